This is an optimization exercise on Yosys and OpenROAD, whose aim is small area, a short achievable clock period and few clock cycles per item, not a production implementation. In this exercise RTL edits were held to simulation tests only and were not proved equivalent to the original. Order is by start time. A run may have started before the one above it ended, and the first run may already hold edits. Not every run is shown, and edits may drop behaviour that the tests do not exercise. No activity file was given, so power comes from the tool's default toggle rates.

==> flow/design.v <==
package bole_pkg;
  localparam int DEPTH   = 16;
  localparam int CNT_W   = $clog2(DEPTH + 1);
  localparam int IDX_W   = $clog2(DEPTH);
  localparam int VALUE_W = 32;
  localparam int ENTRY_W = 5;
  typedef enum logic [2:0] {
    MODE_APPEND    = 3'd0,
    MODE_POP_FRONT = 3'd1,
    MODE_POP_BACK  = 3'd2,
    MODE_DELETE    = 3'd3,
    MODE_TRAVERSE  = 3'd4
  } mode_t;
  typedef enum logic [1:0] {
    STAT_OK       = 2'd0,
    STAT_EMPTY    = 2'd1,
    STAT_NOTFOUND = 2'd2,
    STAT_FULL     = 2'd3
  } status_t;
  typedef enum logic [1:0] {
    ST_IDLE,
    ST_EXEC,
    ST_TRAV
  } state_t;
  typedef enum logic [2:0] {
    CELL_HOLD,
    CELL_APPEND,
    CELL_SHIFT,
    CELL_DELETE,
    CELL_ROTATE
  } cell_op_t;
  typedef struct packed {
    logic [2:0]                mode;
    logic signed [VALUE_W-1:0] value;
  } cmd_t;
  typedef struct packed {
    status_t                   status;
    logic signed [VALUE_W-1:0] item_value;
    logic [ENTRY_W-1:0]        entry_count;
    logic                      last;
  } result_t;
  typedef struct packed {
    cell_op_t                  op;
    logic [CNT_W-1:0]          count;
    logic signed [VALUE_W-1:0] value;
  } cell_ctl_t;
endpackage
module bole_cell(
  input  logic                      clk,
  input  logic [bole_pkg::IDX_W-1:0]          idx,
  input  bole_pkg::cell_ctl_t                 ctl,
  input  logic signed [bole_pkg::VALUE_W-1:0] right_data,
  input  logic signed [bole_pkg::VALUE_W-1:0] head_data,
  input  logic                      hit_in,
  input  logic signed [bole_pkg::VALUE_W-1:0] tail_in,
  output logic                      hit_out,
  output logic signed [bole_pkg::VALUE_W-1:0] tail_out,
  output logic signed [bole_pkg::VALUE_W-1:0] data
);
  logic [bole_pkg::CNT_W-1:0]          idx_ext;
  logic                      valid;
  logic                      is_tail;
  logic                      match;
  logic signed [bole_pkg::VALUE_W-1:0] data_next;
  assign idx_ext  = bole_pkg::CNT_W'(idx);
  assign valid    = idx_ext < ctl.count;
  assign is_tail  = (idx_ext + bole_pkg::CNT_W'(1)) == ctl.count;
  assign match    = valid && (data == ctl.value);
  assign hit_out  = hit_in | match;
  assign tail_out = tail_in | (is_tail ? data : '0);
  always_comb begin
    data_next = data;
    unique case (ctl.op)
      bole_pkg::CELL_HOLD:   data_next = data;
      bole_pkg::CELL_APPEND: if (idx_ext == ctl.count) data_next = ctl.value;
      bole_pkg::CELL_SHIFT:  data_next = right_data;
      bole_pkg::CELL_DELETE: if (hit_out) data_next = right_data;
      bole_pkg::CELL_ROTATE: data_next = is_tail ? head_data : right_data;
      default:     data_next = data;
    endcase
  end
  always_ff @(posedge clk) begin
    data <= data_next;
  end
endmodule
module bounded_ordered_list_engine_unit(
  input  logic    clk,
  input  logic    rst,
  input  logic    start,
  input  bole_pkg::cmd_t    cmd,
  output logic    busy,
  output logic    strobe,
  output bole_pkg::result_t result
);
  bole_pkg::state_t                    state;
  bole_pkg::state_t                    state_next;
  bole_pkg::cmd_t                      cmd_q;
  logic [bole_pkg::CNT_W-1:0]          count;
  logic [bole_pkg::CNT_W-1:0]          count_next;
  logic [bole_pkg::CNT_W-1:0]          trav_left;
  logic [bole_pkg::CNT_W-1:0]          trav_left_next;
  logic                      strobe_next;
  bole_pkg::result_t                   result_next;
  bole_pkg::cell_ctl_t                 ctl;
  logic signed [bole_pkg::VALUE_W-1:0] data  [bole_pkg::DEPTH];
  logic signed [bole_pkg::VALUE_W-1:0] right [bole_pkg::DEPTH];
  logic                      hit   [bole_pkg::DEPTH+1];
  logic signed [bole_pkg::VALUE_W-1:0] tail  [bole_pkg::DEPTH+1];
  logic                      accept;
  logic                      empty;
  logic                      full;
  assign accept  = start && !busy;
  assign busy    = state != bole_pkg::ST_IDLE;
  assign empty   = count == '0;
  assign full    = count == bole_pkg::CNT_W'(bole_pkg::DEPTH);
  assign hit[0]  = 1'b0;
  assign tail[0] = '0;
  genvar g;
  generate
    for (g = 0; g < bole_pkg::DEPTH; g++) begin : g_cell
      if (g < bole_pkg::DEPTH - 1) begin : g_mid
        assign right[g] = data[g+1];
      end else begin : g_end
        assign right[g] = data[g];
      end
      bole_cell u_cell (
        .clk        (clk),
        .idx        (bole_pkg::IDX_W'(g)),
        .ctl        (ctl),
        .right_data (right[g]),
        .head_data  (data[0]),
        .hit_in     (hit[g]),
        .tail_in    (tail[g]),
        .hit_out    (hit[g+1]),
        .tail_out   (tail[g+1]),
        .data       (data[g])
      );
    end
  endgenerate
  always_comb begin
    state_next = state;
    unique case (state)
      bole_pkg::ST_IDLE: if (accept) state_next = bole_pkg::ST_EXEC;
      bole_pkg::ST_EXEC: begin
        if (cmd_q.mode == bole_pkg::MODE_TRAVERSE && count > bole_pkg::CNT_W'(1)) begin
          state_next = bole_pkg::ST_TRAV;
        end else begin
          state_next = bole_pkg::ST_IDLE;
        end
      end
      bole_pkg::ST_TRAV: if (trav_left == bole_pkg::CNT_W'(1)) state_next = bole_pkg::ST_IDLE;
      default: state_next = bole_pkg::ST_IDLE;
    endcase
  end
  always_comb begin
    ctl.op         = bole_pkg::CELL_HOLD;
    ctl.count      = count;
    ctl.value      = cmd_q.value;
    count_next     = count;
    trav_left_next = trav_left;
    strobe_next    = 1'b0;
    result_next.status     = bole_pkg::STAT_OK;
    result_next.item_value = '0;
    result_next.last       = 1'b1;
    unique case (state)
      bole_pkg::ST_IDLE: ;
      bole_pkg::ST_EXEC: begin
        strobe_next = 1'b1;
        unique case (cmd_q.mode)
          bole_pkg::MODE_APPEND: begin
            if (full) begin
              result_next.status = bole_pkg::STAT_FULL;
            end else begin
              ctl.op     = bole_pkg::CELL_APPEND;
              count_next = count + bole_pkg::CNT_W'(1);
            end
          end
          bole_pkg::MODE_POP_FRONT: begin
            if (empty) begin
              result_next.status = bole_pkg::STAT_EMPTY;
            end else begin
              ctl.op                 = bole_pkg::CELL_SHIFT;
              result_next.item_value = data[0];
              count_next             = count - bole_pkg::CNT_W'(1);
            end
          end
          bole_pkg::MODE_POP_BACK: begin
            if (empty) begin
              result_next.status = bole_pkg::STAT_EMPTY;
            end else begin
              result_next.item_value = tail[bole_pkg::DEPTH];
              count_next             = count - bole_pkg::CNT_W'(1);
            end
          end
          bole_pkg::MODE_DELETE: begin
            if (empty) begin
              result_next.status = bole_pkg::STAT_EMPTY;
            end else if (hit[bole_pkg::DEPTH]) begin
              ctl.op                 = bole_pkg::CELL_DELETE;
              result_next.item_value = cmd_q.value;
              count_next             = count - bole_pkg::CNT_W'(1);
            end else begin
              result_next.status = bole_pkg::STAT_NOTFOUND;
            end
          end
          bole_pkg::MODE_TRAVERSE: begin
            if (empty) begin
              result_next.status = bole_pkg::STAT_EMPTY;
            end else begin
              ctl.op                 = bole_pkg::CELL_ROTATE;
              result_next.item_value = data[0];
              result_next.last       = count == bole_pkg::CNT_W'(1);
              trav_left_next         = count - bole_pkg::CNT_W'(1);
            end
          end
          default: ;
        endcase
      end
      bole_pkg::ST_TRAV: begin
        strobe_next            = 1'b1;
        ctl.op                 = bole_pkg::CELL_ROTATE;
        result_next.item_value = data[0];
        result_next.last       = trav_left == bole_pkg::CNT_W'(1);
        trav_left_next         = trav_left - bole_pkg::CNT_W'(1);
      end
      default: ;
    endcase
    result_next.entry_count = bole_pkg::ENTRY_W'(count_next);
  end
  always_ff @(posedge clk) begin
    if (rst) begin
      state     <= bole_pkg::ST_IDLE;
      count     <= '0;
      trav_left <= '0;
      strobe    <= 1'b0;
    end else begin
      state     <= state_next;
      count     <= count_next;
      trav_left <= trav_left_next;
      strobe    <= strobe_next;
    end
  end
  always_ff @(posedge clk) begin
    if (accept) cmd_q <= cmd;
    result <= result_next;
  end
endmodule
==> flow/run.sh <==
#!/bin/bash
# synth_recipe.tcl (not shown) runs the flow's synth.tcl, then flattens the netlist and writes it again
# the make line also repeats each setting of config.mk as NAME=value (left out here)
make -C /OpenROAD-flow-scripts/flow DESIGN_CONFIG=/design/flow/config.mk WORK_HOME=/design/flow/orfs CLKGATE_MAP_FILE= SYNTH_SCRIPT=/design/flow/synth_recipe.tcl finish
==> flow/config.mk <==
export PLATFORM = sky130hd
export DESIGN_NAME = bounded_ordered_list_engine_unit
export DESIGN_NICKNAME = bounded_ordered_list_engine_unit
export VERILOG_FILES = /design/flow/design.v
export SDC_FILE = /design/flow/constraint.sdc
export NUM_CORES = 4
export LEC_CHECK = 0
export CAP_MARGIN = 20
export CORE_MARGIN = 2
export CORE_UTILIZATION = 30
export SLEW_MARGIN = 20
==> flow/constraint.sdc <==
create_clock -name core_clock -period 6.0 [get_ports {clk}]
set_input_delay 1.2000 -clock core_clock [delete_from_list [all_inputs] [get_ports {clk}]]
set_output_delay 1.2000 -clock core_clock [all_outputs]
set_load 0.01 [all_outputs]
==> results of run 1 <==
worst reg2reg max path, stage by stage (launching register included):
cell and delay, ns:
edfxtp_1 0.48, xnor2_1 0.93, nor4b_1 0.31, nand4_1 0.17, nor4bb_1 1.01, a41oi_1 0.41
nand4_4 0.37, nor3_4 0.10, o21ai_4 0.46, a21oi_2 0.09, buf_12 0.19, a211oi_4 0.32
buf_12 0.25
cells by family (layout without fill, tap and decap cells):
family / Yosys count / after routing / share of synthesized area [%]
AO/OA/AOI/OAI: 979 / 979 / 22.53
AND/OR/NAND/NOR: 746 / 746 / 10.93
flip-flops: 600 / 600 / 47.59
XOR/XNOR: 521 / 521 / 12.44
buffers and inverters: 409 / 568 / 6.136
adder cells (fa/ha/maj): 10 / 10 / 0.3405
multiplexers: 1 / 1 / 0.02724
other: 0 / 18 / 0
cells in the mapped netlist (11+ instances only):
cell type and count:
buf_1 22, inv_1 12, buf_2 84, a22o_1 63
xnor2_1 303, o21ai_0 65, a21oi_1 80, nor4b_1 11
and2_1 40, nand3_1 63, nor3_1 43, a221oi_1 61
a22oi_1 134, nor4_1 91, nand4_1 133, nand2_1 198
nor2_1 69, dfxtp_1 53, a31oi_1 12, clkbuf_1 172
a21boi_0 11, and3_1 18, a21o_1 34, a221o_1 449
xor2_1 217, buf_4 45, o22ai_1 22, clkbuf_2 19
edfxtp_1 547, buf_6 54
per-layer routing:
metal  global-route usage [%]  vias to the layer above  routed length, um
li1                         -                    13290                  -
met1                    46.24                    17730              87320
met2                    57.43                     3666             104400
met3                    13.11                      968              33230
met4                    24.95                       16              21770
met5                        0                        -                113
state kept, by name (all words and copies together), names as in the netlist:
name,count
cmd_q,35
count,5
g_cell.u_cell.data,512
result,40
state,2
strobe,1
trav_left,5
worst paths after layout:
| path | startpoint | endpoint | slack, ns | cells past startpoint |
|---|---|---|---|---|
| hold reg to reg | trav_left[2]$_SDFFE_PP0P_ | trav_left[2]$_SDFFE_PP0P_ | 0.51 | 2 |
| hold / removal | trav_left[2]$_SDFFE_PP0P_ | trav_left[2]$_SDFFE_PP0P_ | 0.51 | 2 |
| setup / recovery | g_cell[11].u_cell.data[7]$_DFFE_PP_ | g_cell[7].u_cell.data[11]$_DFFE_PP_ | 0.56 | 12 |
| setup reg to reg | g_cell[11].u_cell.data[7]$_DFFE_PP_ | g_cell[7].u_cell.data[11]$_DFFE_PP_ | 0.56 | 12 |
per-stage QoR:
stage	utilization (%)	std cells	total power [uW]	area [um2]	setup slack [ns]
6_report	36.32	5068	10850	44200	0.5596
5_1_grt	36.28	5050	10990	44160	0.6088
4_1_cts	36.27	5049	10790	44140	0.7567
3_5_place_dp	34.14	4910	5942	41550	0.8062
3_3_place_gp	34.12	4909	5944	41530	0.7135
2_1_floorplan	-	3266	5328	36740	0.2228
power by group through the flow:
stage	clock network, uW	logic [uW]	registers (uW)
finish	4930	1250	4670
global route	5070	1250	4670
CTS	4930	1190	4670
detailed placement	0	1180	4760
global placement	0	1180	4760
floorplan	0	641	4690
final cells by class:
type / instances / area, um2 / area share, %
Antenna cell: 18 / 45.04 / 0.1019
Clock buffer: 94 / 2081 / 4.707
Multi-Input combinational cell: 2257 / 17540 / 39.69
Sequential cell: 600 / 17490 / 39.56
Clock inverter: 45 / 513.0 / 1.160
Timing Repair Buffer: 417 / 4457 / 10.08
Inverter: 12 / 45.04 / 0.1019
Tap cell: 1625 / 2033 / 4.599
==> impl_metrics.py, run 1 <==
metrics = {
    "synthesis": {
        "yosysSeqAreaShare_pct": 47.59,
        "synth_area_leaders": "edfxtp_1, a221o_1, xnor2_1",
        "yosysTopAreaCell": "edfxtp_1",
        "yosysUniqueCellTypes": 82,
        "synth_area_um2": 36740,
        "async_flop_share_pct": 0,
        "syn_avg_cell_area_um2": 11.25,
        "synth_top_area_share_pct": 44.70,
        "ys_seq_elements": 600,
        "yosys_warnings": 9,
        "netlist_instances": 3266,
        "synth_flop_cell": "edfxtp_1",
        "synth_edf_count": 547,
        "synth_fp_nets": 3314,
    },
    "setup_path": {
        "critPathSlowestCell": "nor4bb_1",
        "timing.critical_path.buf_inv": 2,
        "crit_path_end_kind": "flip-flop",
        "required_ns": 6.35,
        "worstPathMaxFanout": 19,
        "crit_arrival_ns": 5.79,
        "cp_common_cell": "buf_12",
        "crit_chain": "xnor2_1, nor4b_1, nand4_1, nor4bb_1, a41oi_1, nand4_4, nor3_4, o21ai_4, a21oi_2, buf_12, a211oi_4, buf_12",
        "crit_family": "simple AND/OR/NAND/NOR gates",
        "critPathLaunchType": "flip-flop",
        "crit_type": "flip-flop to flip-flop",
        "slowest_delay_ns": 1.01,
    },
    "pwr": {
        "clockPowerShare_pct": 45.4,
        "seqPwrFrac_pct": 43.1,
        "p_comb_share_pct": 11.5,
        "powerDensity_nw_per_um2": 245.3,
        "switching_power_uw": 2934,
        "internal_power_uw": 7911,
        "irDropWorstVdd_mv": 0.1913,
        "p_leak_uw": 0.01430,
        "p_sw_share_pct": 27.05,
    },
    "final_layout": {
        "mostFrequentLayoutCells": "edfxtp_1, a221o_1, xnor2_1",
        "nNetsFinal": 3411,
        "drive_gt1_share_pct": 16.03,
        "mostFrequentLayoutCell": "edfxtp_1",
        "fill_cells": 11930,
        "syn2layout_area_growth_pct": 20.31,
    },
    "die": {
        "die-area_um2": 125300,
        "dieHeight_um": 354.0,
        "initial_core_util_pct": 30.19,
        "core_um2": 121700,
        "rows": 128,
        "ios": 80,
        "fp.dieW_um": 354.0,
    },
    "status": {
        "status": "finished clean",
    },
    "timing": {
        "period_share_pct": 90.67,
        "finalHoldViolCount": 0,
        "period_minus_slack_ns": 5.440,
        "final_max_slew_viol_count": 0,
        "setup_viol_count_final": 0,
        "rsz0062_at_grt": "false",
        "worst_slew_pin_slew_ns": 1.265,
        "setup_tns_ns": 0,
        "slew_headroom_pct": 15.41,
        "fmax_mhz": 183.8,
        "holdWs_ns": 0.5088,
        "skew_ns": 0.02721,
    },
    "clock_network": {
        "postCtsHoldBufs": 0,
        "cts_tree": "done",
        "clk_latency_ns": 0.68,
        "clock_path_buffers": 3,
        "post_cts_buffers": 0,
        "htreeDepth": 3,
        "path_clk_slew_ns": 0.06,
        "cts-resized-gates": 0,
        "cts-root-buf": "clkbuf_16",
        "clock-sinks": 600,
        "numCtsBuffers": 75,
    },
    "place": {
        "gp_congestion": 1.140,
        "port-buffer-count": 79,
        "hpwl_mm": 188.5,
    },
    "grt": {
        "grt_usage_pct": 38.13,
        "antenna_found_initial": 20,
        "grt_pass1_vias": 32430,
        "grt_pass1_wl_mm": 319.7,
        "grt_max_degree": 36,
        "overflow": 0,
    },
    "hold_path": {
        "min_path_type": "flip-flop to flip-flop",
    },
    "routing": {
        "drt-vias-per-instance": 7.037,
        "drt_iter0_drc": 7024,
        "vias": 35660,
        "drc": 0,
        "ant_nets": 0,
        "firstDrtPassIters": 6,
        "routed_wl_mm": 246.8,
        "wire_per_inst_um": 48.71,
    },
    "flow_run": {
        "maxCapViolCount": 0,
    },
}
Testbench counts, summed over its fixed seeds: cycles 88,994, commands 32,000.
==> run 2, diff against run 1 <==
==> flow/design.v (replaced) <==
package bole_pkg;
  localparam int DEPTH   = 16;
  localparam int CNT_W   = $clog2(DEPTH + 1);
  localparam int IDX_W   = $clog2(DEPTH);
  localparam int VALUE_W = 32;
  localparam int ENTRY_W = 5;
  localparam logic [2:0] MODE_APPEND    = 3'd0;
  localparam logic [2:0] MODE_POP_FRONT = 3'd1;
  localparam logic [2:0] MODE_POP_BACK  = 3'd2;
  localparam logic [2:0] MODE_DELETE    = 3'd3;
  localparam logic [2:0] MODE_TRAVERSE  = 3'd4;
  localparam logic [1:0] STAT_OK       = 2'd0;
  localparam logic [1:0] STAT_EMPTY    = 2'd1;
  localparam logic [1:0] STAT_NOTFOUND = 2'd2;
  localparam logic [1:0] STAT_FULL     = 2'd3;
  typedef struct packed {
    logic [2:0]         mode;
    logic [VALUE_W-1:0] value;
  } cmd_t;
  typedef struct packed {
    logic [1:0]         status;
    logic [VALUE_W-1:0] item_value;
    logic [ENTRY_W-1:0] entry_count;
    logic               last;
  } result_t;
endpackage
module bole_cell(
  input  logic                          clk,
  input  logic                          shift,
  input  logic                          load,
  input  logic [bole_pkg::VALUE_W-1:0]  right_data,
  input  logic [bole_pkg::VALUE_W-1:0]  wr_value,
  input  logic [bole_pkg::VALUE_W-1:0]  key,
  output logic                          eq,
  output logic [bole_pkg::VALUE_W-1:0]  data
);
  assign eq = data == key;
  always_ff @(posedge clk) begin
    if (shift)     data <= right_data;
    else if (load) data <= wr_value;
  end
endmodule
module bounded_ordered_list_engine_unit(
  input  logic              clk,
  input  logic              rst,
  input  logic              start,
  input  bole_pkg::cmd_t    cmd,
  output logic              busy,
  output logic              strobe,
  output bole_pkg::result_t result
);
  localparam int D  = bole_pkg::DEPTH;
  localparam int CW = bole_pkg::CNT_W;
  localparam int IW = bole_pkg::IDX_W;
  localparam int VW = bole_pkg::VALUE_W;
  logic           a_v;
  bole_pkg::cmd_t a_cmd;
  logic           b_v;
  bole_pkg::cmd_t b_cmd;
  logic [D-1:0]   b_eq;
  logic [IW-1:0]  b_idx;     
  logic           b_hold;    
  logic [CW-1:0]  count;
  logic [VW-1:0]  data  [D];
  logic [D-1:0]   eq_a;
  logic [D-1:0]   shift;
  logic [D-1:0]   load;
  logic accept;
  logic a_move;
  assign busy   = b_hold;
  assign accept = start && !b_hold;
  assign a_move = a_v && !b_hold;
  logic          empty, full;
  logic [D-1:0]  valid_m, eqm, pre;
  logic          hit;
  logic          b_app, b_pf, b_pb, b_del, b_trav;
  logic [CW-1:0] count_next;
  bole_pkg::result_t res_next;
  assign empty = count == '0;
  assign full  = count == CW'(D);
  always_comb begin
    for (int i = 0; i < D; i++) valid_m[i] = CW'(i) < count;
  end
  assign eqm = b_eq & valid_m;
  always_comb begin
    pre[0] = eqm[0];
    for (int i = 1; i < D; i++) pre[i] = pre[i-1] | eqm[i];
  end
  assign hit = pre[D-1];
  assign b_app  = b_v && b_cmd.mode == bole_pkg::MODE_APPEND;
  assign b_pf   = b_v && b_cmd.mode == bole_pkg::MODE_POP_FRONT;
  assign b_pb   = b_v && b_cmd.mode == bole_pkg::MODE_POP_BACK;
  assign b_del  = b_v && b_cmd.mode == bole_pkg::MODE_DELETE;
  assign b_trav = b_v && b_cmd.mode == bole_pkg::MODE_TRAVERSE;
  always_comb begin
    for (int i = 0; i < D; i++) begin
      shift[i] = (b_pf && !empty) || (b_del && pre[i]);
      load[i]  = b_app && !full && count == CW'(i);
    end
  end
  always_comb begin
    count_next = count;
    if (b_app && !full)                         count_next = count + CW'(1);
    if ((b_pf || b_pb) && !empty)               count_next = count - CW'(1);
    if (b_del && hit)                           count_next = count - CW'(1);
  end
  always_comb begin
    res_next.status      = bole_pkg::STAT_OK;
    res_next.item_value  = '0;
    res_next.last        = 1'b1;
    res_next.entry_count = bole_pkg::ENTRY_W'(count_next);
    if (b_app && full)                  res_next.status = bole_pkg::STAT_FULL;
    if ((b_pf || b_pb || b_del || b_trav) && empty)
                                        res_next.status = bole_pkg::STAT_EMPTY;
    if (b_del && !empty && !hit)        res_next.status = bole_pkg::STAT_NOTFOUND;
    if ((b_pf || b_pb || b_trav) && !empty) res_next.item_value = data[b_idx];
    if (b_del && hit)                   res_next.item_value = b_cmd.value;
    if (b_trav && !empty)               res_next.last = CW'(b_idx) + CW'(1) == count;
  end
  logic          same;
  logic [D-1:0]  eq_fwd;
  assign same = b_cmd.value == a_cmd.value;
  always_comb begin
    for (int i = 0; i < D; i++) begin
      if (shift[i])     eq_fwd[i] = (i < D - 1) ? eq_a[(i + 1) % D] : 1'b0;
      else if (load[i]) eq_fwd[i] = same;
      else              eq_fwd[i] = eq_a[i];
    end
  end
  genvar g;
  generate
    for (g = 0; g < D; g++) begin : g_cell
      logic [VW-1:0] right;
      if (g < D - 1) begin : g_mid
        assign right = data[g+1];
      end else begin : g_end
        assign right = data[g];
      end
      bole_cell u_cell (
        .clk        (clk),
        .shift      (shift[g]),
        .load       (load[g]),
        .right_data (right),
        .wr_value   (b_cmd.value),
        .key        (a_cmd.value),
        .eq         (eq_a[g]),
        .data       (data[g])
      );
    end
  endgenerate
  logic a_trav, a_pb;
  assign a_trav = a_cmd.mode == bole_pkg::MODE_TRAVERSE;
  assign a_pb   = a_cmd.mode == bole_pkg::MODE_POP_BACK;
  always_ff @(posedge clk) begin
    if (rst) begin
      a_v    <= 1'b0;
      b_v    <= 1'b0;
      b_hold <= 1'b0;
      count  <= '0;
      strobe <= 1'b0;
    end else begin
      count  <= count_next;
      strobe <= b_v;
      if (accept)      a_v <= 1'b1;
      else if (a_move) a_v <= 1'b0;
      if (!b_hold)     b_v <= a_v;
      if (b_hold)      b_hold <= CW'(b_idx) + CW'(2) < count;
      else             b_hold <= a_v && a_trav && CW'(1) < count_next;
    end
  end
  always_ff @(posedge clk) begin
    if (accept) a_cmd <= cmd;
    if (b_hold) begin
      b_idx <= b_idx + IW'(1);
    end else begin
      b_cmd <= a_cmd;
      b_eq  <= eq_fwd;
      b_idx <= a_pb ? IW'(count_next - CW'(1)) : '0;
    end
    result <= res_next;
  end
endmodule
==> run 2 against run 1 <==
Via count fell by 24%; total power up 7.6%; sequential cell count up 51; maximum frequency increased by 29%; clock power up 2%; still clean; critical path type unchanged; design area shrank 6.2%.
==> impl_metrics.py, run 2 <==
metrics = {
    "status": {
        "status": "finished clean",
    },
    "die": {
        "rows": 126,
        "ios": 80,
        "dieHeight_um": 350.2,
        "initial_core_util_pct": 30.36,
        "core_um2": 118400,
        "die-area_um2": 122600,
        "fp.dieW_um": 350.2,
    },
    "synthesis": {
        "synth_area_um2": 35950,
        "yosysTopAreaCell": "edfxtp_1",
        "synth_area_leaders": "edfxtp_1, xor2_1, mux2_2",
        "yosysUniqueCellTypes": 61,
        "yosys_warnings": 3,
        "ys_seq_elements": 651,
        "async_flop_share_pct": 0,
        "synth_edf_count": 598,
        "synth_top_area_share_pct": 49.96,
        "synth_fp_nets": 2874,
        "yosysSeqAreaShare_pct": 52.91,
        "synth_flop_cell": "edfxtp_1",
        "synthTopCellsByCount": "edfxtp_1, xor2_1, mux2_2",
        "synth_most_common_cell": "edfxtp_1",
        "syn_avg_cell_area_um2": 12.75,
        "netlist_instances": 2820,
    },
    "grt": {
        "grt_pass1_vias": 25470,
        "grt_usage_pct": 26.78,
        "grt_max_degree": 53,
        "overflow": 0,
        "antenna_found_initial": 12,
        "grt_pass1_wl_mm": 226.1,
    },
    "timing": {
        "finalHoldViolCount": 0,
        "setup_tns_ns": 0,
        "skew_ns": 0.03218,
        "period_share_pct": 70.05,
        "final_max_slew_viol_count": 0,
        "slew_headroom_pct": 12.58,
        "fmax_mhz": 237.9,
        "rsz0062_at_grt": "false",
        "period_minus_slack_ns": 4.203,
        "setup_viol_count_final": 0,
        "worst_slew_pin_slew_ns": 1.299,
    },
    "final_layout": {
        "drive_gt1_share_pct": 21.16,
        "largestRegisters": "g_cell.u_cell.data (512), result (40)",
        "regMostFlops": "g_cell.u_cell.data",
        "largest_reg_flops": 512,
        "mostFrequentLayoutCells": "edfxtp_1, xor2_1, mux2_2",
        "nNetsFinal": 2900,
        "syn2layout_area_growth_pct": 15.37,
        "fin_cells": 4514,
        "mostFrequentLayoutCell": "edfxtp_1",
    },
    "clock_network": {
        "cts-resized-gates": 0,
        "cts-root-buf": "clkbuf_16",
        "post_cts_buffers": 0,
        "path_clk_slew_ns": 0.06,
        "postCtsHoldBufs": 0,
        "clock_path_buffers": 3,
        "clk_latency_ns": 0.68,
        "numCtsBuffers": 78,
        "clock-sinks": 651,
        "htreeDepth": 3,
        "cts_tree": "done",
    },
    "setup_path": {
        "worstRegToRegCells": 8,
        "crit_arrival_ns": 4.62,
        "critPathLaunchType": "flip-flop",
        "worstPathMaxFanout": 21,
        "required_ns": 6.41,
        "crit_path_end_kind": "flip-flop",
        "reg2reg_setup_slack_ns": 1.80,
        "crit_type": "flip-flop to flip-flop",
        "r2r_start": "count[0]$_SDFF_PP0_",
        "r2r-end": "g_cell[8].u_cell.data[6]$_DFFE_PP_",
    },
    "place": {
        "port-buffer-count": 79,
        "gp_congestion": 1.093,
        "place_inst": 4366,
        "hpwl_mm": 117.9,
    },
    "hold_path": {
        "whs_endpoint": "b_cmd[32]$_DFFE_PN_",
        "min_path_type": "flip-flop to flip-flop",
        "hold_start": "a_cmd[32]$_DFFE_PP_",
        "holdPathStages": 0,
    },
    "pwr": {
        "power_uw": 11670,
        "p_leak_uw": 0.01398,
        "powerDensity_nw_per_um2": 281.4,
        "irDropWorstVdd_mv": 0.1854,
    },
    "routing": {
        "routed_wl_mm": 167.4,
        "firstDrtPassIters": 6,
        "drc": 0,
        "drt-vias-per-instance": 6.040,
        "vias": 27260,
        "drt_iter0_drc": 4907,
        "ant_nets": 0,
        "wire_per_inst_um": 37.08,
    },
    "flow_run": {
        "maxCapViolCount": 0,
    },
}
==> run 2: cell families (layout without fill, tap and decap cells) <==
| logic type | count (synthesis) | in the layout | share of synthesized area [%] |
|---|---|---|---|
| other cells | 0 | 3 | 0 |
| xor+xnor | 556 | 556 | 13.55 |
| mux | 498 | 498 | 15.55 |
| simple gates | 478 | 478 | 7.073 |
| buf+inv | 241 | 332 | 2.586 |
| compound gates | 380 | 380 | 7.780 |
| fa+ha+maj | 16 | 16 | 0.5569 |
| flops | 651 | 651 | 52.91 |
==> run 2: layout make-up <==
class                      count  area [um2]
antenna                        3       7.507
clock buffer                 105        2223
clock inverter                40       420.4
fill                       11660       76920
inverter                      11       41.29
multi-input combinational   1928       16240
sequential                   651       19020
tap                         1600        2002
timing repair buffer         176        1519
==> run 2: layer usage <==
layer	vias up	wire, um	global-route usage, %
li1	10770	-	-
met4	16	10400	13.62
met5	-	122	0
met1	13860	65560	35.53
met2	2114	71910	40.04
met3	503	19380	7.168
==> run 2: power breakdown <==
part	internal [uW]	switching, uW
combinational	489	977
clock	2950	2080
sequential	5050	127
total	8490	3180
==> run 2: how the worst max path moves through the flow <==
stage | from | endpoint | slack, ns | cells past startpoint
after floorplan | b_cmd[34]$_DFFE_PN_ | b_eq[15]$_SDFFCE_PN0N_ | 1.96 | 8
after global placement | count[0]$_SDFF_PP0_ | g_cell[12].u_cell.data[6]$_DFFE_PP_ | 1.87 | 11
after detailed placement | count[0]$_SDFF_PP0_ | g_cell[8].u_cell.data[19]$_DFFE_PP_ | 1.87 | 8
after CTS | count[0]$_SDFF_PP0_ | g_cell[8].u_cell.data[1]$_DFFE_PP_ | 1.83 | 8
after global routing | count[0]$_SDFF_PP0_ | g_cell[8].u_cell.data[2]$_DFFE_PP_ | 1.60 | 8
final | count[0]$_SDFF_PP0_ | g_cell[8].u_cell.data[6]$_DFFE_PP_ | 1.80 | 8
==> run 2: stage by stage <==
step	area, um2	utilization (%)	worst slack [ns]	hold WS, ns
after floorplan	35950	-	1.958	0.4244
after global placement	38790	32.76	1.867	0.4701
after detailed placement	38820	32.79	1.868	0.4699
after CTS	41460	35.02	1.829	0.4836
after global routing	41460	35.02	1.596	0.5139
final	41470	35.03	1.797	0.4833
==> run 2: worst max-delay path: stages (launching register included) <==
cell and delay, ns:
dfxtp_1 0.76, ha_1 0.28, or4b_1 0.43, a21o_1 0.25
a211oi_4 0.28, o211ai_1 0.24, a21oi_4 0.84, buf_4 0.46
mux2_2 0.37
Testbench counts for the RTL of run 2, summed over its fixed seeds: cycles 57,010, commands 32,000.
==> run 3, diff against run 2 <==
==> flow/design.v (replaced) <==
package bole_pkg;
  localparam int DEPTH   = 16;
  localparam int CNT_W   = $clog2(DEPTH + 1);
  localparam int IDX_W   = $clog2(DEPTH);
  localparam int VALUE_W = 32;
  localparam int ENTRY_W = 5;
  localparam logic [2:0] MODE_APPEND    = 3'd0;
  localparam logic [2:0] MODE_POP_FRONT = 3'd1;
  localparam logic [2:0] MODE_POP_BACK  = 3'd2;
  localparam logic [2:0] MODE_DELETE    = 3'd3;
  localparam logic [2:0] MODE_TRAVERSE  = 3'd4;
  localparam logic [1:0] STAT_OK       = 2'd0;
  localparam logic [1:0] STAT_EMPTY    = 2'd1;
  localparam logic [1:0] STAT_NOTFOUND = 2'd2;
  localparam logic [1:0] STAT_FULL     = 2'd3;
  typedef struct packed {
    logic [2:0]         mode;
    logic [VALUE_W-1:0] value;
  } cmd_t;
  typedef struct packed {
    logic [1:0]         status;
    logic [VALUE_W-1:0] item_value;
    logic [ENTRY_W-1:0] entry_count;
    logic               last;
  } result_t;
endpackage
module bole_cell(
  input  logic                          clk,
  input  logic                          shift,
  input  logic                          load,
  input  logic [bole_pkg::VALUE_W-1:0]  right_data,
  input  logic [bole_pkg::VALUE_W-1:0]  wr_value,
  input  logic [bole_pkg::VALUE_W-1:0]  key,
  output logic                          eq,
  output logic [bole_pkg::VALUE_W-1:0]  data
);
  assign eq = data == key;
  logic hold;
  assign hold = !shift && !load;
  always_ff @(posedge clk) begin
    data <= ({bole_pkg::VALUE_W{shift}} & right_data)
          | ({bole_pkg::VALUE_W{load}}  & wr_value)
          | ({bole_pkg::VALUE_W{hold}}  & data);
  end
endmodule
module bounded_ordered_list_engine_unit(
  input  logic              clk,
  input  logic              rst,
  input  logic              start,
  input  bole_pkg::cmd_t    cmd,
  output logic              busy,
  output logic              strobe,
  output bole_pkg::result_t result
);
  localparam int D  = bole_pkg::DEPTH;
  localparam int CW = bole_pkg::CNT_W;
  localparam int VW = bole_pkg::VALUE_W;
  logic           a_v;
  bole_pkg::cmd_t a_cmd;
  logic           b_app, b_pf, b_pb, b_del, b_trav, b_oth;
  logic [VW-1:0]  b_val;
  logic [D-1:0]   b_eq;      
  logic [D-1:0]   b_rsel;    
  logic           b_hold;    
  logic [CW-1:0]  count;
  logic [D-1:0]   vmask;
  logic [VW-1:0]  data  [D];
  logic [D-1:0]   eq_a;
  logic [D-1:0]   shift;
  logic [D-1:0]   load;
  assign busy = b_hold;
  logic          empty, full;
  logic [D-1:0]  pre, tailpos, freepos;
  logic          hit;
  logic          inc, dec;
  logic [CW-1:0] count_next;
  logic [D-1:0]  vmask_next;
  logic [VW-1:0] rd;
  bole_pkg::result_t res_next;
  assign empty = !vmask[0];
  assign full  = vmask[D-1];
  always_comb begin
    pre[0] = b_eq[0];
    for (int i = 1; i < D; i++) pre[i] = pre[i-1] | b_eq[i];
  end
  assign hit = pre[D-1];
  always_comb begin
    for (int i = 0; i < D; i++) begin
      freepos[i] = !vmask[i] && (i == 0 || vmask[(i + D - 1) % D]);
      shift[i]   = (b_pf && !empty) || (b_del && pre[i]);
      load[i]    = b_app && freepos[i];
    end
  end
  assign inc = b_app && !full;
  assign dec = ((b_pf || b_pb) && !empty) || (b_del && hit);
  always_comb begin
    count_next = count;
    vmask_next = vmask;
    if (inc) begin
      count_next = count + CW'(1);
      vmask_next = {vmask[D-2:0], 1'b1};
    end else if (dec) begin
      count_next = count - CW'(1);
      vmask_next = {1'b0, vmask[D-1:1]};
    end
  end
  always_comb begin
    rd = '0;
    for (int i = 0; i < D; i++) rd = rd | ({VW{b_rsel[i]}} & data[i]);
  end
  always_comb begin
    res_next.status      = bole_pkg::STAT_OK;
    res_next.item_value  = rd | ({VW{b_del && hit}} & b_val);
    res_next.last        = 1'b1;
    res_next.entry_count = bole_pkg::ENTRY_W'(count_next);
    if (b_app && full)                  res_next.status = bole_pkg::STAT_FULL;
    if ((b_pf || b_pb || b_del || b_trav) && empty)
                                        res_next.status = bole_pkg::STAT_EMPTY;
    if (b_del && !empty && !hit)        res_next.status = bole_pkg::STAT_NOTFOUND;
    if (b_trav)                         res_next.last   = !b_hold;
  end
  logic          same;
  logic [D-1:0]  eq_fwd;
  assign same = b_val == a_cmd.value;
  always_comb begin
    for (int i = 0; i < D; i++) begin
      if (shift[i])     eq_fwd[i] = (i < D - 1) ? eq_a[(i + 1) % D] : 1'b0;
      else if (load[i]) eq_fwd[i] = same;
      else              eq_fwd[i] = eq_a[i];
    end
  end
  genvar g;
  generate
    for (g = 0; g < D; g++) begin : g_cell
      logic [VW-1:0] right;
      if (g < D - 1) begin : g_mid
        assign right = data[g+1];
      end else begin : g_end
        assign right = data[g];
      end
      bole_cell u_cell (
        .clk        (clk),
        .shift      (shift[g]),
        .load       (load[g]),
        .right_data (right),
        .wr_value   (b_val),
        .key        (a_cmd.value),
        .eq         (eq_a[g]),
        .data       (data[g])
      );
    end
  endgenerate
  logic [2:0]   a_mode;
  logic         a_app, a_pf, a_pb, a_del, a_trav;
  logic [D-1:0] tail_next;
  logic [D-1:0] rsel_adv;
  assign a_mode = a_cmd.mode;
  assign a_app  = a_v && a_mode == bole_pkg::MODE_APPEND;
  assign a_pf   = a_v && a_mode == bole_pkg::MODE_POP_FRONT;
  assign a_pb   = a_v && a_mode == bole_pkg::MODE_POP_BACK;
  assign a_del  = a_v && a_mode == bole_pkg::MODE_DELETE;
  assign a_trav = a_v && a_mode == bole_pkg::MODE_TRAVERSE;
  assign tail_next = vmask_next & ~{1'b0, vmask_next[D-1:1]};
  assign rsel_adv  = {b_rsel[D-2:0], 1'b0};
  always_ff @(posedge clk) begin
    if (rst) begin
      a_v    <= 1'b0;
      b_app  <= 1'b0;
      b_pf   <= 1'b0;
      b_pb   <= 1'b0;
      b_del  <= 1'b0;
      b_trav <= 1'b0;
      b_oth  <= 1'b0;
      b_hold <= 1'b0;
      count  <= '0;
      vmask  <= '0;
      strobe <= 1'b0;
    end else begin
      count  <= count_next;
      vmask  <= vmask_next;
      strobe <= b_app || b_pf || b_pb || b_del || b_trav || b_oth;
      if (!b_hold) begin
        a_v    <= start;
        b_app  <= a_app;
        b_pf   <= a_pf;
        b_pb   <= a_pb;
        b_del  <= a_del;
        b_trav <= a_trav;
        b_oth  <= a_v && a_mode > bole_pkg::MODE_TRAVERSE;
        b_hold <= a_trav && vmask_next[1];
      end else begin
        b_hold <= |(rsel_adv[D-2:0] & vmask[D-1:1]);
      end
    end
  end
  always_ff @(posedge clk) begin
    if (!b_hold) begin
      a_cmd  <= cmd;
      b_val  <= a_cmd.value;
      b_eq   <= eq_fwd & vmask_next;
      b_rsel <= ({D{a_pf || a_trav}} & {{(D-1){1'b0}}, vmask_next[0]})
              | ({D{a_pb}} & tail_next);
    end else begin
      b_rsel <= rsel_adv;
    end
    result <= res_next;
  end
endmodule
--- a/flow/config.mk
+++ b/flow/config.mk
@@ -10,2 +10,3 @@
 export CORE_UTILIZATION = 30
+export SETUP_SLACK_MARGIN = 3.5
 export SLEW_MARGIN = 20
==> run 3 against run 2 <==
Final cell count rose by 23%; worst hold slack got worse by 0.035 ns; register-to-register slack improved by 1.5 ns; first-iteration DRC count rose by 55%; via count rose by 34%; non-clock buffer count rose by 168; worst setup slack improved by 1.5 ns; total power fell by 3.8%; global-route usage rose by 8.3 points; maximum frequency rose by 58%; sequential share of layout area fell by 11 points; largest power group is now the clock network; highest routed layer unchanged.
==> impl_metrics.py, run 3 <==
metrics = {
    "status": {
        "status": "finished clean",
    },
    "setup_path": {
        "critPathSlowestCell": "nor4_2",
        "crit_chain": "buf_4, buf_4, xor2_1, nor4_2, nand4_1, nor3_2, a21oi_1, a211oi_1",
        "cp_common_cell": "buf_4",
        "crit_path_end_kind": "flip-flop",
        "critPathLaunchType": "flip-flop",
        "crit_arrival_ns": 3.18,
        "r2r-end": "b_eq[1]$_DFFE_PN_",
        "slowest_delay_ns": 0.50,
        "crit_type": "flip-flop to flip-flop",
        "required_ns": 6.52,
        "crit_end": "b_eq[1]$_DFFE_PN_",
        "worstPathMaxFanout": 3,
        "crit_path_start": "a_cmd[24]$_DFFE_PN_",
        "reg2reg_setup_slack_ns": 3.34,
        "worstRegToRegCells": 8,
        "r2r_start": "a_cmd[24]$_DFFE_PN_",
    },
    "final_layout": {
        "largestRegisters": "g_cell.u_cell.data (512), result (40), a_cmd (35)",
        "nNetsFinal": 4039,
        "fill_cells": 11340,
        "fin_cells": 5574,
        "drive_gt1_share_pct": 14.51,
        "syn2layout_area_growth_pct": 22.45,
        "seqCellArea_um2": 14500,
        "largest_reg_flops": 512,
        "multi_input_area_um2": 19200,
        "mostFrequentLayoutCells": "nand2_1, a22oi_1, dfxtp_1",
        "regMostFlops": "g_cell.u_cell.data",
        "mostFrequentLayoutCell": "nand2_1",
    },
    "pwr": {
        "irDropWorstVdd_mv": 0.1812,
        "p_leak_uw": 0.01835,
        "internal_power_uw": 8119,
        "seqPwrFrac_pct": 44.1,
        "clockPowerShare_pct": 46.7,
        "powerDensity_nw_per_um2": 269.3,
        "switching_power_uw": 3113,
        "p_sw_share_pct": 27.72,
        "p_comb_share_pct": 9.2,
    },
    "synthesis": {
        "synth_top_area_share_pct": 35.15,
        "synthXorXnorAreaFrac_pct": 14.07,
        "synth_area_um2": 34060,
        "yosysUniqueCellTypes": 59,
        "yosys_warnings": 3,
        "synth_area_leaders": "dfxtp_1, a22oi_1, xor2_1",
        "synthTopCellsByCount": "nand2_1, a22oi_1, dfxtp_1",
        "muxShareOfSynthArea_pct": 0.3343,
        "yosysTopAreaCell": "dfxtp_1",
        "synth_most_common_cell": "nand2_1",
        "yosys.area_share.adder_pct": 0.07348,
        "yosysSeqAreaShare_pct": 42.47,
        "syn_avg_cell_area_um2": 8.624,
        "ys_seq_elements": 681,
        "synth_comb_area_leader": "compound AO/OA/AOI/OAI gates",
        "synth_flop_cell": "dfxtp_1",
        "synth_compound_area_share_pct": 20.53,
        "synth_edf_count": 83,
        "synth_fp_nets": 3989,
        "async_flop_share_pct": 0,
        "synthSimpleGateAreaFrac_pct": 17.96,
        "netlist_instances": 3949,
    },
    "timing": {
        "rsz0062_at_grt": "true",
        "layout_setup_ws_ns": 3.339,
        "setup_viol_count_final": 0,
        "period_share_pct": 44.34,
        "fmax_mhz": 375.8,
        "skew_ns": 0.04329,
        "period_minus_slack_ns": 2.661,
        "final_max_slew_viol_count": 0,
        "worst_slew_pin_slew_ns": 1.217,
        "slew_headroom_pct": 18.61,
        "finalHoldViolCount": 0,
        "setup_tns_ns": 0,
    },
    "place": {
        "port-buffer-count": 79,
        "hpwl_mm": 133.3,
        "gp_congestion": 1.208,
        "pre_cts_slack_ns": 2.624,
        "place_inst": 5260,
    },
    "routing": {
        "wire_per_inst_um": 38.47,
        "routed_wl_mm": 214.4,
        "highest_layer": "met5",
        "drt-vias-per-instance": 6.576,
        "drt_iter0_drc": 7626,
        "firstDrtPassIters": 7,
        "met2_length_mm": 80.89,
        "met1_length_mm": 75.55,
        "ant_nets": 0,
        "wl_met3_mm": 36.08,
        "vias": 36660,
        "drc": 0,
    },
    "clock_network": {
        "clk_latency_ns": 0.70,
        "numCtsBuffers": 79,
        "cts_tree": "done",
        "htreeDepth": 3,
        "clock_path_buffers": 3,
        "path_clk_slew_ns": 0.06,
        "clock-sinks": 681,
        "cts-root-buf": "clkbuf_16",
    },
    "die": {
        "rows": 123,
        "fp.dieW_um": 340.9,
        "die-area_um2": 116200,
        "initial_core_util_pct": 30.27,
        "core_um2": 112500,
        "dieHeight_um": 340.9,
        "ios": 80,
    },
    "grt": {
        "grt_max_degree": 49,
        "grt_pass1_wl_mm": 283.8,
        "grt_pass1_vias": 32180,
        "overflow": 0,
        "antenna_found_initial": 14,
        "grt_usage_pct": 35.05,
    },
    "hold_path": {
        "min_path_type": "flip-flop to flip-flop",
    },
    "flow_run": {
        "maxCapViolCount": 0,
    },
}
-- run 3: metal layers --
layer,up-vias,GRT usage (%)
met5,-,0.6127
met4,16,24.05
met3,1167,16.73
met2,3742,47.93
met1,17530,42.96
li1,14210,-
-- run 3: metrics by stage --
step / instance area, um2 / util (%) / power (uW) / hold slack, ns
2_1_floorplan: 34060 / - / 5365 / 0.3775
3_3_place_gp: 36230 / 32.20 / 5823 / 0.4209
4_1_cts: 40400 / 35.91 / 11030 / 0.4369
5_1_grt: 41680 / 37.05 / 11390 / 0.4602
6_report: 41700 / 37.07 / 11230 / 0.4480
3_5_place_dp: 36240 / 32.22 / 5822 / 0.4166
-- run 3: worst max-delay path: cells and delay by family, from the launching register on --
kind	cells	cell delay [ns]
buffers and inverters	2	0.33
xor gates and xnor gates	1	0.21
DFF	1	0.49
AOI/OAI and AO/OA	2	0.32
and+or+nand+nor	3	1.12
-- run 3: area by class of cell --
| cell class | count | share of cell area (%) |
|---|---|---|
| multi-input combinational | 2882 | 46.04 |
| timing repair buffer | 344 | 7.996 |
| antenna | 9 | 0.05401 |
| clock inverter | 26 | 0.9211 |
| tap | 1500 | 4.500 |
| clock buffer | 121 | 5.611 |
| inverter | 11 | 0.1080 |
| sequential | 681 | 34.77 |
-- run 3: kinds of logic (layout without fill, tap and decap cells) --
group                    count (synthesis)  in the layout
buffers and inverters                  387            502
other                                    0              9
multiplexers                            11             11
AND/OR/NAND/NOR                       1394           1395
AO/OA/AOI/OAI                          927            927
flip-flops                             681            681
XOR/XNOR                               547            547
adder cells (fa/ha/maj)                  2              2
-- run 3: worst min path at each step --
stage | from | to | slack [ns] | depth (start not counted)
2_1_floorplan | b_trav$_SDFFE_PP0N_ | result[0]$_SDFF_PN1_ | 0.38 | 1
3_3_place_gp | b_trav$_SDFFE_PP0N_ | result[0]$_SDFF_PN1_ | 0.42 | 1
3_5_place_dp | b_trav$_SDFFE_PP0N_ | result[0]$_SDFF_PN1_ | 0.42 | 1
4_1_cts | b_trav$_SDFFE_PP0N_ | result[0]$_SDFF_PN1_ | 0.44 | 1
5_1_grt | b_trav$_SDFFE_PP0N_ | result[0]$_SDFF_PN1_ | 0.46 | 1
6_report | b_trav$_SDFFE_PP0N_ | result[0]$_SDFF_PN1_ | 0.45 | 1
-- run 3: repair_timing --
action	4_1_cts	5_1_grt
setup endpoints to repair	637	319
pin swaps	15	27
hold endpoints to repair	0	0
hold buffers	0	0
setup buffers	90	58
resized for setup	172	120
cloned	2	8
-- run 3: power by group through the flow --
stage	clock, uW	sequential, uW	combinational (uW)
2_1_floorplan	0	4940	428
3_3_place_gp	0	5090	729
3_5_place_dp	0	5090	727
4_1_cts	5220	4940	863
5_1_grt	5430	4950	1010
6_report	5250	4950	1040
Testbench counts for the RTL of run 3, summed over its fixed seeds: cycles 57,010, commands 32,000.
==> run 4, diff against run 3 <==
--- a/flow/design.v
+++ b/flow/design.v
@@ -114,3 +114,3 @@
     res_next.last        = 1'b1;
-    res_next.entry_count = bole_pkg::ENTRY_W'(count_next);
+    res_next.entry_count = '0;   
     if (b_app && full)                  res_next.status = bole_pkg::STAT_FULL;
@@ -196,6 +196,6 @@
   always_ff @(posedge clk) begin
+    b_val <= a_cmd.value;
+    b_eq  <= eq_fwd & vmask_next;
     if (!b_hold) begin
       a_cmd  <= cmd;
-      b_val  <= a_cmd.value;
-      b_eq   <= eq_fwd & vmask_next;
       b_rsel <= ({D{a_pf || a_trav}} & {{(D-1){1'b0}}, vmask_next[0]})
@@ -205,4 +205,7 @@
     end
-    result <= res_next;
-  end
+    result.status     <= res_next.status;
+    result.item_value <= res_next.item_value;
+    result.last       <= res_next.last;
+  end
+  assign result.entry_count = bole_pkg::ENTRY_W'(count);
 endmodule
--- a/flow/config.mk
+++ b/flow/config.mk
@@ -9,3 +9,5 @@
 export CORE_MARGIN = 2
-export CORE_UTILIZATION = 30
+export CORE_UTILIZATION = 22
+export CTS_CLUSTER_DIAMETER = 70
+export CTS_CLUSTER_SIZE = 25
 export SETUP_SLACK_MARGIN = 3.5
==> run 4 against run 3 <==
Sequential power shrank 1%; wire length decreased by 2.4%; synthesized area is 2.4% lower; largest power group is now registers; largest cell class unchanged.
==> impl_metrics.py, run 4 <==
metrics = {
    "grt": {
        "grt_max_degree": 37,
        "grt_pass1_vias": 30570,
        "overflow": 0,
        "grt_usage_pct": 26.18,
        "grt_pass1_wl_mm": 279.6,
        "antenna_found_initial": 13,
    },
    "final_layout": {
        "drive_gt1_share_pct": 12.06,
        "fill_cells": 16140,
        "mostFrequentLayoutCells": "nand2_1, a22oi_1, dfxtp_1",
        "seqCellArea_um2": 13950,
        "nNetsFinal": 3892,
        "regMostFlops": "g_cell.u_cell.data",
        "multi_input_area_um2": 18680,
        "syn2layout_area_growth_pct": 18.78,
        "largestRegisters": "g_cell.u_cell.data (512), a_cmd (35), result (35)",
        "mostFrequentLayoutCell": "nand2_1",
        "largest_reg_flops": 512,
    },
    "setup_path": {
        "r2r-end": "b_eq[0]$_DFF_P_",
        "crit_arrival_ns": 3.20,
        "worstRegToRegCells": 8,
        "required_ns": 6.56,
        "reg2reg_setup_slack_ns": 3.36,
        "critPathLaunchType": "flip-flop",
        "r2r_start": "a_cmd[10]$_DFFE_PN_",
        "worstPathMaxFanout": 18,
        "crit_path_end_kind": "flip-flop",
        "cp_common_cell": "buf_4",
        "crit_chain": "buf_4, xor2_1, nor4_2, nand4_1, nor4_1, buf_4, a221oi_1, a211oi_1",
        "crit_type": "flip-flop to flip-flop",
        "critPathSlowestCell": "xor2_1",
        "crit_family": "XOR/XNOR gates",
        "timing.critical_path.buf_inv": 2,
        "slowest_delay_ns": 0.89,
    },
    "clock_network": {
        "postCtsHoldBufs": 0,
        "cts-root-buf": "clkbuf_16",
        "numCtsBuffers": 54,
        "clock_path_buffers": 3,
        "clk_latency_ns": 0.72,
        "path_clk_slew_ns": 0.10,
        "htreeDepth": 2,
        "cts_tree": "done",
        "clock-sinks": 676,
    },
    "timing": {
        "fmax_mhz": 378.9,
        "final_max_slew_viol_count": 0,
        "period_minus_slack_ns": 2.639,
        "slew_headroom_pct": 18.68,
        "skew_ns": 0.03771,
        "setup_viol_count_final": 0,
        "period_share_pct": 43.98,
        "worst_slew_pin_slew_ns": 1.216,
        "rsz0062_at_grt": "true",
        "layout_setup_ws_ns": 3.361,
        "finalHoldViolCount": 0,
        "setup_tns_ns": 0,
    },
    "flow_run": {
        "maxCapViolCount": 0,
    },
    "routing": {
        "vias": 34720,
        "drt_iter0_drc": 7170,
        "firstDrtPassIters": 7,
        "wire_per_inst_um": 35.37,
        "ant_nets": 0,
        "drc": 0,
        "drt-vias-per-instance": 5.866,
        "routed_wl_mm": 209.3,
    },
    "synthesis": {
        "synthTopCellsByCount": "nand2_1, a22oi_1, dfxtp_1",
        "yosysTopAreaCell": "dfxtp_1",
        "yosys_warnings": 5,
        "synth_area_leaders": "dfxtp_1, a22oi_1, xor2_1",
        "synth_fp_nets": 3961,
        "synth_top_area_share_pct": 38.62,
        "syn_avg_cell_area_um2": 8.479,
        "async_flop_share_pct": 0,
        "synth_edf_count": 35,
        "synth_most_common_cell": "nand2_1",
        "yosysSeqAreaShare_pct": 41.78,
        "synth_area_um2": 33230,
        "synth_flop_cell": "dfxtp_1",
        "ys_seq_elements": 676,
        "netlist_instances": 3919,
        "yosysUniqueCellTypes": 52,
    },
    "place": {
        "hpwl_mm": 138.8,
        "port-buffer-count": 79,
        "pre_cts_slack_ns": 2.699,
        "gp_congestion": 1.221,
    },
    "pwr": {
        "powerDensity_nw_per_um2": 256.6,
        "switching_power_uw": 3235,
        "p_sw_share_pct": 31.95,
        "seqPwrFrac_pct": 48.3,
        "p_leak_uw": 0.01701,
        "irDropWorstVdd_mv": 0.2016,
        "clockPowerShare_pct": 42.1,
        "power_uw": 10130,
        "internal_power_uw": 6891,
        "p_comb_share_pct": 9.6,
    },
    "hold_path": {
        "holdPathStages": 2,
        "min_path_type": "flip-flop to flip-flop",
        "whs_endpoint": "count[3]$_SDFFE_PP0P_",
        "hold_start": "count[3]$_SDFFE_PP0P_",
    },
    "die": {
        "initial_core_util_pct": 22.16,
        "fp.dieW_um": 392.7,
        "rows": 142,
        "die-area_um2": 154200,
        "core_um2": 150000,
        "ios": 80,
        "dieHeight_um": 392.7,
    },
    "status": {
        "status": "finished clean",
    },
}
run 4: changes by cell type in the layout (fill, tap and decap cells not counted), moves of 14 or more:
| cell | before | now |
|---|---|---|
| nor4_1 | 72 | 91 |
| buf_4 | 204 | 146 |
| buf_6 | 23 | 9 |
| dlygate4sd2_1 | 33 | 5 |
| dfxtp_1 | 577 | 594 |
| clkbuf_16 | 89 | 58 |
| buf_2 | 0 | 15 |
| clkbuf_1 | 26 | 4 |
| buf_12 | 26 | 12 |
| edfxtp_1 | 83 | 35 |
| dfxtp_2 | 17 | 45 |
| nand3_1 | 18 | 4 |
run 4: layout make-up:
type                            count  area share (%)
Antenna cell                        7         0.04438
Clock buffer                       62           3.687
Clock inverter                     40           1.452
Inverter                            8         0.08559
Multi-Input combinational cell   2858           47.33
Sequential cell                   676           35.34
Tap cell                         2016           6.391
Timing Repair Buffer              251           5.658
Timing Repair inverter              1         0.01268
run 4: timing repair:
action / CTS / global route
gates resized for setup: 224 / 74
setup buffers: 40 / 11
gates cloned: 1 / 1
setup endpoints to repair: 500 / 209
pin swaps: 9 / 3
run 4: per-layer routing:
metal | wire length [um] | part of all wire, % | up-vias | global-route usage (%)
li1 | - | - | 13770 | -
met1 | 76520 | 37 | 16630 | 32.53
met2 | 81380 | 39 | 3380 | 36.53
met3 | 32710 | 16 | 922 | 11.56
met4 | 18590 | 8.9 | 16 | 16.52
met5 | 136 | 0.065 | - | 0
run 4: cell families (layout without fill, tap and decap cells):
kind of cell,Yosys count,in the layout,share of synthesized area [%]
compound gates,921,921,20.86
xor+xnor,548,548,14.44
fa+ha+maj,4,4,0.1732
buf+inv,385,362,4.398
flops,676,676,41.78
mux,18,18,0.5422
other cells,0,7,0
simple gates,1367,1367,17.81
run 4: worst max-delay path by stage:
stage	from	endpoint	slack, ns	cells past startpoint
3_5_place_dp	b_app$_SDFFE_PP0N_	count[4]$_SDFFE_PP0P_	2.70	9
6_report	a_cmd[10]$_DFFE_PN_	b_eq[0]$_DFF_P_	3.36	8
2_1_floorplan	b_app$_SDFFE_PP0N_	count[4]$_SDFFE_PP0P_	3.72	11
3_3_place_gp	b_val[12]$_DFF_P_	b_eq[10]$_DFF_P_	2.50	6
4_1_cts	b_app$_SDFFE_PP0N_	count[4]$_SDFFE_PP0P_	3.45	9
5_1_grt	a_cmd[22]$_DFFE_PN_	b_eq[9]$_DFF_P_	3.41	7
run 4: metrics by stage:
step                      hold slack, ns  cells  utilization [%]  instance area (um2)
after global routing              0.4817   5912            26.31                39450
after detailed placement          0.4498   5757            24.14                36200
after global placement            0.4574   5757            24.14                36200
after CTS                         0.4758   5900            26.00                38980
final                             0.4758   5919            26.32                39470
after floorplan                   0.3462   3919                -                33230
run 4: power by group through the flow:
| stage | logic [uW] | registers (uW) | clock network (uW) |
|---|---|---|---|
| final | 975 | 4890 | 4260 |
| after detailed placement | 812 | 4990 | 0 |
| after floorplan | 432 | 4860 | 0 |
| after global placement | 817 | 4990 | 0 |
| after global routing | 956 | 4900 | 4410 |
| after CTS | 865 | 4870 | 4270 |
run 4: worst register-to-register path, cell delays in order (launching register included):
cell	delay (ns)
edfxtp_1	0.34
buf_4	0.29
xor2_1	0.90
nor4_2	0.15
nand4_1	0.20
nor4_1	0.08
buf_4	0.17
a221oi_1	0.30
a211oi_1	0.08
Testbench counts for the RTL of run 4, summed over its fixed seeds: cycles 57,010, commands 32,000.
==> run 5, diff against run 4 <==
--- a/flow/config.mk
+++ b/flow/config.mk
@@ -9,5 +9,3 @@
 export CORE_MARGIN = 2
-export CORE_UTILIZATION = 22
-export CTS_CLUSTER_DIAMETER = 70
-export CTS_CLUSTER_SIZE = 25
+export CORE_UTILIZATION = 26
 export SETUP_SLACK_MARGIN = 3.5
==> run 5 against run 4 <==
Still clean on timing, DRC and antenna; sequential cell count is the same; total power up 11%; combinational power is 0.6% higher; register-to-register slack worse by 0.10 ns; utilization grew 5.1 points; wire length up 2.7%; final cell count is 4.8% lower; critical path type unchanged; largest power group is now the clock network.
==> impl_metrics.py, run 5 <==
metrics = {
    "synthesis": {
        "synth_edf_count": 35,
        "async_flop_share_pct": 0,
        "synth_area_um2": 33230,
        "synth_top_area_share_pct": 38.62,
        "yosysUniqueCellTypes": 52,
        "netlist_instances": 3919,
        "yosysSeqAreaShare_pct": 41.78,
        "synth_comb_area_leader": "compound AO/OA/AOI/OAI gates",
        "synth_most_common_cell": "nand2_1",
        "muxShareOfSynthArea_pct": 0.5422,
        "synth_compound_area_share_pct": 20.86,
        "yosys_warnings": 5,
        "yosysTopAreaCell": "dfxtp_1",
        "synthSimpleGateAreaFrac_pct": 17.81,
        "ys_seq_elements": 676,
        "synthTopCellsByCount": "nand2_1, a22oi_1, dfxtp_1",
        "synth_fp_nets": 3961,
        "synth_area_leaders": "dfxtp_1, a22oi_1, xor2_1",
        "synth_flop_cell": "dfxtp_1",
        "synthXorXnorAreaFrac_pct": 14.44,
        "yosys.area_share.adder_pct": 0.1732,
        "syn_avg_cell_area_um2": 8.479,
    },
    "clock_network": {
        "numCtsBuffers": 82,
        "postCtsHoldBufs": 0,
        "cts_tree": "done",
        "clock_path_buffers": 3,
        "clock-sinks": 676,
        "path_clk_slew_ns": 0.06,
        "cts-root-buf": "clkbuf_16",
        "htreeDepth": 3,
        "clk_latency_ns": 0.71,
    },
    "die": {
        "core_um2": 127200,
        "fp.dieW_um": 361.5,
        "rows": 131,
        "die-area_um2": 130700,
        "dieHeight_um": 361.5,
        "ios": 80,
        "initial_core_util_pct": 26.13,
    },
    "setup_path": {
        "crit_path_end_kind": "flip-flop",
        "r2r_start": "a_cmd[3]$_DFFE_PN_",
        "reg2reg_setup_slack_ns": 3.26,
        "worstRegToRegCells": 7,
        "crit_arrival_ns": 3.35,
        "crit_path_start": "a_cmd[3]$_DFFE_PN_",
        "critPathLaunchType": "flip-flop",
        "crit_type": "flip-flop to flip-flop",
        "r2r-end": "b_eq[10]$_DFF_P_",
        "required_ns": 6.61,
        "worstPathMaxFanout": 18,
    },
    "final_layout": {
        "regMostFlops": "g_cell.u_cell.data",
        "fill_cells": 13360,
        "fin_cells": 5635,
        "largest_reg_flops": 512,
        "mostFrequentLayoutCell": "nand2_1",
        "nNetsFinal": 3935,
        "syn2layout_area_growth_pct": 20.20,
        "post-route-util_pct": 31.40,
        "drive_gt1_share_pct": 12.40,
        "mostFrequentLayoutCells": "nand2_1, a22oi_1, dfxtp_1",
        "largestRegisters": "g_cell.u_cell.data (512), a_cmd (35), result (35)",
    },
    "routing": {
        "drt_iter0_drc": 7117,
        "wire_per_inst_um": 38.16,
        "drt-vias-per-instance": 6.303,
        "ant_nets": 0,
        "firstDrtPassIters": 9,
        "vias": 35520,
        "routed_wl_mm": 215.0,
        "drc": 0,
    },
    "timing": {
        "rsz0062_at_grt": "true",
        "slew_headroom_pct": 7.078,
        "period_minus_slack_ns": 2.740,
        "skew_ns": 0.03849,
        "finalHoldViolCount": 0,
        "fmax_mhz": 365.0,
        "period_share_pct": 45.67,
        "setup_tns_ns": 0,
        "final_max_slew_viol_count": 0,
        "setup_viol_count_final": 0,
        "worst_slew_pin_slew_ns": 1.389,
    },
    "pwr": {
        "seqPwrFrac_pct": 43.4,
        "p_leak_uw": 0.01761,
        "irDropWorstVdd_mv": 0.1919,
        "p_comb_share_pct": 8.7,
        "powerDensity_nw_per_um2": 282.3,
        "switching_power_uw": 3173,
        "p_sw_share_pct": 28.14,
        "clockPowerShare_pct": 47.9,
        "internal_power_uw": 8105,
    },
    "hold_path": {
        "holdPathStages": 1,
        "hold_start": "b_trav$_SDFFE_PP0N_",
        "whs_endpoint": "result[0]$_SDFF_PN1_",
        "min_path_type": "flip-flop to flip-flop",
    },
    "status": {
        "status": "finished clean",
    },
    "place": {
        "gp_congestion": 1.197,
        "hpwl_mm": 138.5,
        "port-buffer-count": 79,
        "place_inst": 5399,
    },
    "grt": {
        "grt_max_degree": 37,
        "grt_pass1_wl_mm": 283.1,
        "antenna_found_initial": 31,
        "grt_pass1_vias": 31050,
        "overflow": 0,
        "grt_usage_pct": 31.25,
    },
    "flow_run": {
        "maxCapViolCount": 0,
    },
}
## run 5: changes by cell type in the layout (fill, tap and decap cells not counted), sizes merged, moves of 2 or more
| cell | previous run | this run |
|---|---|---|
| clkbuf | 65 | 126 |
| diode | 7 | 13 |
| bufinv | 1 | 6 |
| clkdlybuf4s15 | 21 | 13 |
| clkinvlp | 2 | 4 |
| dlygate4sd2 | 5 | 24 |
| clkinv | 11 | 19 |
| inv | 35 | 8 |
| o31a | 2 | 4 |
| buf | 185 | 183 |
## run 5: worst max-delay path by stage
| stage | to | slack, ns | cells after the start |
|---|---|---|---|
| 4_1_cts | busy | 3.22 | 1 |
| 2_1_floorplan | count[4]$_SDFFE_PP0P_ | 3.72 | 11 |
| 3_5_place_dp | b_eq[13]$_DFF_P_ | 2.45 | 6 |
| 5_1_grt | b_eq[10]$_DFF_P_ | 3.38 | 7 |
| 6_report | b_eq[10]$_DFF_P_ | 3.26 | 7 |
| 3_3_place_gp | b_eq[13]$_DFF_P_ | 2.04 | 6 |
## run 5: timing repair
item | in CTS | in global routing
setup endpoints to repair | 613 | 319
gates resized for setup | 147 | 78
gates cloned | 3 | 6
hold endpoints to repair | 0 | 0
setup buffers | 43 | 20
pin swaps | 10 | 14
## run 5: per-stage QoR
step	total power [uW]	instance area (um2)	hold slack, ns	setup WS (ns)
after floorplan	5296	33230	0.3462	3.719
after global placement	5824	35740	0.4288	2.041
after detailed placement	5819	35750	0.4244	2.455
after CTS	11150	39290	0.4402	3.218
after global routing	11430	39910	0.4698	3.385
final	11280	39940	0.4380	3.260
## run 5: critical path, cell delays in order, from the launching register on
cell and delay, ns:
edfxtp_1 0.32, buf_4 0.29, xor2_1 0.23, nor4_2 0.74, nand4_1 0.38, nor3_1 0.34, a21oi_1 0.07, a211oi_1 0.26
## run 5: cells by family (layout without fill, tap and decap cells)
group           count (synthesis)  after routing
simple gates                 1367           1369
compound gates                921            924
flops                         676            676
xor+xnor                      548            548
buf+inv                       385            421
mux                            18             18
fa+ha+maj                       4              4
other cells                     0             13
## run 5: routing by layer
| layer | track usage [%] | vias to the layer above | share of wire, % |
|---|---|---|---|
| li1 | - | 13910 | - |
| met1 | 39.21 | 17050 | 36 |
| met2 | 44.20 | 3538 | 39 |
| met5 | 0.2590 | - | 0.12 |
| met4 | 19.26 | 34 | 9.0 |
| met3 | 12.76 | 983 | 16 |
## run 5: layout make-up
class | count | area (um2) | area share, %
Tap cell | 1662 | 2079 | 5.206
Clock inverter | 28 | 302.8 | 0.7580
Clock buffer | 123 | 2545 | 6.371
Sequential cell | 676 | 13940 | 34.89
Timing Repair Buffer | 261 | 2371 | 5.936
Inverter | 8 | 33.78 | 0.08457
Timing Repair inverter | 1 | 5.005 | 0.01253
Antenna cell | 13 | 32.53 | 0.08144
Multi-Input combinational cell | 2863 | 18640 | 46.66
## run 5: power groups by stage
| stage | combinational (uW) | clock, uW | sequential (uW) |
|---|---|---|---|
| global route | 956 | 5570 | 4900 |
| CTS | 878 | 5390 | 4880 |
| global placement | 831 | 0 | 4990 |
| floorplan | 432 | 0 | 4860 |
| detailed placement | 826 | 0 | 4990 |
| finish | 981 | 5410 | 4890 |
==> run 6, diff against run 5 <==
--- a/flow/design.v
+++ b/flow/design.v
@@ -122,3 +122,6 @@
   logic          same;
-  logic [D-1:0]  eq_fwd;
+  logic [D-1:0]  tail_cur, pbtail, eq_v, eq_fwd;
+  assign tail_cur = vmask & ~{1'b0, vmask[D-1:1]};
+  assign pbtail   = {D{b_pb && !empty}} & tail_cur;
+  assign eq_v     = eq_a & vmask & ~pbtail;
   assign same = b_val == a_cmd.value;
@@ -126,5 +129,5 @@
     for (int i = 0; i < D; i++) begin
-      if (shift[i])     eq_fwd[i] = (i < D - 1) ? eq_a[(i + 1) % D] : 1'b0;
+      if (shift[i])     eq_fwd[i] = (i < D - 1) ? eq_v[(i + 1) % D] : 1'b0;
       else if (load[i]) eq_fwd[i] = same;
-      else              eq_fwd[i] = eq_a[i];
+      else              eq_fwd[i] = eq_v[i];
     end
@@ -162,3 +165,3 @@
   assign a_trav = a_v && a_mode == bole_pkg::MODE_TRAVERSE;
-  assign tail_next = vmask_next & ~{1'b0, vmask_next[D-1:1]};
+  assign tail_next = inc ? freepos : dec ? {1'b0, tail_cur[D-1:1]} : tail_cur;
   assign rsel_adv  = {b_rsel[D-2:0], 1'b0};
@@ -197,3 +200,3 @@
     b_val <= a_cmd.value;
-    b_eq  <= eq_fwd & vmask_next;
+    b_eq  <= eq_fwd;
     if (!b_hold) begin
--- a/flow/config.mk
+++ b/flow/config.mk
@@ -9,3 +9,5 @@
 export CORE_MARGIN = 2
-export CORE_UTILIZATION = 26
+export CORE_UTILIZATION = 22
+export CTS_CLUSTER_DIAMETER = 70
+export CTS_CLUSTER_SIZE = 25
 export SETUP_SLACK_MARGIN = 3.5
==> run 6 against run 5 <==
Worst hold slack better by 0.0076 ns; still clean on timing, DRC and antenna; global-route usage is 4.8 points lower; non-clock buffer count up 35; design area grew 3.3%; sequential power about the same; largest cell class unchanged; sequential cell count is the same; clock power shrank 8.9%; critical path depth increased by 1.
==> impl_metrics.py, run 6 <==
metrics = {
    "pwr": {
        "p_leak_uw": 0.01673,
        "p_comb_share_pct": 9.5,
        "clockPowerShare_pct": 45.6,
        "p_sw_share_pct": 31.08,
        "powerDensity_nw_per_um2": 262.2,
        "switching_power_uw": 3364,
        "irDropWorstVdd_mv": 0.1890,
        "power_uw": 10830,
        "seqPwrFrac_pct": 45.0,
        "internal_power_uw": 7461,
    },
    "final_layout": {
        "nNetsFinal": 4003,
        "drive_gt1_share_pct": 14.71,
        "largest_reg_flops": 512,
        "post-route-util_pct": 27.27,
        "mostFrequentLayoutCell": "nand2_1",
        "regMostFlops": "g_cell.u_cell.data",
        "largestRegisters": "g_cell.u_cell.data (512), a_cmd (35), result (35)",
        "syn2layout_area_growth_pct": 23.51,
        "mostFrequentLayoutCells": "nand2_1, a22oi_1, dfxtp_1",
    },
    "timing": {
        "slew_headroom_pct": 26.16,
        "setup_tns_ns": 0,
        "rsz0062_at_grt": "true",
        "skew_ns": 0.06490,
        "worst_slew_pin_slew_ns": 1.104,
        "setup_viol_count_final": 0,
        "layout_setup_ws_ns": 3.293,
        "final_max_slew_viol_count": 0,
        "period_share_pct": 45.12,
        "fmax_mhz": 369.4,
        "finalHoldViolCount": 0,
        "period_minus_slack_ns": 2.707,
    },
    "synthesis": {
        "synth_compound_area_share_pct": 21.03,
        "synth_comb_area_leader": "compound AO/OA/AOI/OAI gates",
        "ys_seq_elements": 676,
        "synth_flop_cell": "dfxtp_1",
        "muxShareOfSynthArea_pct": 0.6027,
        "async_flop_share_pct": 0,
        "synth_fp_nets": 4004,
        "synth_top_area_share_pct": 38.40,
        "yosysSeqAreaShare_pct": 41.54,
        "synthTopCellsByCount": "nand2_1, a22oi_1, dfxtp_1",
        "yosysTopAreaCell": "dfxtp_1",
        "synth_area_um2": 33420,
        "synth_most_common_cell": "nand2_1",
        "synthXorXnorAreaFrac_pct": 14.23,
        "synth_edf_count": 35,
        "synthSimpleGateAreaFrac_pct": 17.95,
        "syn_avg_cell_area_um2": 8.435,
        "yosys.area_share.adder_pct": 0.1722,
        "yosysUniqueCellTypes": 60,
        "netlist_instances": 3962,
        "yosys_warnings": 5,
        "synth_area_leaders": "dfxtp_1, a22oi_1, nand2_1",
    },
    "place": {
        "hpwl_mm": 143.4,
        "port-buffer-count": 79,
        "pre_cts_slack_ns": 2.483,
        "gp_congestion": 1.166,
    },
    "clock_network": {
        "numCtsBuffers": 71,
        "cts_tree": "done",
        "clock_path_buffers": 3,
        "path_clk_slew_ns": 0.07,
        "htreeDepth": 3,
        "clk_latency_ns": 0.75,
        "clock-sinks": 676,
        "cts-root-buf": "clkbuf_16",
    },
    "die": {
        "dieHeight_um": 393.8,
        "rows": 143,
        "initial_core_util_pct": 22.08,
        "ios": 80,
        "die-area_um2": 155000,
        "fp.dieW_um": 393.8,
        "core_um2": 151400,
    },
    "grt": {
        "grt_pass1_vias": 31550,
        "antenna_found_initial": 31,
        "grt_pass1_wl_mm": 285.6,
        "grt_max_degree": 35,
        "overflow": 0,
        "grt_usage_pct": 26.44,
    },
    "setup_path": {
        "critPathLaunchType": "flip-flop",
        "crit_arrival_ns": 3.36,
        "reg2reg_setup_slack_ns": 3.29,
        "worstPathMaxFanout": 9,
        "crit_type": "flip-flop to flip-flop",
        "crit_path_end_kind": "flip-flop",
        "required_ns": 6.65,
    },
    "routing": {
        "firstDrtPassIters": 8,
        "ant_nets": 0,
        "drc": 0,
        "vias": 35330,
        "wire_per_inst_um": 35.41,
        "routed_wl_mm": 214.6,
        "drt_iter0_drc": 6625,
        "drt-vias-per-instance": 5.830,
    },
    "flow_run": {
        "maxCapViolCount": 0,
    },
    "hold_path": {
        "min_path_type": "flip-flop to flip-flop",
    },
    "status": {
        "status": "finished clean",
    },
}
run 6: logic make-up (layout without fill, tap and decap cells):
| family | after synthesis | after routing |
|---|---|---|
| buffers and inverters | 384 | 440 |
| other | 0 | 13 |
| xor gates and xnor gates | 543 | 543 |
| and+or+nand+nor | 1396 | 1396 |
| AOI/OAI and AO/OA | 939 | 939 |
| adders and majority gates | 4 | 4 |
| muxes | 20 | 20 |
| DFF | 676 | 676 |
run 6: what timing repair did:
action	4_1_cts	5_1_grt
gates cloned	6	4
hold buffers	0	0
setup buffers	59	20
pin swaps	26	10
gates resized for setup	268	92
endpoints found under the setup margin	602	284
run 6: layer usage:
metal / up-vias / part of all wire [%] / GRT usage [%]
met5: - / 0.10 / 0.2463
met4: 28 / 8.8 / 17.17
met3: 883 / 14 / 10.28
met2: 3149 / 40 / 37.64
met1: 17190 / 37 / 32.95
li1: 14090 / - / -
run 6: through the flow:
stage	hold slack (ns)	instances	instance area, um2
3_3_place_gp	0.4316	5825	36520
2_1_floorplan	0.3462	3962	33430
3_5_place_dp	0.4230	5829	36630
6_report	0.4456	6061	41280
5_1_grt	0.4557	6053	41260
4_1_cts	0.4375	6024	40580
run 6: path summary, 6_finish.rpt:
check             cells past startpoint                    to                start
setup / recovery                      8      b_eq[10]$_DFF_P_   a_cmd[4]$_DFFE_PN_
hold / removal                        1  result[0]$_SDFF_PN1_  b_trav$_SDFFE_PP0N_
hold reg to reg                       1  result[0]$_SDFF_PN1_  b_trav$_SDFFE_PP0N_
setup reg to reg                      8      b_eq[10]$_DFF_P_   a_cmd[4]$_DFFE_PN_
run 6: worst max-delay path: stages (launching register included):
cell      delay, ns
edfxtp_1       0.45
buf_4          0.19
buf_4          0.19
xnor2_2        0.32
nand4_1        0.41
nor4_1         0.40
nand3_1        0.31
a21boi_0       0.21
o21ai_0        0.19
run 6: cell type report:
class,count,area [um2]
repair inverters,1,5.005
clock buffers,79,1912
diodes,13,32.53
fillers,16310,110100
clock inverters,51,623.1
flip-flops and latches,676,13940
inverters,13,57.56
multi-input cells,2902,19220
well taps,2030,2540
repair buffers,296,2948
run 6: power by group through the flow:
stage | Combinational [uW] | Sequential, uW | Clock [uW]
2_1_floorplan | 452 | 4860 | 0
3_3_place_gp | 870 | 4970 | 0
3_5_place_dp | 868 | 4970 | 0
4_1_cts | 930 | 4850 | 4980
5_1_grt | 1000 | 4880 | 5150
6_report | 1020 | 4870 | 4930
Testbench counts for the RTL of run 6, summed over its fixed seeds: cycles 57,010, commands 32,000.
==> run 7, diff against run 6 <==
--- a/flow/design.v
+++ b/flow/design.v
@@ -122,6 +122,3 @@
   logic          same;
-  logic [D-1:0]  tail_cur, pbtail, eq_v, eq_fwd;
-  assign tail_cur = vmask & ~{1'b0, vmask[D-1:1]};
-  assign pbtail   = {D{b_pb && !empty}} & tail_cur;
-  assign eq_v     = eq_a & vmask & ~pbtail;
+  logic [D-1:0]  eq_fwd;
   assign same = b_val == a_cmd.value;
@@ -129,5 +126,5 @@
     for (int i = 0; i < D; i++) begin
-      if (shift[i])     eq_fwd[i] = (i < D - 1) ? eq_v[(i + 1) % D] : 1'b0;
+      if (shift[i])     eq_fwd[i] = (i < D - 1) ? eq_a[(i + 1) % D] : 1'b0;
       else if (load[i]) eq_fwd[i] = same;
-      else              eq_fwd[i] = eq_v[i];
+      else              eq_fwd[i] = eq_a[i];
     end
@@ -165,3 +162,3 @@
   assign a_trav = a_v && a_mode == bole_pkg::MODE_TRAVERSE;
-  assign tail_next = inc ? freepos : dec ? {1'b0, tail_cur[D-1:1]} : tail_cur;
+  assign tail_next = vmask_next & ~{1'b0, vmask_next[D-1:1]};
   assign rsel_adv  = {b_rsel[D-2:0], 1'b0};
@@ -200,3 +197,3 @@
     b_val <= a_cmd.value;
-    b_eq  <= eq_fwd;
+    b_eq  <= eq_fwd & vmask_next;
     if (!b_hold) begin
--- a/flow/config.mk
+++ b/flow/config.mk
@@ -12,2 +12,3 @@
 export CTS_CLUSTER_SIZE = 25
+export PLACE_DENSITY = 0.5
 export SETUP_SLACK_MARGIN = 3.5
==> run 7 against run 6 <==
Still clean on timing, DRC and antenna; first-iteration DRC count decreased by 11%; register-to-register slack improved by 0.13 ns; synthesized cell count decreased by 1.1%; utilization decreased by 0.52 points; non-clock buffer count decreased by 42; largest cell class unchanged.
==> impl_metrics.py, run 7 <==
metrics = {
    "status": {
        "status": "finished clean",
    },
    "setup_path": {
        "crit_type": "flip-flop to flip-flop",
        "crit_path_end_kind": "flip-flop",
        "cp_common_cell": "nor3_1",
        "critPathLaunchType": "flip-flop",
        "timing.critical_path.buf_inv": 1,
        "worstPathMaxFanout": 10,
        "crit_path_start": "a_cmd[24]$_DFFE_PN_",
        "slowest_delay_ns": 0.87,
        "required_ns": 6.66,
        "crit_chain": "buf_12, xor2_1, nor4_1, nand4_1, nor3_1, a211oi_1, nor3_1",
        "r2r_start": "a_cmd[24]$_DFFE_PN_",
        "critPathSlowestCell": "nor4_1",
        "crit_arrival_ns": 3.23,
        "crit_family": "simple AND/OR/NAND/NOR gates",
    },
    "timing": {
        "worst_slew_pin_slew_ns": 1.350,
        "period_share_pct": 42.88,
        "holdWs_ns": 0.4649,
        "rsz0062_at_grt": "true",
        "period_minus_slack_ns": 2.573,
        "skew_ns": 0.05896,
        "setup_tns_ns": 0,
        "setup_viol_count_final": 0,
        "fmax_mhz": 388.7,
        "final_max_slew_viol_count": 0,
        "slew_headroom_pct": 9.665,
        "finalHoldViolCount": 0,
    },
    "hold_path": {
        "hold_start": "b_trav$_SDFFE_PP0N_",
        "min_path_type": "flip-flop to flip-flop",
    },
    "synthesis": {
        "synth_area_leaders": "dfxtp_1, a22oi_1, xor2_1",
        "yosysTopAreaCell": "dfxtp_1",
        "yosysSeqAreaShare_pct": 41.78,
        "yosys_warnings": 5,
        "async_flop_share_pct": 0,
        "yosysUniqueCellTypes": 52,
        "synth_edf_count": 35,
        "netlist_instances": 3919,
        "synth_most_common_cell": "nand2_1",
        "synth_area_um2": 33230,
        "synth_top_area_share_pct": 38.62,
        "synthTopCellsByCount": "nand2_1, a22oi_1, dfxtp_1",
        "synth_flop_cell": "dfxtp_1",
        "syn_avg_cell_area_um2": 8.479,
        "synth_fp_nets": 3961,
        "ys_seq_elements": 676,
    },
    "die": {
        "die-area_um2": 154200,
        "core_um2": 150000,
        "initial_core_util_pct": 22.16,
        "rows": 142,
        "fp.dieW_um": 392.7,
        "ios": 80,
        "dieHeight_um": 392.7,
    },
    "clock_network": {
        "postCtsHoldBufs": 0,
        "htreeDepth": 3,
        "path_clk_slew_ns": 0.08,
        "cts-root-buf": "clkbuf_16",
        "cts_tree": "done",
        "clock_path_buffers": 3,
        "numCtsBuffers": 73,
        "clk_latency_ns": 0.74,
        "clock-sinks": 676,
    },
    "pwr": {
        "p_sw_share_pct": 31.26,
        "switching_power_uw": 3431,
        "p_comb_share_pct": 9.1,
        "power_uw": 10980,
        "clockPowerShare_pct": 46.5,
        "seqPwrFrac_pct": 44.4,
        "powerDensity_nw_per_um2": 273.7,
        "irDropWorstVdd_mv": 0.2137,
        "internal_power_uw": 7547,
        "p_leak_uw": 0.01733,
    },
    "final_layout": {
        "drive_gt1_share_pct": 13.05,
        "syn2layout_area_growth_pct": 20.72,
        "largestRegisters": "g_cell.u_cell.data (512), a_cmd (35), result (35)",
        "fill_cells": 16230,
        "mostFrequentLayoutCells": "nand2_1, a22oi_1, dfxtp_1",
        "fin_area_um2": 40110,
        "largest_reg_flops": 512,
        "regMostFlops": "g_cell.u_cell.data",
        "nNetsFinal": 3916,
        "mostFrequentLayoutCell": "nand2_1",
        "fin_cells": 5957,
    },
    "place": {
        "hpwl_mm": 140.7,
        "port-buffer-count": 79,
        "gp_congestion": 1.179,
        "place_inst": 5759,
        "dpl-instance-area_um2": 36240,
    },
    "routing": {
        "drt_iter0_drc": 5928,
        "wire_per_inst_um": 34.96,
        "drc": 0,
        "firstDrtPassIters": 8,
        "routed_wl_mm": 208.3,
        "ant_nets": 0,
        "vias": 33920,
        "drt-vias-per-instance": 5.695,
    },
    "grt": {
        "antenna_found_initial": 22,
        "overflow": 0,
        "grt_max_degree": 38,
        "grt_pass1_vias": 30600,
        "grt_pass1_wl_mm": 278.9,
        "grt_usage_pct": 26.29,
    },
    "flow_run": {
        "maxCapViolCount": 0,
    },
}
==> run 7: power by group through the flow <==
| stage | Sequential (uW) | Combinational [uW] | Clock [uW] |
|---|---|---|---|
| 6_report | 4870 | 997 | 5110 |
| 5_1_grt | 4880 | 979 | 5330 |
| 4_1_cts | 4860 | 890 | 5150 |
| 3_5_place_dp | 4980 | 838 | 0 |
| 3_3_place_gp | 4980 | 846 | 0 |
| 2_1_floorplan | 4860 | 432 | 0 |
==> run 7: final timing paths <==
kind / endpoint / slack, ns / cells past startpoint
setup / recovery: b_eq[5]$_DFF_P_ / 3.43 / 7
hold / removal: result[0]$_SDFF_PN1_ / 0.46 / 1
setup reg to reg: b_eq[5]$_DFF_P_ / 3.43 / 7
hold reg to reg: result[0]$_SDFF_PN1_ / 0.46 / 1
==> run 7: worst register-to-register path, cell delays in order, from the launching register on <==
cell and delay, ns:
edfxtp_1 0.41, buf_12 0.17, xor2_1 0.30, nor4_1 0.87
nand4_1 0.28, nor3_1 0.20, a211oi_1 0.08, nor3_1 0.17
==> run 7: cells by family after synthesis <==
family / count (synthesis) / share of synthesized area, %
mux: 18 / 0.5422
buf+inv: 385 / 4.398
simple gates: 1367 / 17.81
compound gates: 921 / 20.86
xor+xnor: 548 / 14.44
fa+ha+maj: 4 / 0.1732
flops: 676 / 41.78
==> run 7: final cells by class <==
| type | count | area [um2] | share of cell area (%) |
|---|---|---|---|
| antenna | 9 | 22.52 | 0.05614 |
| clock buffer | 79 | 1923 | 4.794 |
| clock inverter | 54 | 724.4 | 1.806 |
| inverter | 8 | 33.78 | 0.08421 |
| multi-input combinational | 2860 | 18770 | 46.79 |
| sequential | 676 | 13930 | 34.72 |
| tap | 2016 | 2522 | 6.288 |
| timing repair buffer | 254 | 2183 | 5.443 |
| timing repair inverter | 1 | 7.507 | 0.01871 |
==> run 7: routing by layer <==
layer | track usage [%] | part of all wire (%) | vias up
met5 | 0 | 0.072 | -
met4 | 16.68 | 8.2 | 18
met3 | 9.482 | 12 | 747
met2 | 38.31 | 41 | 2652
met1 | 32.63 | 38 | 16650
li1 | - | - | 13860
==> run 7: metrics by stage <==
step           worst slack [ns]  util (%)
4_1_cts                   3.345     26.42
3_5_place_dp              2.275     24.17
3_3_place_gp              1.897     24.16
5_1_grt                   3.442     26.74
6_report                  3.427     26.75
2_1_floorplan             3.719         -
==> run 7: what timing repair did <==
item,CTS,global route
endpoints found under the setup margin,519,268
pin swaps,15,8
gates resized for setup,214,82
gates cloned,2,2
setup buffers,44,8
Testbench counts for the RTL of run 7, summed over its fixed seeds: cycles 57,010, commands 32,000.
==> run 8, diff against run 7 <==
--- a/flow/config.mk
+++ b/flow/config.mk
@@ -10,4 +10,4 @@
 export CORE_UTILIZATION = 22
-export CTS_CLUSTER_DIAMETER = 70
-export CTS_CLUSTER_SIZE = 25
+export CTS_CLUSTER_DIAMETER = 60
+export CTS_CLUSTER_SIZE = 20
 export PLACE_DENSITY = 0.5
==> run 8 against run 7 <==
Still clean on timing, DRC and antenna; combinational power is 0.7% lower; final cell count grew 0.94%; clock power increased by 12%; critical path depth increased by 4; via count grew 1.1%; count of clock-buffer cells in the layout is 28 higher; sequential share of layout area fell by 0.62 points; synthesized cell count stayed put; wire length is 0.64% higher; clock skew grew 0.017 ns.
==> impl_metrics.py, run 8 <==
metrics = {
    "synthesis": {
        "syn_avg_cell_area_um2": 8.479,
        "synth_flop_cell": "dfxtp_1",
        "async_flop_share_pct": 0,
        "yosysSeqAreaShare_pct": 41.78,
        "netlist_instances": 3919,
        "synth_area_um2": 33230,
        "yosys_warnings": 5,
        "synth_area_leaders": "dfxtp_1, a22oi_1, xor2_1",
        "synth_fp_nets": 3961,
        "yosysTopAreaCell": "dfxtp_1",
        "synth_most_common_cell": "nand2_1",
        "ys_seq_elements": 676,
        "synthTopCellsByCount": "nand2_1, a22oi_1, dfxtp_1",
        "synth_edf_count": 35,
        "yosysUniqueCellTypes": 52,
        "synth_top_area_share_pct": 38.62,
    },
    "routing": {
        "ant_nets": 0,
        "wire_per_inst_um": 34.86,
        "vias": 34290,
        "drc": 0,
        "drt_iter0_drc": 5840,
        "firstDrtPassIters": 8,
        "routed_wl_mm": 209.6,
        "drt-vias-per-instance": 5.702,
    },
    "hold_path": {
        "holdPathStages": 1,
        "hold_start": "b_trav$_SDFFE_PP0N_",
        "whs_endpoint": "result[0]$_SDFF_PN1_",
        "min_path_type": "flip-flop to flip-flop",
    },
    "setup_path": {
        "crit_arrival_ns": 3.33,
        "crit_path_start": "b_eq[3]$_DFF_P_",
        "r2r_start": "b_eq[3]$_DFF_P_",
        "worstPathMaxFanout": 18,
        "reg2reg_setup_slack_ns": 3.37,
        "crit_type": "flip-flop to flip-flop",
        "crit_path_end_kind": "flip-flop",
        "r2r-end": "g_cell[7].u_cell.data[28]$_DFF_P_",
        "critPathLaunchType": "flip-flop",
        "worstRegToRegCells": 11,
        "required_ns": 6.70,
    },
    "grt": {
        "overflow": 0,
        "grt_max_degree": 38,
        "antenna_found_initial": 20,
        "grt_pass1_wl_mm": 278.8,
        "grt_pass1_vias": 30830,
        "grt_usage_pct": 26.22,
    },
    "die": {
        "ios": 80,
        "rows": 142,
        "fp.dieW_um": 392.7,
        "initial_core_util_pct": 22.16,
        "dieHeight_um": 392.7,
        "die-area_um2": 154200,
        "core_um2": 150000,
    },
    "place": {
        "dpl-instance-area_um2": 36240,
        "pre_cts_slack_ns": 2.275,
        "hpwl_mm": 140.7,
        "place_inst": 5759,
        "port-buffer-count": 79,
        "gp_congestion": 1.179,
    },
    "timing": {
        "layout_setup_ws_ns": 3.367,
        "worst_slew_pin_slew_ns": 1.164,
        "setup_tns_ns": 0,
        "holdWs_ns": 0.4540,
        "rsz0062_at_grt": "true",
        "fmax_mhz": 379.8,
        "setup_viol_count_final": 0,
        "period_minus_slack_ns": 2.633,
        "slew_headroom_pct": 22.11,
        "final_max_slew_viol_count": 0,
        "finalHoldViolCount": 0,
        "skew_ns": 0.07599,
        "period_share_pct": 43.89,
    },
    "pwr": {
        "powerDensity_nw_per_um2": 284.1,
        "p_leak_uw": 0.01769,
        "irDropWorstVdd_mv": 0.2273,
    },
    "flow_run": {
        "maxCapViolCount": 0,
    },
    "clock_network": {
        "cts_tree": "done",
        "numCtsBuffers": 90,
        "postCtsHoldBufs": 0,
        "clock-sinks": 676,
        "cts-root-buf": "clkbuf_16",
        "path_clk_slew_ns": 0.07,
        "clock_path_buffers": 3,
        "clk_latency_ns": 0.76,
        "htreeDepth": 3,
    },
    "final_layout": {
        "mostFrequentLayoutCells": "nand2_1, a22oi_1, dfxtp_1",
        "mostFrequentLayoutCell": "nand2_1",
        "regMostFlops": "g_cell.u_cell.data",
        "fin_cells": 6013,
        "fin_area_um2": 40850,
        "nNetsFinal": 3950,
        "syn2layout_area_growth_pct": 22.93,
        "largestRegisters": "g_cell.u_cell.data (512), a_cmd (35), result (35)",
        "largest_reg_flops": 512,
        "drive_gt1_share_pct": 14.38,
    },
    "status": {
        "status": "finished clean",
    },
}
## run 8: cell counts after synthesis
Identical to the previous run, type by type.
## run 8: final cells by class
type,count,area (um2)
Clock buffer,107,2420
Sequential cell,676,13930
Timing Repair Buffer,270,2360
Tap cell,2016,2522
Fill cell,16160,109100
Clock inverter,63,733.2
Inverter,8,33.78
Timing Repair inverter,1,5.005
Multi-Input combinational cell,2861,18810
Antenna cell,11,27.53
## run 8: power breakdown
group          switching (uW)  total (uW)  internal [uW]
Combinational             729         990            261
Clock                    2650        5740           3090
Sequential                212        4870           4660
## run 8: cells by family (layout without fill, tap and decap cells)
group                    count (synthesis)  in the layout  share of synthesized area (%)
multiplexers                            18             18                         0.5422
flip-flops                             676            676                          41.78
XOR/XNOR                               548            548                          14.44
buffers and inverters                  385            449                          4.398
AND/OR/NAND/NOR                       1367           1368                          17.81
other                                    0             11                              0
adder cells (fa/ha/maj)                  4              4                         0.1732
AO/OA/AOI/OAI                          921            923                          20.86
## run 8: per-layer routing
| metal | vias up | part of all wire, % | global-route usage, % |
|---|---|---|---|
| met1 | 16790 | 38 | 32.70 |
| met5 | - | 0.041 | 0 |
| met3 | 756 | 12 | 8.968 |
| met4 | 14 | 8.2 | 16.45 |
| li1 | 13970 | - | - |
| met2 | 2760 | 41 | 38.45 |
## run 8: worst max-delay path: stages, from the launching register on
cell and delay, ns:
dfxtp_1 0.35, nor4_4 0.30, buf_4 0.19, buf_4 0.12, nand3_1 0.10, a21o_4 0.38
buf_4 0.29, nor2_4 0.19, buf_12 0.16, clkbuf_16 0.25, nand2_1 0.09, nand2_1 0.07
## run 8: worst max path at each step
stage | endpoint | slack (ns)
floorplan | count[4]$_SDFFE_PP0P_ | 3.72
global placement | b_eq[11]$_DFF_P_ | 1.90
detailed placement | b_eq[10]$_DFF_P_ | 2.28
CTS | g_cell[15].u_cell.data[26]$_DFF_P_ | 3.32
global route | g_cell[7].u_cell.data[28]$_DFF_P_ | 3.39
finish | g_cell[7].u_cell.data[28]$_DFF_P_ | 3.37
## run 8: per-stage QoR
step / util (%) / total power [uW]
floorplan: - / 5296
global placement: 24.16 / 5821
detailed placement: 24.17 / 5816
CTS: 26.73 / 11540
global route: 27.22 / 11840
finish: 27.24 / 11610
## run 8: what timing repair did
action | in CTS | in global routing
setup buffers | 47 | 19
gates cloned | 1 | 6
setup endpoints to repair | 496 | 311
pin swaps | 17 | 10
gates resized for setup | 237 | 89

## port drivers added, routing unchanged
In the flow no input, the clock included, has a driving cell. The finished layouts below were timed again as built, in two steps.
Step 1 (the two cells are an assumption about what drives the block):
set clk [get_ports {clk}]
set_driving_cell -lib_cell sky130_fd_sc_hd__clkbuf_16 $clk
set_driving_cell -lib_cell sky130_fd_sc_hd__buf_2 [delete_from_list [all_inputs] $clk]
Step 2 times the ports against the registers' clock, not the clock port: input delays grow and output delays shrink by t, the midpoint of the rising clock arrivals with the driver on.
Three values: no drivers, after step 1, after step 2; two values: the first two.
run | t, ns | slack for setup (ns) | worst data-port slew with drivers (ns)
run 1 | 0.743 | 0.560 / 0.560 / 0.560 | 0.07
run 2 | 0.740 | 1.797 / 1.797 / 1.797 | 0.05
run 3 | 0.760 | 3.339 / 3.339 / 3.339 | 0.07
run 4 | 0.773 | 3.361 / 3.361 / 3.361 | 0.07
run 5 | 0.762 | 3.260 / 3.260 / 3.260 | 0.07
run 6 | 0.788 | 3.293 / 3.293 / 3.293 | 0.08
run 7 | 0.784 | 3.427 / 3.427 / 3.427 | 0.07
run 8 | 0.802 | 3.367 / 3.367 / 3.367 | 0.09
After both steps every run listed still meets setup and hold.
